This is an optimization exercise on Yosys and OpenROAD, whose aim is small area, not a production implementation.
Function was checked by simulation only, so behaviour that the tests miss may differ from the original.
Order is by start time. A run may have started before the one above it ended, and the first run may already hold edits.
Not every run is shown, and edits may drop behaviour that the tests do not exercise.
Power is estimated from default activity; no workload was simulated. The flow treats the clock pin as an ideal source, which a real chip does not have.

===== design/flow/config.mk =====
export PLATFORM = sky130hd
export DESIGN_NAME = apb_master_slave
export DESIGN_NICKNAME = apb_master_slave
export VERILOG_FILES = /design/flow/design.v
export SDC_FILE = /design/flow/constraint.sdc
export NUM_CORES = 4
export LEC_CHECK = 0
export CAP_MARGIN = 20
export CORE_MARGIN = 2
export CORE_UTILIZATION = 40
export SLEW_MARGIN = 20

===== design/flow/constraint.sdc =====
create_clock -name core_clock -period 5.0 [get_ports {clk}]
set_input_delay 1.0000 -clock core_clock [delete_from_list [all_inputs] [get_ports {clk}]]
set_output_delay 1.0000 -clock core_clock [all_outputs]
set_load 0.01 [all_outputs]

===== design/flow/design.v =====
module apb_master_slave #(
    parameter int MEM_DEPTH   = 64,
    parameter int WAIT_STATES = 0
) (
    input  logic        clk,
    input  logic        rst,
    input  logic        wr_en,
    input  logic        transfer,
    input  logic [31:0] address,
    input  logic [31:0] write_data,
    output logic [31:0] read_data,
    output logic        ready
);
    localparam int AW = $clog2(MEM_DEPTH);
    typedef enum logic [1:0] {
        ST_IDLE   = 2'd0,
        ST_SETUP  = 2'd1,
        ST_ACCESS = 2'd2
    } state_t;
    state_t         r_state;
    logic           r_psel;
    logic           r_penable;
    logic           r_pwrite;
    logic [31:0]    r_paddr;
    logic [31:0]    r_pwdata;
    logic [2:0]     r_wait_cnt;
    logic [31:0]    r_read_data;
    logic [31:0]    r_mem [MEM_DEPTH];
    logic           w_pready;
    logic           w_ready;
    logic [AW-1:0]  w_idx;
    logic           w_unused_paddr_hi;
    assign w_pready = (r_state == ST_ACCESS) && (r_wait_cnt == 3'd0);
    assign w_ready  = r_psel & r_penable & w_pready;
    assign w_idx             = r_paddr[AW-1:0];
    assign w_unused_paddr_hi = ^r_paddr[31:AW];
    assign read_data = r_read_data;
    assign ready     = w_ready;
    always_ff @(posedge clk or negedge rst) begin
        if (!rst) begin
            r_state     <= ST_IDLE;
            r_psel      <= 1'b0;
            r_penable   <= 1'b0;
            r_pwrite    <= 1'b0;
            r_paddr     <= '0;
            r_pwdata    <= '0;
            r_wait_cnt  <= '0;
            r_read_data <= '0;
            for (int i = 0; i < MEM_DEPTH; i++) begin
                r_mem[i] <= '0;
            end
        end else begin
            case (r_state)
                ST_IDLE: begin
                    r_psel    <= 1'b0;
                    r_penable <= 1'b0;
                    if (transfer) begin
                        r_state  <= ST_SETUP;
                        r_psel   <= 1'b1;
                        r_paddr  <= address;
                        r_pwdata <= write_data;
                        r_pwrite <= wr_en;
                    end
                end
                ST_SETUP: begin
                    r_state    <= ST_ACCESS;
                    r_psel     <= 1'b1;
                    r_penable  <= 1'b1;
                    r_wait_cnt <= 3'(WAIT_STATES);
                end
                ST_ACCESS: begin
                    if (w_pready) begin
                        if (r_pwrite) begin
                            r_mem[w_idx] <= r_pwdata;
                        end else begin
                            r_read_data <= r_mem[w_idx];
                        end
                        if (transfer) begin
                            r_state   <= ST_SETUP;
                            r_psel    <= 1'b1;
                            r_penable <= 1'b0;
                            r_paddr   <= address;
                            r_pwdata  <= write_data;
                            r_pwrite  <= wr_en;
                        end else begin
                            r_state   <= ST_IDLE;
                            r_psel    <= 1'b0;
                            r_penable <= 1'b0;
                        end
                    end else begin
                        r_wait_cnt <= r_wait_cnt - 3'd1;
                    end
                end
                default: begin
                    r_state   <= ST_IDLE;
                    r_psel    <= 1'b0;
                    r_penable <= 1'b0;
                end
            endcase
        end
    end
endmodule

===== design/flow/run.sh =====
#!/bin/bash
# synth_recipe.tcl (not shown) runs the flow's synth.tcl, then flattens the netlist and writes it again
# the make line also repeats each setting of config.mk as NAME=value (left out here)
make -C /OpenROAD-flow-scripts/flow DESIGN_CONFIG=/design/flow/config.mk WORK_HOME=/design/flow/orfs CLKGATE_MAP_FILE= SYNTH_SCRIPT=/design/flow/synth_recipe.tcl finish

==> impl_table.tex, run 1 <==
\begin{tabular}{lr}
\hline
Metric & Value \\
\hline
\multicolumn{2}{l}{\textbf{Yosys}} \\
Area contributors post-synth & sky130\_fd\_sc\_hd\_\_dfrtp\_1 (57\%), sky130\_fd\_sc\_hd\_\_mux2\_2 (25\%), sky130\_fd\_sc\_hd\_\_a22oi\_1 (5.8\%) \\
Cell type with the largest total area after synthesis & sky130\_fd\_sc\_hd\_\_dfrtp\_1 \\
Number of synthesized flops with an enable pin & 0 \\
Post-synthesis cell type count & 73 \\
Flip-flop and latch count after synthesis & roughly 2,100 \\
Post-Synthesis Net Count & $\sim$6,800 \\
Syn Std Cell Area & slightly above 0.09 mm² \\
Sequential area share after synthesis & 0.573 \\
Area share of the largest cell type after synthesis & 0.573 \\
Number of standard cells after synthesis & 6,742 \\
Proportion of synthesized flip-flops having asynchronous set or reset & 1.00 \\
Number of synthesis warnings & 2 \\
Ys flop type & sky130\_fd\_sc\_hd\_\_dfrtp\_1 \\
Synthesized area divided by synthesized cell count & around 14 µm² \\
\multicolumn{2}{l}{\textbf{Floorplan}} \\
Number of placed I/O pins & slightly above 100 \\
Starting density of the core & 0.403 \\
DIE WIDTH & slightly below 500 µm \\
Total Die Area & roughly 0.24 mm² \\
Die H & between 400 and 500 µm \\
Cell row count & roughly 180 \\
Core footprint & between 0.2 and 0.25 mm² \\
\multicolumn{2}{l}{\textbf{Clock tree}} \\
Resized Gates After CTS & 0 \\
Hold buffer count at cts & 0 \\
Count of buffers added by post-CTS timing repair for setup & 0 \\
H-tree levels & 4 \\
Clock transition at path regs & about 0.06 ns \\
Number of buffers created by CTS & 223 \\
Buffer type at the clock tree root & sky130\_fd\_sc\_hd\_\_clkbuf\_16 \\
Deepest clock path buffer count & 3 \\
Clock latency of the later-clocked register in the worst-skew pair & between 0.9 and 1 ns \\
Clk sinks & approximately 2,100 \\
CTS tree & done \\
\multicolumn{2}{l}{\textbf{Flow run}} \\
Total of max-cap violations & 0 \\
\multicolumn{2}{l}{\textbf{Global routing}} \\
Gr ovfl total & 0 \\
Number of global-route vias before repair & around 64,000 \\
GRT Overall Usage & 0.318 \\
Initial antenna violation count & 27 \\
Largest net degree at the start of global routing & 133 \\
First-pass GRT wire length & about 520 mm \\
\multicolumn{2}{l}{\textbf{Timing}} \\
Remaining max-slew budget at the tightest pin & 0.134 \\
Final hold viol count & 0 \\
Final worst-path cycle share & 0.884 \\
Highest achievable clock rate & $\sim$230 MHz \\
Fin crit period & approximately 4.4 ns \\
Setup repair after global routing missed its margin & no \\
Transition time at the pin with the least slew margin & 1.30 ns \\
Number of pins exceeding their max-slew limit in the final report & 0 \\
Total negative slack for setup checks & 0 ns \\
Setup-violating endpoint count in the final report & 0 \\
Post-route clock skew & about 0.057 ns \\
\multicolumn{2}{l}{\textbf{Final layout}} \\
Leading cell type in the layout, fill and taps excluded & sky130\_fd\_sc\_hd\_\_dfrtp\_1 \\
Area Growth Syn to Fin & 13.9\% \\
Proportion of layout cells with a drive suffix above 1 & 0.426 \\
Final Instance Area & between 0.1 and 0.15 mm² \\
Net count, final & 6,771 \\
Commonest cells after routing, fill and taps aside & sky130\_fd\_sc\_hd\_\_dfrtp\_1 (2,091), sky130\_fd\_sc\_hd\_\_mux2\_2 (2,030), sky130\_fd\_sc\_hd\_\_a22oi\_1 (722), sky130\_fd\_sc\_hd\_\_buf\_4 (308), sky130\_fd\_sc\_hd\_\_clkbuf\_16 (224) \\
\multicolumn{2}{l}{\textbf{Run status}} \\
Result of the run & finished clean \\
\multicolumn{2}{l}{\textbf{Worst setup path}} \\
Type of origin of the critical path & flop \\
Library cell appearing most often on the critical path & sky130\_fd\_sc\_hd\_\_buf\_4 \\
Peak per-stage delay on the critical path & 1.05 ns \\
Cell type group with the largest total delay on the critical path & simple AND/OR/NAND/NOR gates \\
Slowest cell on the critical path & sky130\_fd\_sc\_hd\_\_dfrtp\_1 \\
Maximum net fanout on the critical path & 24 \\
Buf/Inv on CP & 3 \\
Element type at the critical path end & flop \\
Chain of cells forming the critical path & buf\_4 -> nand4bb\_2 -> nor2\_4 -> buf\_4 -> a22oi\_1 -> and4\_1 -> nor4bb\_1 -> buf\_4 -> a21oi\_1 \\
Critical path start-end classification & flop to flop \\
Critical path data required time & 5.82 ns \\
Critical Path AT & 5.23 ns \\
\multicolumn{2}{l}{\textbf{Placement}} \\
Number of I/O port buffers & 74 \\
Gp weighted congestion & between 0.9 and 1 \\
Detailed placer's ending HPWL & about 230 mm \\
Placed cell area & 0.0982 mm² \\
\multicolumn{2}{l}{\textbf{Drt}} \\
Routed vias/inst & around 6.6 \\
Average wire length per cell after detail routing & roughly 38 µm \\
1st-pass router iterations & 6 \\
Routed via count & 65,200 \\
Routed WL & around 380 mm \\
Number of DRC markers in iteration 0 & 8,576 \\
Number of routed nets with antenna violations & 0 \\
DRC errors left & 0 \\
\multicolumn{2}{l}{\textbf{Pwr}} \\
Power Density & 388 mW/mm² \\
Worst vdd rail ir drop & about 400 µV \\
Leakage Power & 51.8 nW \\
\multicolumn{2}{l}{\textbf{Worst hold path}} \\
Tightest Hold Check Type & primary input to asynchronous set/reset pin \\
\hline
\end{tabular}
per-stage QoR:
stage | power (mW) | utilization | std cells | setup WS [ns] | hold WS, ns
after floorplan | 22.0 | - | 6742 | 2.50 | 0.449
after global placement | 24.1 | 0.426 | 9495 | 0.888 | 0.459
after detailed placement | 24.3 | 0.426 | 9499 | 0.880 | 0.466
after CTS | 41.0 | 0.459 | 9900 | 0.870 | 0.101
after global routing | 42.3 | 0.459 | 9904 | 0.777 | 0.136
final | 41.0 | 0.459 | 9916 | 0.581 | 0.116
worst reg2reg max path: stages (launching register included):
cell and delay (ns):
sky130_fd_sc_hd__dfrtp_1 1.05, sky130_fd_sc_hd__buf_4 0.32, sky130_fd_sc_hd__nand4bb_2 0.79, sky130_fd_sc_hd__nor2_4 1.05, sky130_fd_sc_hd__buf_4 0.42, sky130_fd_sc_hd__a22oi_1 0.14, sky130_fd_sc_hd__and4_1 0.19, sky130_fd_sc_hd__nor4bb_1 0.13
sky130_fd_sc_hd__buf_4 0.15, sky130_fd_sc_hd__a21oi_1 0.12
synthesized netlist by cell type, types with 17 or more instances:
library cell / n
sky130_fd_sc_hd__nand3_1: 87
sky130_fd_sc_hd__nor4_1: 62
sky130_fd_sc_hd__a21oi_1: 69
sky130_fd_sc_hd__a32oi_1: 17
sky130_fd_sc_hd__o22ai_1: 54
sky130_fd_sc_hd__a22o_1: 53
sky130_fd_sc_hd__buf_1: 37
sky130_fd_sc_hd__nand4_1: 128
sky130_fd_sc_hd__mux2_1: 109
sky130_fd_sc_hd__clkbuf_1: 359
sky130_fd_sc_hd__buf_4: 32
sky130_fd_sc_hd__nor2_1: 33
sky130_fd_sc_hd__buf_2: 265
sky130_fd_sc_hd__a22oi_1: 722
sky130_fd_sc_hd__and3_1: 200
sky130_fd_sc_hd__a2111oi_0: 62
sky130_fd_sc_hd__dfrtp_1: 2126
sky130_fd_sc_hd__mux2_2: 2030
sky130_fd_sc_hd__nand2_1: 76
sky130_fd_sc_hd__and2_1: 26
sequential cells by signal, summed over array words and instances, names as in the netlist:
register     flops
r_mem         2048
r_paddr          6
r_penable        1
r_psel           1
r_pwdata        32
r_pwrite         1
r_read_data     32
r_state          2
r_wait_cnt       3
power by group:
group | total [mW] | switching (mW) | internal (mW) | leakage, nW
logic | 4.09 | 2.41 | 1.68 | 18.8
clock network | 16.9 | 7.18 | 9.73 | 3.68
registers | 20.0 | 1.38 | 18.7 | 29.3
total | 41.0 | 11.0 | 30.1 | 51.8
routing by layer:
| metal | up-vias | wire length [µm] | GRT usage |
|---|---|---|---|
| met1 | 34800 | 148000 | 0.415 |
| met2 | 4044 | 164000 | 0.467 |
| met5 | - | 364 | 0 |
| li1 | 25100 | - | - |
| met4 | 24 | 26200 | 0.191 |
| met3 | 1198 | 42100 | 0.0925 |
cell families (layout without fill, tap and decap cells):
logic type               Yosys count  count (layout)  synth area share
AND/OR/NAND/NOR                  705             705            0.0477
buffers and inverters            709             844            0.0341
AO/OA/AOI/OAI                   1047            1047            0.0844
flip-flops                      2126            2126             0.573
multiplexers                    2153            2153             0.261
adder cells (fa/ha/maj)            2               2          0.000269
other                              0              13                 0
path summary, 6_finish.rpt:
| kind | start | end | slack (ns) | cells past startpoint |
|---|---|---|---|---|
| setup / recovery | r_paddr[1] | r_read_data[29] | 0.58 | 9 |
| setup reg to reg | r_paddr[1] | r_read_data[29] | 0.58 | 9 |
| max in group asynchronous | rst | r_pwdata[17] | 3.41 | 2 |
| min in group core_clock | r_mem[15][8] | r_mem[15][8] | 0.48 | 1 |
| hold reg to reg | r_mem[15][8] | r_mem[15][8] | 0.48 | 1 |
| hold / removal | rst | r_pwdata[11] | 0.12 | 1 |
layout make-up:
| class | count | area [µm²] |
|---|---|---|
| Antenna cell | 13 | 32.5 |
| Clock buffer | 344 | 6760 |
| Clock inverter | 57 | 717 |
| Fill cell | 20300 | 125000 |
| Inverter | 9 | 33.8 |
| Multi-Input combinational cell | 3907 | 37100 |
| Sequential cell | 2126 | 53300 |
| Tap cell | 3026 | 3790 |
| Timing Repair Buffer | 434 | 4130 |
==> inputs of run 2 (changes only) <==
==> design/flow/design.v (replaced) <==
module apb_master_slave #(
    parameter int MEM_DEPTH   = 64,
    parameter int WAIT_STATES = 0
) (
    input  logic        clk,
    input  logic        rst,
    input  logic        wr_en,
    input  logic        transfer,
    input  logic [31:0] address,
    input  logic [31:0] write_data,
    output logic [31:0] read_data,
    output logic        ready
);
    localparam int AW = $clog2(MEM_DEPTH);
    localparam int NR = MEM_DEPTH / 2;       
    logic           r_setup;     
    logic           r_access;    
    logic           r_phase;     
    logic           r_write;     
    logic [AW-1:0]  r_idx;       
    logic [31:0]    r_wdata;     
    logic [31:0]    r_read_data;
    logic [32:0]    r_tap;       
    logic [31:0]    r_pos0 [NR];
    logic [31:0]    r_pos1 [NR];
    logic [NR-1:0]  r_v0;
    logic [NR-1:0]  r_v1;
    logic           w_ins;       
    logic [NR-1:0]  w_ring;      
    logic [32:0]    w_tap;       
    logic [32:0]    w_word;
    assign w_ins = r_write & (r_setup | r_access) & (r_idx[0] ^ r_phase);
    always_comb begin
        w_tap = '0;
        for (int r = 0; r < NR; r++) begin
            w_ring[r] = (r_idx[AW-1:1] == (AW-1)'(r));
            w_tap = w_tap | ({33{w_ring[r]}} & {r_v1[r], r_pos1[r]});
        end
    end
    assign w_word = (r_idx[0] ^ r_phase) ? w_tap : r_tap;
    assign read_data = r_read_data;
    assign ready     = r_access;
    always_ff @(posedge clk or negedge rst) begin
        if (!rst) begin
            r_setup     <= 1'b0;
            r_access    <= 1'b0;
            r_phase     <= 1'b0;
            r_read_data <= '0;
            r_v0        <= '0;
            r_v1        <= '0;
        end else begin
            r_setup  <= transfer & ~r_setup;
            r_access <= r_setup;
            r_phase  <= ~r_phase;
            if (r_access && !r_write) begin
                r_read_data <= w_word[32] ? w_word[31:0] : 32'd0;
            end
            r_v1 <= r_v0;
            r_v0 <= r_v1 | ({NR{w_ins}} & w_ring);
        end
    end
    always_ff @(posedge clk) begin
        if (!r_setup) begin
            r_write <= wr_en;
            r_idx   <= address[AW-1:0];
            r_wdata <= write_data;
        end
        r_tap <= w_tap;
        for (int r = 0; r < NR; r++) begin
            r_pos1[r] <= r_pos0[r];
            r_pos0[r] <= (w_ins && w_ring[r]) ? r_wdata : r_pos1[r];
        end
    end
endmodule
==> run 2 against run 1 <==
Net effect:
- sequential cell count grew 93
- routed wire length down 45%
- non-clock buffer count down 192
- final cell count shrank 28%
- sequential power shrank 3%
- global-route usage fell by 7.5 points
- die area fell by 29%
- critical path depth shrank 1
- fmax grew 1.5%
- sequential share of layout area up 8.7 points
- critical endpoint is now r_read_data[20]
- largest power group unchanged
==> impl_table.tex, run 2 <==
\begin{tabular}{lr}
\hline
Metric & Value \\
\hline
\multicolumn{2}{l}{\textbf{Floorplan}} \\
Starting density of the core & 0.404 \\
Die H & roughly 410 µm \\
Cell row count & around 150 \\
Number of placed I/O pins & around 100 \\
Core footprint & roughly 0.16 mm² \\
DIE WIDTH & between 400 and 500 µm \\
Total Die Area & about 0.17 mm² \\
\multicolumn{2}{l}{\textbf{Final layout}} \\
Filler cell count in the final layout & between 10,000 and 15,000 \\
Leading cell type in the layout, fill and taps excluded & sky130\_fd\_sc\_hd\_\_dfxtp\_1 \\
Net count, final & just under 5,000 \\
Area Growth Syn to Fin & 16.5\% \\
Commonest cells after routing, fill and taps aside & sky130\_fd\_sc\_hd\_\_dfxtp\_1 (2,081), sky130\_fd\_sc\_hd\_\_mux2\_2 (1,027), sky130\_fd\_sc\_hd\_\_a22oi\_1 (349), sky130\_fd\_sc\_hd\_\_clkbuf\_16 (220), sky130\_fd\_sc\_hd\_\_buf\_4 (149) \\
Registers with the most flip-flops & r\_pos0: 1024 flops, r\_pos1: 1024 flops, r\_tap: 33 flops \\
Proportion of layout cells with a drive suffix above 1 & 0.339 \\
\multicolumn{2}{l}{\textbf{Pwr}} \\
Proportion of total power due to net switching & 0.220 \\
Overall Power & between 30 and 40 mW \\
Cell-internal power & around 29 mW \\
Combinational fraction of design power & 0.036 \\
Sequential share of power & 0.528 \\
Leakage Power & 31.5 nW \\
Worst vdd rail ir drop & between 300 and 400 µV \\
Clock network power share & 0.436 \\
Power Density & 481 mW/mm² \\
P\_sw & approximately 8.1 mW \\
\multicolumn{2}{l}{\textbf{Worst setup path}} \\
Element type at the critical path end & flop \\
Slack of the worst reg-to-reg path & between 0.6 and 0.7 ns \\
Critical path data required time & 5.77 ns \\
Critical path destination & r\_read\_data[20] \\
Critical path start-end classification & flop to flop \\
Type of origin of the critical path & flop \\
Launching instance or port of the critical path & r\_idx[2] \\
Reg2Reg Capture Point & r\_read\_data[20] \\
Worst R2R Path Depth & 8 \\
Maximum net fanout on the critical path & 17 \\
Critical Path AT & 5.12 ns \\
Start of the worst register-to-register path & r\_idx[2] \\
\multicolumn{2}{l}{\textbf{Clock tree}} \\
Clock transition at path regs & $\sim$0.060 ns \\
H-tree levels & 4 \\
Clock latency of the later-clocked register in the worst-skew pair & 0.84 ns \\
Count of buffers added by post-CTS timing repair for setup & 0 \\
Resized Gates After CTS & 0 \\
Clk sinks & around 2,200 \\
Number of buffers created by CTS & 210 \\
CTS tree & done \\
Hold buffer count at cts & 0 \\
Buffer type at the clock tree root & sky130\_fd\_sc\_hd\_\_clkbuf\_16 \\
Deepest clock path buffer count & 3 \\
\multicolumn{2}{l}{\textbf{Placement}} \\
Number of I/O port buffers & 74 \\
Detailed placer's ending HPWL & 121 mm \\
Gp weighted congestion & 0.812 \\
\multicolumn{2}{l}{\textbf{Yosys}} \\
Post-synthesis xor/xnor area fraction & 0.000133 \\
Area share of the largest cell type after synthesis & 0.632 \\
Number of synthesized flops with an enable pin & 39 \\
Cell type with the largest total area after synthesis & sky130\_fd\_sc\_hd\_\_dfxtp\_1 \\
Syn Std Cell Area & 0.0659 mm² \\
Number of standard cells after synthesis & roughly 4,700 \\
Adder-cell share of the synthesized area & 0 \\
Synthesized area divided by synthesized cell count & 14.1 µm² \\
Ys flop type & sky130\_fd\_sc\_hd\_\_dfxtp\_1 \\
Main combinational cell family by area after synthesis & multiplexers \\
Share of cell area taken by muxes after synthesis & 0.180 \\
Sequential area share after synthesis & 0.688 \\
Fraction of the mapped netlist area in simple logic gates & 0.0455 \\
Fraction of the mapped netlist area in compound gates & 0.0612 \\
Area contributors post-synth & sky130\_fd\_sc\_hd\_\_dfxtp\_1 (63\%), sky130\_fd\_sc\_hd\_\_mux2\_2 (18\%), sky130\_fd\_sc\_hd\_\_a22oi\_1 (4.0\%) \\
Number of synthesis warnings & 3 \\
Post-Synthesis Net Count & between 4,000 and 5,000 \\
Top-count cell post-synth & sky130\_fd\_sc\_hd\_\_dfxtp\_1 \\
Proportion of synthesized flip-flops having asynchronous set or reset & 0.0446 \\
Most frequent cells after synthesis & sky130\_fd\_sc\_hd\_\_dfxtp\_1 (2,081), sky130\_fd\_sc\_hd\_\_mux2\_2 (1,027), sky130\_fd\_sc\_hd\_\_a22oi\_1 (349), sky130\_fd\_sc\_hd\_\_clkbuf\_1 (186), sky130\_fd\_sc\_hd\_\_buf\_2 (131) \\
Post-synthesis cell type count & 60 \\
Flip-flop and latch count after synthesis & roughly 2,200 \\
\multicolumn{2}{l}{\textbf{Flow run}} \\
Total of max-cap violations & 0 \\
\multicolumn{2}{l}{\textbf{Timing}} \\
Final hold viol count & 0 \\
Post-route clock skew & 0.0261 ns \\
Setup-violating endpoint count in the final report & 0 \\
Fin crit period & between 4 and 5 ns \\
Number of pins exceeding their max-slew limit in the final report & 0 \\
Highest achievable clock rate & 230 MHz \\
Transition time at the pin with the least slew margin & 1.17 ns \\
Setup repair after global routing missed its margin & no \\
Final worst-path cycle share & 0.871 \\
Remaining max-slew budget at the tightest pin & 0.215 \\
Total negative slack for setup checks & 0 ns \\
\multicolumn{2}{l}{\textbf{Global routing}} \\
Largest net degree at the start of global routing & 100 \\
Gr ovfl total & 0 \\
Number of global-route vias before repair & roughly 38,000 \\
First-pass GRT wire length & 291 mm \\
GRT Overall Usage & 0.243 \\
Initial antenna violation count & 13 \\
\multicolumn{2}{l}{\textbf{Drt}} \\
1st-pass router iterations & 5 \\
Routed via count & 38,700 \\
Average wire length per cell after detail routing & about 29 µm \\
DRC errors left & 0 \\
Routed WL & 208 mm \\
Number of routed nets with antenna violations & 0 \\
Routed vias/inst & about 5.4 \\
Number of DRC markers in iteration 0 & roughly 3,500 \\
\multicolumn{2}{l}{\textbf{Worst hold path}} \\
Tightest Hold Check Type & primary input to asynchronous set/reset pin \\
\multicolumn{2}{l}{\textbf{Run status}} \\
Result of the run & finished clean \\
\hline
\end{tabular}
## run 2: cell count changes after synthesis, sizes merged, moves of 56 or more
cell	before	now
a21oi	69	13
a22oi	722	349
and3	200	105
buf	341	160
clkbuf	359	187
dfrtp	2126	99
dfxtp	0	2081
mux2	2139	1027
nand2	79	21
nor4	63	2
## run 2: power groups by stage
stage	Combinational [mW]	Clock [mW]	Sequential, mW
after floorplan	0.854	0	19.6
after global placement	1.21	0	19.8
after detailed placement	1.27	0	19.9
after CTS	1.28	16.2	19.5
after global routing	1.39	17.0	19.6
final	1.33	16.1	19.5
## run 2: how the worst min path moves through the flow
| stage | startpoint | to | cells past startpoint |
|---|---|---|---|
| after global routing | rst | r_phase | 2 |
| after detailed placement | r_pos0[0][10] | r_pos1[0][10] | 0 |
| final | rst | r_phase | 2 |
| after global placement | r_pos0[2][4] | r_pos1[2][4] | 0 |
| after floorplan | r_pos0[0][0] | r_pos1[0][0] | 0 |
| after CTS | rst | r_read_data[4] | 2 |
## run 2: layout make-up
class	instances	area [µm²]	area share
Tap cell	2175	2720	0.0355
Timing Repair Buffer	242	2240	0.0292
Clock buffer	329	6460	0.0843
Inverter	12	46.3	0.000603
Clock inverter	59	573	0.00747
Multi-Input combinational cell	2080	19400	0.252
Antenna cell	1	2.50	0.0000326
Sequential cell	2219	45300	0.591
## run 2: per-layer routing
layer / GRT usage / share of wire / vias to the layer above
met2: 0.374 / 0.44 / 1430
li1: - / - / 16900
met4: 0.0899 / 0.037 / 2
met3: 0.0477 / 0.070 / 378
met1: 0.337 / 0.45 / 20000
met5: 0 / 0.000039 / -
## run 2: kinds of logic after synthesis
logic type                after synthesis
DFF                                  2219
muxes                                1058
AOI/OAI and AO/OA                     514
and+or+nand+nor                       507
buffers and inverters                 359
xor gates and xnor gates                1
## run 2: through the flow
step | utilization | hold slack, ns | cell area [µm²] | worst slack [ns] | instances
finish | 0.470 | 0.221 | 76700 | 0.646 | 7117
global route | 0.470 | 0.256 | 76700 | 0.588 | 7116
floorplan | - | 0.310 | 65900 | 2.64 | 4658
CTS | 0.470 | 0.245 | 76600 | 0.712 | 7109
global placement | 0.425 | 0.310 | 69400 | 0.748 | 6713
detailed placement | 0.426 | 0.312 | 69600 | 0.762 | 6721
## run 2: critical path, cell delays in order (launching register included)
cell                       delay, ns
sky130_fd_sc_hd__edfxtp_1       0.64
sky130_fd_sc_hd__buf_4          0.32
sky130_fd_sc_hd__nand3b_1       0.64
sky130_fd_sc_hd__nor2_4         1.00
sky130_fd_sc_hd__a22oi_1        0.21
sky130_fd_sc_hd__nand4_1        0.21
sky130_fd_sc_hd__or3_2          0.75
sky130_fd_sc_hd__buf_4          0.31
sky130_fd_sc_hd__a31o_2         0.16
==> inputs of run 3 (changes only) <==
--- a/design/flow/config.mk
+++ b/design/flow/config.mk
@@ -8,4 +8,6 @@
 export CAP_MARGIN = 20
 export CORE_MARGIN = 2
-export CORE_UTILIZATION = 40
+export CORE_UTILIZATION = 60
+export CTS_BUF_LIST = sky130_fd_sc_hd__clkbuf_4
+export CTS_CLUSTER_SIZE = 20
 export SLEW_MARGIN = 20
==> run 3 against run 2 <==
Net effect:
- final cell count down 3.2%
- global-route usage up 12 points
- worst hold slack better by 0.046 ns
- non-clock buffer count up 7
- sequential power about the same
- largest power group unchanged
- still clean on timing, DRC and antenna
- routed wire length down 0.51%
- fmax up 3.3%
- critical path depth up 1
==> impl_table.tex, run 3 <==
\begin{tabular}{lr}
\hline
Metric & Value \\
\hline
\multicolumn{2}{l}{\textbf{Clock tree}} \\
H-tree levels & 6 \\
Count of buffers added by post-CTS timing repair for setup & 0 \\
Clock transition at path regs & roughly 0.060 ns \\
Number of buffers created by CTS & $\sim$570 \\
Clock latency of the later-clocked register in the worst-skew pair & 1.31 ns \\
CTS tree & done \\
Clk sinks & 2,219 \\
Buffer type at the clock tree root & sky130\_fd\_sc\_hd\_\_clkbuf\_4 \\
Deepest clock path buffer count & 4 \\
\multicolumn{2}{l}{\textbf{Yosys}} \\
Number of synthesis warnings & 3 \\
Cell type with the largest total area after synthesis & sky130\_fd\_sc\_hd\_\_dfxtp\_1 \\
Sequential area share after synthesis & 0.688 \\
Area contributors post-synth & sky130\_fd\_sc\_hd\_\_dfxtp\_1 (63\%), sky130\_fd\_sc\_hd\_\_mux2\_2 (18\%), sky130\_fd\_sc\_hd\_\_a22oi\_1 (4.0\%) \\
Syn Std Cell Area & approximately 0.066 mm² \\
Flip-flop and latch count after synthesis & approximately 2,200 \\
Post-synthesis cell type count & 60 \\
Number of synthesized flops with an enable pin & 39 \\
Synthesized area divided by synthesized cell count & 14.1 µm² \\
Post-Synthesis Net Count & 4,726 \\
Number of standard cells after synthesis & around 4,700 \\
Ys flop type & sky130\_fd\_sc\_hd\_\_dfxtp\_1 \\
Proportion of synthesized flip-flops having asynchronous set or reset & 0.0446 \\
Most frequent cells after synthesis & sky130\_fd\_sc\_hd\_\_dfxtp\_1 (2,081), sky130\_fd\_sc\_hd\_\_mux2\_2 (1,027), sky130\_fd\_sc\_hd\_\_a22oi\_1 (349), sky130\_fd\_sc\_hd\_\_clkbuf\_1 (186), sky130\_fd\_sc\_hd\_\_buf\_2 (131) \\
Area share of the largest cell type after synthesis & 0.632 \\
Top-count cell post-synth & sky130\_fd\_sc\_hd\_\_dfxtp\_1 \\
\multicolumn{2}{l}{\textbf{Pwr}} \\
P\_sw & between 8 and 9 mW \\
Clock network power share & 0.419 \\
Cell-internal power & approximately 28 mW \\
Combinational fraction of design power & 0.037 \\
Proportion of total power due to net switching & 0.231 \\
Sequential share of power & 0.544 \\
Worst vdd rail ir drop & approximately 280 µV \\
Power Density & about 470 mW/mm² \\
Leakage Power & $\sim$32 nW \\
\multicolumn{2}{l}{\textbf{Final layout}} \\
Area Growth Syn to Fin & 14.7\% \\
Area taken by multi-input logic gates & roughly 0.019 mm² \\
Commonest cells after routing, fill and taps aside & sky130\_fd\_sc\_hd\_\_dfxtp\_1 (2,081), sky130\_fd\_sc\_hd\_\_mux2\_2 (1,027), sky130\_fd\_sc\_hd\_\_clkbuf\_4 (810), sky130\_fd\_sc\_hd\_\_a22oi\_1 (349), sky130\_fd\_sc\_hd\_\_buf\_4 (157) \\
Filler cell count in the final layout & approximately 7,900 \\
Net count, final & 5,195 \\
Storage cell area & 0.0453 mm² \\
Proportion of layout cells with a drive suffix above 1 & 0.402 \\
Leading cell type in the layout, fill and taps excluded & sky130\_fd\_sc\_hd\_\_dfxtp\_1 \\
Registers with the most flip-flops & r\_pos0: 1024 flops, r\_pos1: 1024 flops, r\_tap: 33 flops \\
Post-layout util & 0.694 \\
\multicolumn{2}{l}{\textbf{Floorplan}} \\
Total Die Area & around 0.11 mm² \\
Number of placed I/O pins & roughly 100 \\
Cell row count & around 120 \\
DIE WIDTH & roughly 340 µm \\
Die H & $\sim$340 µm \\
Core footprint & 0.109 mm² \\
Starting density of the core & 0.605 \\
\multicolumn{2}{l}{\textbf{Drt}} \\
Number of routed nets with antenna violations & 0 \\
DRC errors left & 0 \\
Routed vias/inst & roughly 6.0 \\
Number of DRC markers in iteration 0 & between 3,000 and 4,000 \\
Routed WL & 207 mm \\
Average wire length per cell after detail routing & $\sim$30 µm \\
1st-pass router iterations & 6 \\
Routed via count & slightly above 40,000 \\
\multicolumn{2}{l}{\textbf{Timing}} \\
Number of pins exceeding their max-slew limit in the final report & 0 \\
Highest achievable clock rate & 237 MHz \\
Remaining max-slew budget at the tightest pin & 0.188 \\
Setup repair after global routing missed its margin & no \\
Final hold viol count & 0 \\
Transition time at the pin with the least slew margin & $\sim$1.2 ns \\
Total negative slack for setup checks & 0 ns \\
Fin crit period & 4.21 ns \\
Final worst-path cycle share & 0.843 \\
Setup-violating endpoint count in the final report & 0 \\
Post-route clock skew & 0.0976 ns \\
\multicolumn{2}{l}{\textbf{Worst setup path}} \\
Critical Path AT & between 5 and 6 ns \\
Worst R2R Path Depth & 9 \\
Library cell appearing most often on the critical path & sky130\_fd\_sc\_hd\_\_buf\_4 \\
Start of the worst register-to-register path & r\_idx[5] \\
Type of origin of the critical path & flop \\
Peak per-stage delay on the critical path & 0.77 ns \\
Slack of the worst reg-to-reg path & around 0.79 ns \\
Critical path start-end classification & flop to flop \\
Element type at the critical path end & flop \\
Maximum net fanout on the critical path & 18 \\
Chain of cells forming the critical path & buf\_4 -> nand2b\_1 -> nor2\_4 -> buf\_4 -> a22oi\_1 -> nand4\_1 -> or3\_2 -> buf\_12 -> a31o\_2 \\
Buf/Inv on CP & 3 \\
Cell type group with the largest total delay on the critical path & simple AND/OR/NAND/NOR gates \\
Critical path data required time & 6.16 ns \\
Slowest cell on the critical path & sky130\_fd\_sc\_hd\_\_or3\_2 \\
Reg2Reg Capture Point & r\_read\_data[11] \\
\multicolumn{2}{l}{\textbf{Worst hold path}} \\
Hold worst-path end & r\_wdata[22] \\
Hold path start & write\_data[22] \\
Cell depth of the worst min-delay path & 1 \\
Tightest Hold Check Type & primary input to flop \\
\multicolumn{2}{l}{\textbf{Flow run}} \\
Total of max-cap violations & 0 \\
\multicolumn{2}{l}{\textbf{Global routing}} \\
First-pass GRT wire length & about 290 mm \\
Largest net degree at the start of global routing & 54 \\
Number of global-route vias before repair & $\sim$40,000 \\
GRT Overall Usage & 0.364 \\
Initial antenna violation count & 8 \\
Gr ovfl total & 0 \\
\multicolumn{2}{l}{\textbf{Run status}} \\
Result of the run & finished clean \\
\multicolumn{2}{l}{\textbf{Placement}} \\
Detailed placer's ending HPWL & approximately 120 mm \\
Gp weighted congestion & about 0.83 \\
Number of I/O port buffers & 74 \\
\hline
\end{tabular}
-- run 3: cell counts after synthesis --
No cell type changed its count.
-- run 3: area by class of cell --
type,instances,share of cell area
sequential,2219,0.600
multi-input combinational,2080,0.256
clock buffer,810,0.0805
timing repair buffer,249,0.0297
tap,1414,0.0234
clock inverter,95,0.00956
inverter,12,0.000596
antenna,8,0.000265
-- run 3: layer usage --
layer / GRT usage / vias to the layer above / wire, µm
li1: - / 17900 / -
met1: 0.506 / 21000 / 91000
met2: 0.558 / 1845 / 93000
met3: 0.0819 / 326 / 16500
met4: 0.134 / 0 / 6080
met5: 0 / - / 0
-- run 3: what timing repair did --
| action | CTS | global route |
|---|---|---|
| hold endpoints to repair | 51 | 0 |
| hold buffers | 1 | 0 |
| gates resized for setup | 0 | 0 |
-- run 3: metrics by stage --
stage	instance area, µm²	hold slack (ns)	cells	setup slack (ns)	power (mW)
detailed placement	68600	0.312	5963	0.968	21.1
global placement	68500	0.310	5962	0.939	21.0
floorplan	65900	0.310	4658	2.64	20.4
global route	75600	0.163	6886	0.861	37.1
CTS	75400	0.153	6869	0.947	35.9
finish	75600	0.267	6887	0.787	35.8
-- run 3: cells by family after synthesis --
logic type / count (synthesis) / share of synthesized area
buffers and inverters: 359 / 0.0251
DFF: 2219 / 0.688
AOI/OAI and AO/OA: 514 / 0.0612
muxes: 1058 / 0.180
xor gates and xnor gates: 1 / 0.000133
and+or+nand+nor: 507 / 0.0455
-- run 3: worst max path at each step --
stage	end	start	cells after the start	slack (ns)
floorplan	r_read_data[16]	r_idx[2]	9	2.64
detailed placement	r_read_data[8]	r_idx[5]	9	0.97
global placement	r_read_data[8]	r_idx[5]	9	0.94
CTS	r_pos0[3][9]	r_idx[1]	6	0.95
finish	r_read_data[11]	r_idx[5]	9	0.79
global route	r_read_data[11]	r_idx[5]	9	0.86
-- run 3: worst reg2reg max path: cells and delay by family, from the launching register on --
kind                   cells  cell delay [ns]
buffers and inverters      3             0.99
AO/OA/AOI/OAI              2             0.56
flip-flops                 1             0.58
AND/OR/NAND/NOR            4             1.99
-- run 3: power by group through the flow --
stage	combinational, mW	sequential (mW)	clock [mW]
after floorplan	0.854	19.6	0
after global placement	1.21	19.8	0
after detailed placement	1.24	19.9	0
after CTS	1.25	19.5	15.1
after global routing	1.37	19.6	16.2
final	1.32	19.5	15.0
==> inputs of run 4 (changes only) <==
--- a/design/flow/config.mk
+++ b/design/flow/config.mk
@@ -9,5 +9,5 @@
 export CORE_MARGIN = 2
 export CORE_UTILIZATION = 60
-export CTS_BUF_LIST = sky130_fd_sc_hd__clkbuf_4
-export CTS_CLUSTER_SIZE = 20
+export CTS_BUF_LIST = sky130_fd_sc_hd__clkbuf_8
+export CTS_CLUSTER_SIZE = 30
 export SLEW_MARGIN = 20
==> run 4 against run 3 <==
Net effect:
- register-to-register slack worse by 0.04 ns
- clock power is 3% lower
- worst setup slack worse by 0.038 ns
- global-route usage is 0.55 points lower
- synthesized cell count stayed put
- non-clock buffer count is 3 lower
- critical path type unchanged
- via count is 3.3% lower
- fmax is 0.90% lower
==> impl_table.tex, run 4 <==
\begin{tabular}{lr}
\hline
Metric & Value \\
\hline
\multicolumn{2}{l}{\textbf{Yosys}} \\
Proportion of synthesized flip-flops having asynchronous set or reset & 0.0446 \\
Synthesized area divided by synthesized cell count & 14.1 µm² \\
Top-count cell post-synth & sky130\_fd\_sc\_hd\_\_dfxtp\_1 \\
Area contributors post-synth & sky130\_fd\_sc\_hd\_\_dfxtp\_1 (63\%), sky130\_fd\_sc\_hd\_\_mux2\_2 (18\%), sky130\_fd\_sc\_hd\_\_a22oi\_1 (4.0\%) \\
Area share of the largest cell type after synthesis & 0.632 \\
Post-synthesis cell type count & 60 \\
Cell type with the largest total area after synthesis & sky130\_fd\_sc\_hd\_\_dfxtp\_1 \\
Number of synthesis warnings & 3 \\
Flip-flop and latch count after synthesis & 2,219 \\
Ys flop type & sky130\_fd\_sc\_hd\_\_dfxtp\_1 \\
Syn Std Cell Area & around 0.066 mm² \\
Sequential area share after synthesis & 0.688 \\
Post-Synthesis Net Count & $\sim$4,700 \\
Most frequent cells after synthesis & sky130\_fd\_sc\_hd\_\_dfxtp\_1 (2,081), sky130\_fd\_sc\_hd\_\_mux2\_2 (1,027), sky130\_fd\_sc\_hd\_\_a22oi\_1 (349), sky130\_fd\_sc\_hd\_\_clkbuf\_1 (186), sky130\_fd\_sc\_hd\_\_buf\_2 (131) \\
Number of standard cells after synthesis & $\sim$4,700 \\
Number of synthesized flops with an enable pin & 39 \\
\multicolumn{2}{l}{\textbf{Clock tree}} \\
Number of buffers created by CTS & 342 \\
Clock latency of the later-clocked register in the worst-skew pair & 0.98 ns \\
CTS tree & done \\
Clock transition at path regs & about 0.060 ns \\
Buffer type at the clock tree root & sky130\_fd\_sc\_hd\_\_clkbuf\_8 \\
Clk sinks & 2,219 \\
Resized Gates After CTS & 0 \\
Count of buffers added by post-CTS timing repair for setup & 0 \\
Hold buffer count at cts & 0 \\
H-tree levels & 5 \\
Deepest clock path buffer count & 4 \\
\multicolumn{2}{l}{\textbf{Timing}} \\
Highest achievable clock rate & between 200 and 250 MHz \\
Final hold viol count & 0 \\
Remaining max-slew budget at the tightest pin & 0.189 \\
Transition time at the pin with the least slew margin & about 1.2 ns \\
Final worst-path cycle share & 0.850 \\
Setup-violating endpoint count in the final report & 0 \\
Number of pins exceeding their max-slew limit in the final report & 0 \\
Total negative slack for setup checks & 0 ns \\
Fin crit period & 4.25 ns \\
Setup repair after global routing missed its margin & no \\
Post-route clock skew & between 0.05 and 0.06 ns \\
\multicolumn{2}{l}{\textbf{Drt}} \\
Routed vias/inst & 6.04 \\
Number of routed nets with antenna violations & 0 \\
Number of DRC markers in iteration 0 & around 4,200 \\
Routed via count & about 40,000 \\
1st-pass router iterations & 6 \\
Routed WL & roughly 200 mm \\
DRC errors left & 0 \\
Average wire length per cell after detail routing & a little over 30 µm \\
\multicolumn{2}{l}{\textbf{Global routing}} \\
Initial antenna violation count & 12 \\
First-pass GRT wire length & around 290 mm \\
Gr ovfl total & 0 \\
GRT Overall Usage & 0.359 \\
Largest net degree at the start of global routing & 54 \\
Number of global-route vias before repair & just under 40,000 \\
\multicolumn{2}{l}{\textbf{Worst setup path}} \\
Start of the worst register-to-register path & r\_idx[5] \\
Critical Path AT & a little over 5 ns \\
Element type at the critical path end & flop \\
Type of origin of the critical path & flop \\
Maximum net fanout on the critical path & 18 \\
Launching instance or port of the critical path & r\_idx[5] \\
Slack of the worst reg-to-reg path & approximately 0.75 ns \\
Critical path start-end classification & flop to flop \\
Critical path data required time & between 5 and 6 ns \\
\multicolumn{2}{l}{\textbf{Final layout}} \\
Storage cell area & around 0.045 mm² \\
Final cell count without fillers & 6,566 \\
Post-layout util & 0.693 \\
Net count, final & between 4,000 and 5,000 \\
Registers with the most flip-flops & r\_pos0: 1024 flops, r\_pos1: 1024 flops, r\_tap: 33 flops \\
Area taken by multi-input logic gates & between 0.015 and 0.02 mm² \\
Filler cell count in the final layout & 7,801 \\
Area Growth Syn to Fin & 14.4\% \\
Proportion of layout cells with a drive suffix above 1 & 0.352 \\
Leading cell type in the layout, fill and taps excluded & sky130\_fd\_sc\_hd\_\_dfxtp\_1 \\
Final Instance Area & between 0.07 and 0.08 mm² \\
Commonest cells after routing, fill and taps aside & sky130\_fd\_sc\_hd\_\_dfxtp\_1 (2,081), sky130\_fd\_sc\_hd\_\_mux2\_2 (1,027), sky130\_fd\_sc\_hd\_\_clkbuf\_8 (440), sky130\_fd\_sc\_hd\_\_a22oi\_1 (349), sky130\_fd\_sc\_hd\_\_buf\_4 (157) \\
\multicolumn{2}{l}{\textbf{Run status}} \\
Result of the run & finished clean \\
\multicolumn{2}{l}{\textbf{Floorplan}} \\
Starting density of the core & 0.605 \\
Die H & 335 µm \\
Cell row count & about 120 \\
DIE WIDTH & between 300 and 400 µm \\
Total Die Area & between 0.1 and 0.15 mm² \\
Number of placed I/O pins & 101 \\
Core footprint & 0.109 mm² \\
\multicolumn{2}{l}{\textbf{Placement}} \\
Placed cell count & roughly 6,000 \\
Number of I/O port buffers & 74 \\
Detailed placer's ending HPWL & between 100 and 150 mm \\
Placed cell area & 0.0686 mm² \\
Gp weighted congestion & just over 0.8 \\
\multicolumn{2}{l}{\textbf{Pwr}} \\
Power Density & around 470 mW/mm² \\
Worst vdd rail ir drop & around 320 µV \\
Proportion of total power due to net switching & 0.227 \\
P\_sw & about 8 mW \\
Sequential share of power & 0.550 \\
Combinational fraction of design power & 0.037 \\
Leakage Power & approximately 32 nW \\
Cell-internal power & 27.4 mW \\
Clock network power share & 0.413 \\
\multicolumn{2}{l}{\textbf{Flow run}} \\
Total of max-cap violations & 0 \\
\multicolumn{2}{l}{\textbf{Worst hold path}} \\
Tightest Hold Check Type & primary input to asynchronous set/reset pin \\
\hline
\end{tabular}
-- run 4: cell type report --
class	count	area share
multi-input cells	2080	0.257
inverters	12	0.000597
clock buffers	440	0.0803
flip-flops and latches	2219	0.601
well taps	1414	0.0235
diodes	2	0.0000664
clock inverters	153	0.00863
repair buffers	246	0.0290
-- run 4: worst paths after layout --
path                       cells after the start         endpoint
max in group asynchronous                      2  r_read_data[17]
setup / recovery                               9  r_read_data[11]
setup reg to reg                               9  r_read_data[11]
min in group core_clock                        0    r_pos1[18][5]
hold reg to reg                                0    r_pos1[18][5]
hold / removal                                 1   r_read_data[5]
-- run 4: routing by layer --
layer  global-route usage  vias to the layer above  part of all wire
met5                    0                        -          0.000059
met2                0.548                     1678              0.45
li1                     -                    17200                 -
met1                0.513                    20400              0.45
met4                0.135                        2             0.035
met3               0.0590                      379             0.070
-- run 4: logic make-up (layout without fill, tap and decap cells) --
logic type             after synthesis  count (layout)  synth area share
AND/OR/NAND/NOR                    507             507            0.0455
buffers and inverters              359             851            0.0251
flip-flops                        2219            2219             0.688
AO/OA/AOI/OAI                      514             514            0.0612
XOR/XNOR                             1               1          0.000133
other                                0               2                 0
multiplexers                      1058            1058             0.180
-- run 4: power by group through the flow --
stage	Combinational (mW)	Sequential [mW]	Clock [mW]
CTS	1.25	19.5	14.7
floorplan	0.854	19.6	0
detailed placement	1.24	19.9	0
finish	1.30	19.5	14.6
global route	1.35	19.6	15.6
global placement	1.21	19.8	0
-- run 4: stage by stage --
step | setup slack, ns | hold slack (ns) | power [mW]
after floorplan | 2.64 | 0.310 | 20.4
after global placement | 0.939 | 0.310 | 21.0
after detailed placement | 0.968 | 0.312 | 21.1
after CTS | 0.945 | 0.117 | 35.5
after global routing | 0.846 | 0.176 | 36.5
final | 0.748 | 0.167 | 35.4
-- run 4: worst max-delay path, cell delays in order, from the launching register on --
cell                       delay, ns
sky130_fd_sc_hd__edfxtp_1       0.58
sky130_fd_sc_hd__buf_4          0.38
sky130_fd_sc_hd__nand2b_1       0.67
sky130_fd_sc_hd__nor2_4         0.33
sky130_fd_sc_hd__buf_4          0.33
sky130_fd_sc_hd__a22oi_1        0.27
sky130_fd_sc_hd__nand4_1        0.23
sky130_fd_sc_hd__or3_2          0.77
sky130_fd_sc_hd__buf_12         0.29
sky130_fd_sc_hd__a31o_2         0.23
==> inputs of run 5 (changes only) <==
==> design/flow/design.v (replaced) <==
module apb_master_slave #(
    parameter int MEM_DEPTH   = 64,
    parameter int WAIT_STATES = 0
) (
    input  logic        clk,
    input  logic        rst,
    input  logic        wr_en,
    input  logic        transfer,
    input  logic [31:0] address,
    input  logic [31:0] write_data,
    output logic [31:0] read_data,
    output logic        ready
);
    localparam int NR = 16;                  
    logic           r_setup;     
    logic           r_access;    
    logic [2:0]     r_cnt;       
    logic [31:0]    r_read_data;
    logic [32:0]    r_tap;       
    logic           r_a_wr, r_b_wr;        
    logic           r_a_pend, r_b_pend;    
    logic [5:0]     r_a_idx, r_b_idx;
    logic           r_a_pol, r_b_pol;      
    logic [31:0]    r_a_data, r_b_data;
    logic [31:0]    r_pos [NR][4];
    logic [3:0]     r_v [NR];
    function automatic logic pol(input logic [1:0] k, input logic [2:0] c);
        logic [2:0] s;
        s = c + {1'b0, k};
        pol = s[2];
    endfunction
    function automatic logic at3(input logic [1:0] k, input logic [1:0] c);
        at3 = ((k + c) == 2'd3);
    endfunction
    logic           w_sample;
    logic [2:0]     w_cnt_n;
    logic           w_pol_n;
    logic           w_a_go, w_b_go;
    logic [NR-1:0]  w_sa, w_sb, w_h;
    logic [31:0]    w_pos0 [NR];
    logic [1:0]     w_rpos;      
    logic [2*NR-1:0] w_rsel;     
    logic [33*2*NR-1:0] w_rin;   
    logic [32:0]    w_tap;
    logic [32:0]    w_word;
    logic           w_p;
    logic           w_fwd;
    logic [31:0]    w_rd;
    assign w_sample = transfer & ~r_setup;
    assign w_cnt_n  = r_cnt + 3'd1;
    assign w_pol_n  = pol(address[1:0], w_cnt_n);
    assign w_a_go = r_a_pend & at3(r_a_idx[1:0], r_cnt[1:0]);
    assign w_b_go = r_b_pend & at3(r_b_idx[1:0], r_cnt[1:0])
                  & ~(r_a_pend && r_a_idx == r_b_idx);
    assign w_rpos = r_a_idx[1:0] + r_cnt[1:0];
    always_comb begin
        for (int r = 0; r < NR; r++) begin
            w_sa[r] = w_a_go & (r_a_idx[5:2] == 4'(r));
            w_sb[r] = w_b_go & (r_b_idx[5:2] == 4'(r));
            w_h[r]  = ~(w_sa[r] | w_sb[r]);
            w_rsel[2*r]   = (r_a_idx[5:2] == 4'(r)) & ~w_rpos[1];
            w_rsel[2*r+1] = (r_a_idx[5:2] == 4'(r)) &  w_rpos[1];
            w_rin[33*(2*r)   +: 33] = {r_v[r][0], r_pos[r][0]};
            w_rin[33*(2*r+1) +: 33] = {r_v[r][2], r_pos[r][2]};
        end
    end
    for (genvar r = 0; r < NR; r++) begin : g_ring
        for (genvar b = 0; b < 32; b++) begin : g_bit
            aoi222 u_in (
                .a1(w_h[r]),  .a2(r_pos[r][3][b]),
                .b1(w_sa[r]), .b2(r_a_data[b]),
                .c1(w_sb[r]), .c2(r_b_data[b]),
                .y (w_pos0[r][b])
            );
        end
    end
    for (genvar b = 0; b < 33; b++) begin : g_rmux
        logic [2*NR-1:0] col;
        for (genvar i = 0; i < 2*NR; i++) begin : g_col
            assign col[i] = w_rin[33*i + b];
        end
        or32_sel u_mux (.sel(w_rsel), .d(col), .y(w_tap[b]));
    end
    assign w_word = w_rpos[0] ? r_tap : w_tap;
    assign w_p    = pol(r_a_idx[1:0], r_cnt);
    assign w_fwd  = r_b_wr && (r_b_idx == r_a_idx);
    assign w_rd   = w_fwd    ? (r_b_data ^ {32{r_b_pol}}) :
                    w_word[32] ? (w_word[31:0] ^ {32{w_p}}) : 32'd0;
    assign read_data = r_read_data;
    assign ready     = r_access;
    always_ff @(posedge clk or negedge rst) begin
        if (!rst) begin
            r_setup     <= 1'b0;
            r_access    <= 1'b0;
            r_cnt       <= '0;
            r_read_data <= '0;
            r_a_wr      <= 1'b0;
            r_b_wr      <= 1'b0;
            r_a_pend    <= 1'b0;
            r_b_pend    <= 1'b0;
            for (int r = 0; r < NR; r++) r_v[r] <= '0;
        end else begin
            r_setup  <= w_sample;
            r_access <= r_setup;
            r_cnt    <= w_cnt_n;
            if (r_access && !r_a_wr) begin
                r_read_data <= w_rd;
            end
            if (w_sample) begin
                r_a_wr   <= wr_en;
                r_a_pend <= wr_en;
                r_b_wr   <= r_a_wr;
                r_b_pend <= r_a_pend & ~w_a_go;
            end else begin
                if (w_a_go) r_a_pend <= 1'b0;
                if (at3(r_b_idx[1:0], r_cnt[1:0])) r_b_pend <= 1'b0;
            end
            for (int r = 0; r < NR; r++) begin
                r_v[r][1] <= r_v[r][0];
                r_v[r][2] <= r_v[r][1];
                r_v[r][3] <= r_v[r][2];
                r_v[r][0] <= r_v[r][3] | w_sa[r] | w_sb[r];
            end
        end
    end
    always_ff @(posedge clk) begin
        if (w_sample) begin
            r_a_idx  <= address[5:0];
            r_a_pol  <= w_pol_n;
            r_a_data <= write_data ^ {32{w_pol_n}};
            r_b_idx  <= r_a_idx;
            r_b_pol  <= r_a_pol;
            r_b_data <= r_a_data;
        end
        r_tap <= w_tap;
        for (int r = 0; r < NR; r++) begin
            r_pos[r][1] <= r_pos[r][0];
            r_pos[r][2] <= r_pos[r][1];
            r_pos[r][3] <= r_pos[r][2];
            r_pos[r][0] <= w_pos0[r];
        end
    end
endmodule
module aoi222 (
    input  logic a1, a2, b1, b2, c1, c2,
    output logic y
);
    assign y = ~((a1 & a2) | (b1 & b2) | (c1 & c2));
endmodule
module aoi22 (
    input  logic a1, a2, b1, b2,
    output logic y
);
    assign y = ~((a1 & a2) | (b1 & b2));
endmodule
module nand4 (
    input  logic a, b, c, d,
    output logic y
);
    assign y = ~(a & b & c & d);
endmodule
module nand3 (
    input  logic a, b, c,
    output logic y
);
    assign y = ~(a & b & c);
endmodule
module or3 (
    input  logic a, b, c,
    output logic y
);
    assign y = a | b | c;
endmodule
module or32_sel (
    input  logic [31:0] sel,
    input  logic [31:0] d,
    output logic        y
);
    logic [10:0] n;
    logic [2:0]  m;
    for (genvar g = 0; g < 10; g++) begin : g_aoi
        aoi222 u (.a1(sel[3*g]), .a2(d[3*g]), .b1(sel[3*g+1]), .b2(d[3*g+1]),
                  .c1(sel[3*g+2]), .c2(d[3*g+2]), .y(n[g]));
    end
    aoi22 u_last (.a1(sel[30]), .a2(d[30]), .b1(sel[31]), .b2(d[31]), .y(n[10]));
    nand4 u_m0 (.a(n[0]), .b(n[1]), .c(n[2]),  .d(n[3]), .y(m[0]));
    nand4 u_m1 (.a(n[4]), .b(n[5]), .c(n[6]),  .d(n[7]), .y(m[1]));
    nand3 u_m2 (.a(n[8]), .b(n[9]), .c(n[10]), .y(m[2]));
    or3   u_y  (.a(m[0]), .b(m[1]), .c(m[2]), .y(y));
endmodule
--- a/design/flow/config.mk
+++ b/design/flow/config.mk
@@ -8,6 +8,6 @@
 export CAP_MARGIN = 20
 export CORE_MARGIN = 2
-export CORE_UTILIZATION = 60
-export CTS_BUF_LIST = sky130_fd_sc_hd__clkbuf_8
-export CTS_CLUSTER_SIZE = 30
+export CORE_UTILIZATION = 40
 export SLEW_MARGIN = 20
+export SYNTH_HIERARCHICAL = 1
+export SYNTH_MINIMUM_KEEP_SIZE = 0
==> run 5 against run 4 <==
Net effect:
- still clean
- sequential cell count is 45 higher
- synthesized cell count is 21% lower
- routed wire length is 3.7% lower
==> impl_table.tex, run 5 <==
\begin{tabular}{lr}
\hline
Metric & Value \\
\hline
\multicolumn{2}{l}{\textbf{Timing}} \\
Fin crit period & approximately 4.4 ns \\
Final worst-path cycle share & 0.871 \\
Transition time at the pin with the least slew margin & approximately 1.1 ns \\
Post-route clock skew & around 0.027 ns \\
Remaining max-slew budget at the tightest pin & 0.265 \\
Worst Slack Setup Final & roughly 0.64 ns \\
Setup-violating endpoint count in the final report & 0 \\
Highest achievable clock rate & about 230 MHz \\
Setup repair after global routing missed its margin & no \\
Total negative slack for setup checks & 0 ns \\
Final hold viol count & 0 \\
Number of pins exceeding their max-slew limit in the final report & 0 \\
\multicolumn{2}{l}{\textbf{Clock tree}} \\
Hold buffer count at cts & 0 \\
Clock transition at path regs & $\sim$0.070 ns \\
CTS tree & done \\
H-tree levels & 4 \\
Clk sinks & around 2,300 \\
Buffer type at the clock tree root & sky130\_fd\_sc\_hd\_\_clkbuf\_16 \\
Clock latency of the later-clocked register in the worst-skew pair & roughly 0.8 ns \\
Deepest clock path buffer count & 3 \\
Number of buffers created by CTS & between 200 and 250 \\
Count of buffers added by post-CTS timing repair for setup & 0 \\
Resized Gates After CTS & 0 \\
\multicolumn{2}{l}{\textbf{Worst setup path}} \\
Critical path start-end classification & flop to flop \\
Start of the worst register-to-register path & r\_a\_idx[0] \\
Critical Path AT & between 5 and 6 ns \\
Type of origin of the critical path & flop \\
Maximum net fanout on the critical path & 32 \\
Critical path data required time & approximately 5.7 ns \\
Launching instance or port of the critical path & r\_a\_idx[0] \\
Element type at the critical path end & flop \\
\multicolumn{2}{l}{\textbf{Pwr}} \\
Leakage Power & between 20 and 30 nW \\
Cell-internal power & around 30 mW \\
Combinational fraction of design power & 0.034 \\
Power Density & between 500 and 600 mW/mm² \\
P\_sw & 8.28 mW \\
Worst vdd rail ir drop & 332 µV \\
Proportion of total power due to net switching & 0.219 \\
Sequential share of power & 0.538 \\
Clock network power share & 0.428 \\
\multicolumn{2}{l}{\textbf{Final layout}} \\
Leading cell type in the layout, fill and taps excluded & sky130\_fd\_sc\_hd\_\_dfxtp\_1 \\
Proportion of layout cells with a drive suffix above 1 & 0.137 \\
Net count, final & between 4,000 and 5,000 \\
Registers with the most flip-flops & r\_pos: 2048 flops, r\_v: 64 flops, r\_tap: 33 flops \\
Most flops, register & r\_pos \\
Area Growth Syn to Fin & 20.0\% \\
Filler cell count in the final layout & between 10,000 and 15,000 \\
Post-layout util & 0.482 \\
Number of flip-flops in the largest register & roughly 2,000 \\
Final cell count without fillers & around 6,000 \\
Diode count & 0 \\
Commonest cells after routing, fill and taps aside & sky130\_fd\_sc\_hd\_\_dfxtp\_1 (2,081), sky130\_fd\_sc\_hd\_\_a222oi\_1 (842), sky130\_fd\_sc\_hd\_\_clkbuf\_16 (215), sky130\_fd\_sc\_hd\_\_buf\_4 (108), sky130\_fd\_sc\_hd\_\_dfrtp\_1 (105) \\
\multicolumn{2}{l}{\textbf{Floorplan}} \\
Starting density of the core & 0.402 \\
Number of placed I/O pins & around 100 \\
Total Die Area & between 0.15 and 0.2 mm² \\
DIE WIDTH & 389 µm \\
Cell row count & $\sim$140 \\
Core footprint & 0.147 mm² \\
Die H & between 300 and 400 µm \\
\multicolumn{2}{l}{\textbf{Drt}} \\
Average wire length per cell after detail routing & 31.9 µm \\
Routed vias/inst & between 6 and 7 \\
Number of DRC markers in iteration 0 & around 7,400 \\
DRC errors left & 0 \\
1st-pass router iterations & 10 \\
Routed WL & between 150 and 200 mm \\
Number of routed nets with antenna violations & 0 \\
Routed via count & about 39,000 \\
\multicolumn{2}{l}{\textbf{Global routing}} \\
Initial antenna violation count & 0 \\
GRT Overall Usage & 0.253 \\
First-pass GRT wire length & around 280 mm \\
Largest net degree at the start of global routing & 70 \\
Number of global-route vias before repair & about 38,000 \\
Gr ovfl total & 0 \\
\multicolumn{2}{l}{\textbf{Yosys}} \\
Number of synthesis warnings & 12 \\
Area share of the largest cell type after synthesis & 0.704 \\
Number of synthesized flops with an enable pin & between 70 and 80 \\
Synthesized area divided by synthesized cell count & $\sim$16 µm² \\
Post-Synthesis Net Count & 3,774 \\
Proportion of synthesized flip-flops having asynchronous set or reset & 0.0464 \\
Post-synthesis cell type count & between 40 and 50 \\
Area contributors post-synth & sky130\_fd\_sc\_hd\_\_dfxtp\_1 (70\%), sky130\_fd\_sc\_hd\_\_a222oi\_1 (14\%), sky130\_fd\_sc\_hd\_\_dfrtp\_1 (4.4\%) \\
Sequential area share after synthesis & 0.788 \\
Flip-flop and latch count after synthesis & $\sim$2,300 \\
Syn Std Cell Area & 0.0592 mm² \\
Top-count cell post-synth & sky130\_fd\_sc\_hd\_\_dfxtp\_1 \\
Number of standard cells after synthesis & between 3,000 and 4,000 \\
Ys flop type & sky130\_fd\_sc\_hd\_\_dfxtp\_1 \\
Most frequent cells after synthesis & sky130\_fd\_sc\_hd\_\_dfxtp\_1 (2,081), sky130\_fd\_sc\_hd\_\_a222oi\_1 (842), sky130\_fd\_sc\_hd\_\_dfrtp\_1 (105), sky130\_fd\_sc\_hd\_\_nand4\_1 (83), sky130\_fd\_sc\_hd\_\_xnor2\_1 (80) \\
Cell type with the largest total area after synthesis & sky130\_fd\_sc\_hd\_\_dfxtp\_1 \\
\multicolumn{2}{l}{\textbf{Worst hold path}} \\
Tightest Hold Check Type & primary input to asynchronous set/reset pin \\
\multicolumn{2}{l}{\textbf{Placement}} \\
Gp weighted congestion & 0.827 \\
Placed cell count & just under 6,000 \\
Detailed placer's ending HPWL & $\sim$110 mm \\
Worst setup timing slack at the placement stage & $\sim$0.73 ns \\
Number of I/O port buffers & between 70 and 80 \\
\multicolumn{2}{l}{\textbf{Run status}} \\
Result of the run & finished clean \\
\multicolumn{2}{l}{\textbf{Flow run}} \\
Total of max-cap violations & 0 \\
\hline
\end{tabular}
[run 5: cell types whose count changed in the layout (fill, tap and decap cells not counted), sizes merged, moves of 48 or more]
cell and delta:
mux2 -1027, nand3 -72, inv -124, xnor2 +80, a22oi -316, clkbuf -120, and3 -103, buf -48
a222oi +833
[run 5: worst max-delay path, cell delays in order (launching register included)]
cell and delay [ns]:
sky130_fd_sc_hd__edfxtp_1 0.46, sky130_fd_sc_hd__ha_4 0.20, sky130_fd_sc_hd__fa_1 0.58, sky130_fd_sc_hd__or2_2 0.53, sky130_fd_sc_hd__nor2_4 0.89, sky130_fd_sc_hd__a222oi_1 0.29, sky130_fd_sc_hd__nand3_1 0.20, sky130_fd_sc_hd__or3_1 0.16
sky130_fd_sc_hd__mux2i_1 0.07, sky130_fd_sc_hd__a311o_2 0.37, sky130_fd_sc_hd__buf_12 0.21, sky130_fd_sc_hd__o211ai_1 0.23
[run 5: cells by family (layout without fill, tap and decap cells)]
kind of cell,after synthesis,in the layout,share of synthesized area
AOI/OAI and AO/OA,947,947,0.159
xor gates and xnor gates,106,106,0.0159
adders and majority gates,5,5,0.00118
buffers and inverters,47,587,0.00334
DFF,2264,2264,0.788
muxes,33,33,0.00558
and+or+nand+nor,299,299,0.0271
[run 5: through the flow]
step,hold WS (ns),total power [mW],instance area (µm²)
2_1_floorplan,0.310,21.1,59200
3_3_place_gp,0.310,21.9,63900
3_5_place_dp,0.312,21.9,63900
4_1_cts,0.276,37.9,71000
5_1_grt,0.322,38.9,71000
6_report,0.299,37.8,71000
[run 5: worst paths after layout]
check | to | slack (ns) | depth (start not counted)
min in group core_clock | r_pos[14][17] | 0.31 | 0
max reg2reg | r_read_data[12] | 0.64 | 11
min | r_a_pend | 0.30 | 1
max in group asynchronous | r_read_data[15] | 3.72 | 2
max | r_read_data[12] | 0.64 | 11
min reg2reg | r_pos[14][17] | 0.31 | 0
[run 5: per-layer routing]
layer	track usage	share of wire	up-vias
met5	0.00159	0	-
met4	0.105	0.041	0
met3	0.0583	0.11	508
met2	0.387	0.44	2406
met1	0.345	0.41	19700
li1	-	-	16100
[run 5: power groups by stage]
stage,Combinational [mW],Clock [mW],Sequential [mW]
6_report,1.27,16.2,20.3
5_1_grt,1.35,17.1,20.4
4_1_cts,1.26,16.3,20.3
3_5_place_dp,1.25,0,20.7
3_3_place_gp,1.24,0,20.6
2_1_floorplan,0.764,0,20.4
[run 5: cell type report]
type | count | area, µm² | area share
repair buffers | 198 | 1880 | 0.0265
well taps | 1930 | 2410 | 0.0340
flip-flops and latches | 2264 | 46600 | 0.657
clock buffers | 320 | 6250 | 0.0881
clock inverters | 64 | 796 | 0.0112
multi-input cells | 1390 | 13000 | 0.183
inverters | 5 | 23.8 | 0.000335
[run 5: Yosys stat by module (local to each module, per instance), excerpt]
module,cells,flip-flops and latches
aoi22,1,0
aoi222,1,0
apb_master_slave,2694,2264
nand3,1,0
nand4,1,0
or3,1,0
==> inputs of run 6 (changes only) <==
==> design/flow/flow/run.sh (new file) <==
#!/bin/bash
# The standard layout (standard.sh), with two changes passed to ORFS:
#  * the clock tree is built from larger sink clusters (up to 26 registers
#    per leaf buffer) and without dummy loads;
#  * each input and output port gets a buf_1 as its port buffer.
# The full output of the flow goes to standard.log here; ORFS keeps the
# per-step logs under orfs/logs.
set -o pipefail
export CTS_ARGS="-sink_clustering_enable -repair_clock_nets -sink_clustering_size 26 -sink_clustering_max_diameter 80 -sink_buffer_max_cap_derate 1.0 -dont_use_dummy_load -buf_list sky130_fd_sc_hd__clkbuf_16"
export BUFFER_PORTS_ARGS="-buffer_cell sky130_fd_sc_hd__buf_1"
bash standard.sh > standard.log 2>&1
==> design/flow/standard.sh (new file) <==
#!/bin/bash
# synth_recipe.tcl (not shown) runs the flow's synth.tcl, then flattens the netlist and writes it again
# the make line also repeats each setting of config.mk as NAME=value (left out here)
make -C /OpenROAD-flow-scripts/flow DESIGN_CONFIG=/design/flow/config.mk WORK_HOME=/design/flow/orfs CLKGATE_MAP_FILE= SYNTH_SCRIPT=/design/flow/synth_recipe.tcl "${@:-finish}"
--- a/design/flow/config.mk
+++ b/design/flow/config.mk
@@ -8,5 +8,5 @@
 export CAP_MARGIN = 20
 export CORE_MARGIN = 2
-export CORE_UTILIZATION = 40
+export CORE_UTILIZATION = 50
 export SLEW_MARGIN = 20
 export SYNTH_HIERARCHICAL = 1
removed: design/flow/run.sh
==> run 6 against run 5 <==
Net effect:
- register-to-register slack got worse by 0.03 ns
- critical path depth unchanged
- clock skew increased by 0.035 ns
- final cell count decreased by 11%
- clock power decreased by 46%
==> impl_table.tex, run 6 <==
\begin{tabular}{lr}
\hline
Metric & Value \\
\hline
\multicolumn{2}{l}{\textbf{Yosys}} \\
Number of synthesis warnings & 12 \\
Area share of the largest cell type after synthesis & 0.704 \\
Number of standard cells after synthesis & $\sim$3,700 \\
Sequential area share after synthesis & 0.788 \\
Post-Synthesis Net Count & $\sim$3,800 \\
Synthesized area divided by synthesized cell count & approximately 16 µm² \\
Cell type with the largest total area after synthesis & sky130\_fd\_sc\_hd\_\_dfxtp\_1 \\
Syn Std Cell Area & between 0.05 and 0.06 mm² \\
Flip-flop and latch count after synthesis & 2,264 \\
Post-synthesis cell type count & 46 \\
Proportion of synthesized flip-flops having asynchronous set or reset & 0.0464 \\
Ys flop type & sky130\_fd\_sc\_hd\_\_dfxtp\_1 \\
Area contributors post-synth & sky130\_fd\_sc\_hd\_\_dfxtp\_1 (70\%), sky130\_fd\_sc\_hd\_\_a222oi\_1 (14\%), sky130\_fd\_sc\_hd\_\_dfrtp\_1 (4.4\%) \\
Top-count cell post-synth & sky130\_fd\_sc\_hd\_\_dfxtp\_1 \\
Number of synthesized flops with an enable pin & 78 \\
Most frequent cells after synthesis & sky130\_fd\_sc\_hd\_\_dfxtp\_1 (2,081), sky130\_fd\_sc\_hd\_\_a222oi\_1 (842), sky130\_fd\_sc\_hd\_\_dfrtp\_1 (105), sky130\_fd\_sc\_hd\_\_nand4\_1 (83), sky130\_fd\_sc\_hd\_\_xnor2\_1 (80) \\
\multicolumn{2}{l}{\textbf{Final layout}} \\
Net count, final & roughly 4,000 \\
Final Instance Area & approximately 0.066 mm² \\
Storage cell area & 0.0466 mm² \\
Area taken by multi-input logic gates & roughly 0.013 mm² \\
Most flops, register & r\_pos \\
Registers with the most flip-flops & r\_pos: 2048 flops, r\_v: 64 flops, r\_tap: 33 flops \\
Proportion of layout cells with a drive suffix above 1 & 0.0904 \\
Filler cell count in the final layout & $\sim$9,500 \\
Commonest cells after routing, fill and taps aside & sky130\_fd\_sc\_hd\_\_dfxtp\_1 (2,081), sky130\_fd\_sc\_hd\_\_a222oi\_1 (842), sky130\_fd\_sc\_hd\_\_buf\_4 (109), sky130\_fd\_sc\_hd\_\_dfrtp\_1 (105), sky130\_fd\_sc\_hd\_\_clkbuf\_16 (98) \\
Leading cell type in the layout, fill and taps excluded & sky130\_fd\_sc\_hd\_\_dfxtp\_1 \\
Area Growth Syn to Fin & 10.7\% \\
Number of flip-flops in the largest register & a little over 2,000 \\
\multicolumn{2}{l}{\textbf{Worst setup path}} \\
Type of origin of the critical path & flop \\
Peak per-stage delay on the critical path & slightly below 1 ns \\
Element type at the critical path end & flop \\
Maximum net fanout on the critical path & 32 \\
Cell type group with the largest total delay on the critical path & simple AND/OR/NAND/NOR gates \\
Launching instance or port of the critical path & r\_a\_idx[0] \\
Slowest cell on the critical path & sky130\_fd\_sc\_hd\_\_nor2\_4 \\
Start of the worst register-to-register path & r\_a\_idx[0] \\
Critical path start-end classification & flop to flop \\
Chain of cells forming the critical path & ha\_4 -> fa\_1 -> nand2\_1 -> nor2\_4 -> a222oi\_1 -> nand4\_1 -> or3\_1 -> mux2i\_1 -> a311o\_2 -> buf\_12 -> o221ai\_1 \\
Buf/Inv on CP & 1 \\
Critical path data required time & around 5.6 ns \\
Critical Path AT & around 5.0 ns \\
\multicolumn{2}{l}{\textbf{Pwr}} \\
Leakage Power & $\sim$25 nW \\
Power Density & about 460 mW/mm² \\
Worst vdd rail ir drop & roughly 310 µV \\
Overall Power & just over 30 mW \\
\multicolumn{2}{l}{\textbf{Flow run}} \\
Total of max-cap violations & 0 \\
\multicolumn{2}{l}{\textbf{Floorplan}} \\
DIE WIDTH & approximately 350 µm \\
Number of placed I/O pins & about 100 \\
Cell row count & between 100 and 150 \\
Core footprint & between 0.1 and 0.15 mm² \\
Die H & around 350 µm \\
Starting density of the core & 0.503 \\
Total Die Area & approximately 0.12 mm² \\
\multicolumn{2}{l}{\textbf{Clock tree}} \\
Deepest clock path buffer count & 3 \\
Count of buffers added by post-CTS timing repair for setup & 0 \\
CTS tree & done \\
H-tree levels & 3 \\
Clock latency of the later-clocked register in the worst-skew pair & 0.72 ns \\
Resized Gates After CTS & 0 \\
Clock transition at path regs & roughly 0.10 ns \\
Hold buffer count at cts & 0 \\
Clk sinks & $\sim$2,300 \\
Number of buffers created by CTS & 98 \\
Buffer type at the clock tree root & sky130\_fd\_sc\_hd\_\_clkbuf\_16 \\
\multicolumn{2}{l}{\textbf{Timing}} \\
Setup repair after global routing missed its margin & no \\
Highest achievable clock rate & between 200 and 250 MHz \\
Fin crit period & 4.39 ns \\
Post-route clock skew & between 0.06 and 0.07 ns \\
Setup-violating endpoint count in the final report & 0 \\
Final worst-path cycle share & 0.878 \\
Final hold viol count & 0 \\
Transition time at the pin with the least slew margin & 1.21 ns \\
Number of pins exceeding their max-slew limit in the final report & 0 \\
Remaining max-slew budget at the tightest pin & 0.196 \\
\multicolumn{2}{l}{\textbf{Worst hold path}} \\
Tightest Hold Check Type & flop to flop \\
Hold path start & r\_pos[62][3] \\
\multicolumn{2}{l}{\textbf{Placement}} \\
Number of I/O port buffers & 74 \\
Detailed placer's ending HPWL & between 100 and 150 mm \\
Placed cell area & 0.0631 mm² \\
Gp weighted congestion & slightly above 0.8 \\
\multicolumn{2}{l}{\textbf{Drt}} \\
Number of DRC markers in iteration 0 & 8,172 \\
1st-pass router iterations & 13 \\
DRC errors left & 0 \\
Number of routed nets with antenna violations & 0 \\
Routed via count & approximately 38,000 \\
Routed WL & slightly below 200 mm \\
Average wire length per cell after detail routing & 35.1 µm \\
Routed vias/inst & slightly below 7 \\
\multicolumn{2}{l}{\textbf{Run status}} \\
Result of the run & finished clean \\
\multicolumn{2}{l}{\textbf{Global routing}} \\
Initial antenna violation count & 7 \\
First-pass GRT wire length & 271 mm \\
Gr ovfl total & 0 \\
GRT Overall Usage & 0.311 \\
Largest net degree at the start of global routing & 106 \\
Number of global-route vias before repair & $\sim$37,000 \\
\hline
\end{tabular}
## run 6: stage by stage
| step | worst slack, ns | TNS, ns | instances | utilization | hold slack, ns |
|---|---|---|---|---|---|
| floorplan | -0.854 | -119.07 | 3701 | - | 0.310 |
| global placement | 0.760 | 0 | 5397 | 0.535 | 0.310 |
| detailed placement | 0.699 | 0 | 5398 | 0.536 | 0.312 |
| CTS | 0.656 | 0 | 5496 | 0.556 | 0.307 |
| global route | 0.467 | 0 | 5496 | 0.556 | 0.305 |
| finish | 0.611 | 0 | 5498 | 0.556 | 0.305 |
## run 6: modules after synthesis (local to each module, per instance), excerpt
module	cells	cell area, µm²
aoi22	1	12.5
aoi222	1	10.0
apb_master_slave	2694	49600
nand3	1	5.00
nand4	1	6.26
or3	1	6.26
## run 6: path summary, 6_finish.rpt
kind                            slack [ns]         endpoint  depth (start not counted)
worst min register to register        0.30     r_pos[63][3]                          0
worst max register to register        0.61  r_read_data[17]                         11
min in group asynchronous             0.38   r_read_data[4]                          2
max in group asynchronous             3.98  r_read_data[18]                          2
worst max-delay path                  0.61  r_read_data[17]                         11
worst min-delay path                  0.30     r_pos[63][3]                          0
## run 6: logic make-up after synthesis
logic type	Yosys count	synth area share
DFF	2264	0.788
AOI/OAI and AO/OA	947	0.159
adders and majority gates	5	0.00118
xor gates and xnor gates	106	0.0159
and+or+nand+nor	299	0.0271
muxes	33	0.00558
buffers and inverters	47	0.00334
## run 6: cell type report
type	count	share of cell area
clock buffer	98	0.0374
antenna	2	0.0000764
tap	1536	0.0293
timing repair buffer	203	0.0229
multi-input combinational	1390	0.198
sequential	2264	0.712
inverter	5	0.000363
## run 6: layer usage
| layer | GRT usage | wire length (µm) | share of wire | vias up |
|---|---|---|---|---|
| met5 | 0 | 13 | 0.000067 | - |
| met4 | 0.105 | 7190 | 0.037 | 2 |
| met3 | 0.0601 | 20900 | 0.11 | 413 |
| met2 | 0.468 | 84000 | 0.44 | 2324 |
| met1 | 0.451 | 81000 | 0.42 | 19400 |
| li1 | - | - | - | 15700 |
## run 6: power breakdown
part           total, mW  internal, mW  switching (mW)
clock network       8.79          3.51            5.27
registers           20.3          19.5           0.763
logic               1.22         0.549           0.668
==> inputs of run 7 (changes only) <==
--- a/design/flow/design.v
+++ b/design/flow/design.v
@@ -15,7 +15,9 @@
     logic           r_setup;     
     logic           r_access;    
-    logic [2:0]     r_cnt;       
+    logic [1:0]     r_cnt;       
+    logic [3:0]     r_clr;       
+    logic [3:0]     r_pol;       
     logic [31:0]    r_read_data;
-    logic [32:0]    r_tap;       
+    logic [31:0]    r_tap;       
     logic           r_a_wr, r_b_wr;        
     logic           r_a_pend, r_b_pend;    
@@ -24,16 +26,13 @@
     logic [31:0]    r_a_data, r_b_data;
     logic [31:0]    r_pos [NR][4];
-    logic [3:0]     r_v [NR];
-    function automatic logic pol(input logic [1:0] k, input logic [2:0] c);
-        logic [2:0] s;
-        s = c + {1'b0, k};
-        pol = s[2];
-    endfunction
     function automatic logic at3(input logic [1:0] k, input logic [1:0] c);
         at3 = ((k + c) == 2'd3);
     endfunction
     logic           w_sample;
-    logic [2:0]     w_cnt_n;
-    logic           w_pol_n;
+    logic [1:0]     w_cnt_n;
+    logic [3:0]     w_pass;      
+    logic [3:0]     w_clr_n, w_pol_n;
+    logic           w_wipe;      
+    logic           w_m_n;       
     logic           w_a_go, w_b_go;
     logic [NR-1:0]  w_sa, w_sb, w_h;
@@ -41,13 +40,23 @@
     logic [1:0]     w_rpos;      
     logic [2*NR-1:0] w_rsel;     
-    logic [33*2*NR-1:0] w_rin;   
-    logic [32:0]    w_tap;
-    logic [32:0]    w_word;
+    logic [32*2*NR-1:0] w_rin;   
+    logic [31:0]    w_tap;
+    logic [31:0]    w_nword;     
     logic           w_p;
     logic           w_fwd;
+    logic           w_live, w_old;
+    logic           w_load;      
+    logic           w_vld;       
     logic [31:0]    w_rd;
+    logic [31:0]    w_rdn;       
     assign w_sample = transfer & ~r_setup;
-    assign w_cnt_n  = r_cnt + 3'd1;
-    assign w_pol_n  = pol(address[1:0], w_cnt_n);
+    assign w_cnt_n  = r_cnt + 2'd1;
+    for (genvar k = 0; k < 4; k++) begin : g_slot
+        assign w_pass[k]  = at3(2'(k), r_cnt);
+        assign w_clr_n[k] = r_clr[k] | w_pass[k];
+        assign w_pol_n[k] = w_pass[k] ? (~r_pol[k] | ~r_clr[k]) : r_pol[k];
+    end
+    assign w_wipe = |(w_pass & ~r_clr);
+    assign w_m_n = w_clr_n[address[1:0]] & w_pol_n[address[1:0]];
     assign w_a_go = r_a_pend & at3(r_a_idx[1:0], r_cnt[1:0]);
     assign w_b_go = r_b_pend & at3(r_b_idx[1:0], r_cnt[1:0])
@@ -58,9 +67,9 @@
             w_sa[r] = w_a_go & (r_a_idx[5:2] == 4'(r));
             w_sb[r] = w_b_go & (r_b_idx[5:2] == 4'(r));
-            w_h[r]  = ~(w_sa[r] | w_sb[r]);
+            w_h[r]  = ~(w_sa[r] | w_sb[r] | w_wipe);
             w_rsel[2*r]   = (r_a_idx[5:2] == 4'(r)) & ~w_rpos[1];
             w_rsel[2*r+1] = (r_a_idx[5:2] == 4'(r)) &  w_rpos[1];
-            w_rin[33*(2*r)   +: 33] = {r_v[r][0], r_pos[r][0]};
-            w_rin[33*(2*r+1) +: 33] = {r_v[r][2], r_pos[r][2]};
+            w_rin[32*(2*r)   +: 32] = r_pos[r][0];
+            w_rin[32*(2*r+1) +: 32] = r_pos[r][2];
         end
     end
@@ -75,16 +84,31 @@
         end
     end
-    for (genvar b = 0; b < 33; b++) begin : g_rmux
+    for (genvar b = 0; b < 32; b++) begin : g_rmux
         logic [2*NR-1:0] col;
         for (genvar i = 0; i < 2*NR; i++) begin : g_col
-            assign col[i] = w_rin[33*i + b];
+            assign col[i] = w_rin[32*i + b];
         end
         or32_sel u_mux (.sel(w_rsel), .d(col), .y(w_tap[b]));
     end
-    assign w_word = w_rpos[0] ? r_tap : w_tap;
-    assign w_p    = pol(r_a_idx[1:0], r_cnt);
     assign w_fwd  = r_b_wr && (r_b_idx == r_a_idx);
-    assign w_rd   = w_fwd    ? (r_b_data ^ {32{r_b_pol}}) :
-                    w_word[32] ? (w_word[31:0] ^ {32{w_p}}) : 32'd0;
+    assign w_live = ~w_fwd & ~w_rpos[0];
+    assign w_old  = ~w_fwd &  w_rpos[0];
+    assign w_p    = w_fwd ? r_b_pol : r_pol[r_a_idx[1:0]];
+    assign w_load = r_access & ~r_a_wr;
+    assign w_vld  = w_fwd | r_clr[r_a_idx[1:0]];
+    for (genvar b = 0; b < 32; b++) begin : g_rd
+        aoi222 u_sel (
+            .a1(w_live), .a2(w_tap[b]),
+            .b1(w_old),  .b2(r_tap[b]),
+            .c1(w_fwd),  .c2(r_b_data[b]),
+            .y (w_nword[b])
+        );
+        xnor2 u_pol (.a(w_nword[b]), .b(w_p), .y(w_rd[b]));
+        ao22 u_ld (
+            .a1(w_load & w_vld), .a2(w_rd[b]),
+            .b1(~w_load),        .b2(r_read_data[b]),
+            .y (w_rdn[b])
+        );
+    end
     assign read_data = r_read_data;
     assign ready     = r_access;
@@ -94,4 +118,6 @@
             r_access    <= 1'b0;
             r_cnt       <= '0;
+            r_clr       <= '0;
+            r_pol       <= '0;
             r_read_data <= '0;
             r_a_wr      <= 1'b0;
@@ -99,12 +125,11 @@
             r_a_pend    <= 1'b0;
             r_b_pend    <= 1'b0;
-            for (int r = 0; r < NR; r++) r_v[r] <= '0;
         end else begin
             r_setup  <= w_sample;
             r_access <= r_setup;
             r_cnt    <= w_cnt_n;
-            if (r_access && !r_a_wr) begin
-                r_read_data <= w_rd;
-            end
+            r_clr    <= w_clr_n;
+            r_pol    <= w_pol_n;
+            r_read_data <= w_rdn;
             if (w_sample) begin
                 r_a_wr   <= wr_en;
@@ -116,10 +141,4 @@
                 if (at3(r_b_idx[1:0], r_cnt[1:0])) r_b_pend <= 1'b0;
             end
-            for (int r = 0; r < NR; r++) begin
-                r_v[r][1] <= r_v[r][0];
-                r_v[r][2] <= r_v[r][1];
-                r_v[r][3] <= r_v[r][2];
-                r_v[r][0] <= r_v[r][3] | w_sa[r] | w_sb[r];
-            end
         end
     end
@@ -127,6 +146,6 @@
         if (w_sample) begin
             r_a_idx  <= address[5:0];
-            r_a_pol  <= w_pol_n;
-            r_a_data <= write_data ^ {32{w_pol_n}};
+            r_a_pol  <= w_m_n;
+            r_a_data <= write_data ^ {32{w_m_n}};
             r_b_idx  <= r_a_idx;
             r_b_pol  <= r_a_pol;
@@ -148,4 +167,16 @@
     assign y = ~((a1 & a2) | (b1 & b2) | (c1 & c2));
 endmodule
+module xnor2 (
+    input  logic a, b,
+    output logic y
+);
+    assign y = ~(a ^ b);
+endmodule
+module ao22 (
+    input  logic a1, a2, b1, b2,
+    output logic y
+);
+    assign y = (a1 & a2) | (b1 & b2);
+endmodule
 module aoi22 (
     input  logic a1, a2, b1, b2,
==> design/flow/flow/run.sh (replaced) <==
#!/bin/bash
# The standard layout (standard.sh), with two changes passed to ORFS:
#  * the clock tree is built from larger sink clusters (up to 30 registers
#    per leaf buffer) and without dummy loads;
#  * each input and output port gets a buf_1 as its port buffer.
# The full output of the flow goes to standard.log here; ORFS keeps the
# per-step logs under orfs/logs.
set -o pipefail
export CTS_ARGS="-sink_clustering_enable -repair_clock_nets -sink_clustering_size 30 -sink_clustering_max_diameter 80 -sink_buffer_max_cap_derate 1.0 -dont_use_dummy_load -buf_list sky130_fd_sc_hd__clkbuf_16"
export BUFFER_PORTS_ARGS="-buffer_cell sky130_fd_sc_hd__buf_1"
bash standard.sh > standard.log 2>&1
==> run 7 against run 6 <==
Net effect:
- sequential power shrank 2%
- synthesized cell count fell by 4.8%
- critical path depth down 1
- combinational power is 12% higher
- utilization shrank 0.11 points
- sequential share of layout area increased by 0.28 points
- final area is 3.5% lower
- critical endpoint is now r_read_data[27]
==> impl_table.tex, run 7 <==
\begin{tabular}{lr}
\hline
Metric & Value \\
\hline
\multicolumn{2}{l}{\textbf{Final layout}} \\
Post-layout util & 0.555 \\
Number of flip-flops in the largest register & 2,048 \\
Most flops, register & r\_pos \\
Diode count & 0 \\
Final Instance Area & around 0.063 mm² \\
Commonest cells after routing, fill and taps aside & sky130\_fd\_sc\_hd\_\_dfxtp\_1 (2,080), sky130\_fd\_sc\_hd\_\_a222oi\_1 (864), sky130\_fd\_sc\_hd\_\_buf\_4 (124), sky130\_fd\_sc\_hd\_\_clkbuf\_16 (85), sky130\_fd\_sc\_hd\_\_edfxtp\_1 (78) \\
Area Growth Syn to Fin & 10.7\% \\
Proportion of layout cells with a drive suffix above 1 & 0.0949 \\
Net count, final & roughly 3,900 \\
Leading cell type in the layout, fill and taps excluded & sky130\_fd\_sc\_hd\_\_dfxtp\_1 \\
\multicolumn{2}{l}{\textbf{Floorplan}} \\
Total Die Area & $\sim$0.12 mm² \\
Starting density of the core & 0.502 \\
DIE WIDTH & approximately 340 µm \\
Core footprint & between 0.1 and 0.15 mm² \\
Number of placed I/O pins & between 100 and 150 \\
Die H & roughly 340 µm \\
Cell row count & 124 \\
\multicolumn{2}{l}{\textbf{Worst setup path}} \\
Peak per-stage delay on the critical path & between 0.7 and 0.8 ns \\
Element type at the critical path end & flop \\
Library cell appearing most often on the critical path & sky130\_fd\_sc\_hd\_\_a222oi\_1 \\
Maximum net fanout on the critical path & 23 \\
Type of origin of the critical path & flop \\
Chain of cells forming the critical path & ha\_1 -> xor3\_2 -> nor2\_4 -> buf\_4 -> a222oi\_1 -> nand4\_1 -> or3\_1 -> a222oi\_1 -> xnor2\_1 -> a22o\_1 \\
Critical path data required time & 5.60 ns \\
Slowest cell on the critical path & sky130\_fd\_sc\_hd\_\_xor3\_2 \\
Critical path start-end classification & flop to flop \\
Critical Path AT & about 5.0 ns \\
\multicolumn{2}{l}{\textbf{Pwr}} \\
Sequential share of power & 0.676 \\
Power Density & about 460 mW/mm² \\
Worst vdd rail ir drop & approximately 270 µV \\
Clock network power share & 0.277 \\
Leakage Power & roughly 24 nW \\
Combinational fraction of design power & 0.047 \\
Proportion of total power due to net switching & 0.224 \\
Cell-internal power & approximately 23 mW \\
P\_sw & about 6.6 mW \\
\multicolumn{2}{l}{\textbf{Yosys}} \\
Number of synthesis warnings & 10 \\
Cell type with the largest total area after synthesis & sky130\_fd\_sc\_hd\_\_dfxtp\_1 \\
Area contributors post-synth & sky130\_fd\_sc\_hd\_\_dfxtp\_1 (73\%), sky130\_fd\_sc\_hd\_\_a222oi\_1 (15\%), sky130\_fd\_sc\_hd\_\_edfxtp\_1 (4.1\%) \\
Post-synthesis cell type count & 42 \\
Area share of the largest cell type after synthesis & 0.729 \\
Synthesized area divided by synthesized cell count & approximately 16 µm² \\
Flip-flop and latch count after synthesis & approximately 2,200 \\
Syn Std Cell Area & 0.0572 mm² \\
Ys flop type & sky130\_fd\_sc\_hd\_\_dfxtp\_1 \\
Number of synthesized flops with an enable pin & just under 80 \\
Number of standard cells after synthesis & around 3,500 \\
Post-Synthesis Net Count & roughly 3,600 \\
Sequential area share after synthesis & 0.791 \\
Proportion of synthesized flip-flops having asynchronous set or reset & 0.0218 \\
Most frequent cells after synthesis & sky130\_fd\_sc\_hd\_\_dfxtp\_1 (2,080), sky130\_fd\_sc\_hd\_\_a222oi\_1 (864), sky130\_fd\_sc\_hd\_\_edfxtp\_1 (78), sky130\_fd\_sc\_hd\_\_xnor2\_1 (70), sky130\_fd\_sc\_hd\_\_nand4\_1 (65) \\
Top-count cell post-synth & sky130\_fd\_sc\_hd\_\_dfxtp\_1 \\
\multicolumn{2}{l}{\textbf{Drt}} \\
Average wire length per cell after detail routing & about 35 µm \\
Number of routed nets with antenna violations & 0 \\
Routed WL & approximately 190 mm \\
Routed vias/inst & a little under 7 \\
Routed via count & about 36,000 \\
DRC errors left & 0 \\
1st-pass router iterations & 10 \\
Number of DRC markers in iteration 0 & slightly above 8,000 \\
\multicolumn{2}{l}{\textbf{Global routing}} \\
Number of global-route vias before repair & approximately 35,000 \\
First-pass GRT wire length & approximately 260 mm \\
Largest net degree at the start of global routing & 46 \\
Gr ovfl total & 0 \\
GRT Overall Usage & 0.312 \\
Initial antenna violation count & 5 \\
\multicolumn{2}{l}{\textbf{Clock tree}} \\
Buffer type at the clock tree root & sky130\_fd\_sc\_hd\_\_clkbuf\_16 \\
CTS tree & done \\
Number of buffers created by CTS & 85 \\
Count of buffers added by post-CTS timing repair for setup & 0 \\
Hold buffer count at cts & 0 \\
H-tree levels & 3 \\
Clock transition at path regs & between 0.1 and 0.15 ns \\
Resized Gates After CTS & 0 \\
Deepest clock path buffer count & 3 \\
Clock latency of the later-clocked register in the worst-skew pair & approximately 0.70 ns \\
Clk sinks & 2,206 \\
\multicolumn{2}{l}{\textbf{Timing}} \\
Transition time at the pin with the least slew margin & about 1.2 ns \\
Remaining max-slew budget at the tightest pin & 0.197 \\
Fin Hold WS & 0.294 ns \\
Post-route clock skew & between 0.04 and 0.05 ns \\
Fin crit period & 4.41 ns \\
Final worst-path cycle share & 0.881 \\
Setup repair after global routing missed its margin & no \\
Setup-violating endpoint count in the final report & 0 \\
Highest achievable clock rate & 227 MHz \\
Number of pins exceeding their max-slew limit in the final report & 0 \\
Final hold viol count & 0 \\
\multicolumn{2}{l}{\textbf{Worst hold path}} \\
Tightest Hold Check Type & flop to flop \\
\multicolumn{2}{l}{\textbf{Flow run}} \\
Total of max-cap violations & 0 \\
\multicolumn{2}{l}{\textbf{Placement}} \\
Gp weighted congestion & 0.827 \\
Detailed placer's ending HPWL & about 110 mm \\
Number of I/O port buffers & 74 \\
Placed cell area & just over 0.06 mm² \\
\multicolumn{2}{l}{\textbf{Run status}} \\
Result of the run & finished clean \\
\hline
\end{tabular}
## run 7: Yosys stat by module, one instance, submodules excluded, a selection
module	cells	copies in the design	cell area (µm²)
apb_master_slave	2434	1	46800
aoi22	1	32	12.5
aoi222	1	864	10.0
ao22	1	32	8.76
xnor2	1	32	8.76
nand4	1	64	6.26
or3	1	32	6.26
nand3	1	32	5.00
## run 7: critical path, delay by kind of cell (launching register included)
family,cells,cell delay [ns]
simple gates,3,1.15
compound gates,3,1.05
xor+xnor,2,0.90
flops,1,0.52
buf+inv,1,0.37
fa+ha+maj,1,0.27
## run 7: worst paths after layout
path	slack [ns]	startpoint	end	cells past startpoint
max in group asynchronous	3.74	rst	r_read_data[19]	2
min reg2reg	0.29	r_pos[57][28]	r_pos[58][28]	0
min	0.29	r_pos[57][28]	r_pos[58][28]	0
max	0.59	r_a_idx[0]	r_read_data[27]	10
max reg2reg	0.59	r_a_idx[0]	r_read_data[27]	10
min in group asynchronous	0.30	rst	r_clr[2]	1
## run 7: stage by stage
step                setup slack, ns  std cells  power, mW  TNS [ns]
floorplan                    -0.517       3522       20.7    -33.08
global placement              0.714       5229       21.5         0
detailed placement            0.675       5229       21.5         0
CTS                           0.667       5314       29.4         0
global route                  0.504       5315       30.2         0
finish                        0.595       5315       29.3         0
## run 7: metal layers
layer | vias up | global-route usage | share of wire
met5 | - | 0 | 0
met4 | 0 | 0.132 | 0.045
met3 | 438 | 0.0713 | 0.12
met2 | 2363 | 0.466 | 0.43
met1 | 18500 | 0.436 | 0.40
li1 | 15200 | - | -
## run 7: logic make-up after synthesis
group	Yosys count	share of synthesized area
flops	2206	0.791
compound gates	953	0.168
simple gates	246	0.0233
xor+xnor	78	0.0125
buf+inv	25	0.00193
mux	8	0.00236
fa+ha+maj	6	0.00131
## run 7: layout make-up
cell class / instances / area [µm²]
flip-flops and latches: 2206 / 45200
clock buffers: 85 / 2130
well taps: 1512 / 1890
multi-input cells: 1291 / 12500
repair buffers: 212 / 1500
inverters: 9 / 36.3
fillers: 9275 / 50600
## run 7: power by group through the flow
stage          combinational (mW)  clock [mW]  sequential [mW]
2_1_floorplan               0.769           0             19.9
3_3_place_gp                 1.34           0             20.2
3_5_place_dp                 1.35           0             20.2
4_1_cts                      1.36        8.20             19.8
5_1_grt                      1.45        8.81             19.9
6_report                     1.37        8.11             19.8
==> inputs of run 8 (changes only) <==
--- a/design/flow/design.v
+++ b/design/flow/design.v
@@ -41,9 +41,9 @@
     logic [2*NR-1:0] w_rsel;     
     logic [32*2*NR-1:0] w_rin;   
-    logic [31:0]    w_tap;
-    logic [31:0]    w_nword;     
+    logic [31:0]    w_tap;       
+    logic           w_tapen;     
     logic           w_p;
     logic           w_fwd;
-    logic           w_live, w_old;
+    logic           w_use_tap, w_use_b;
     logic           w_load;      
     logic           w_vld;       
@@ -68,6 +68,6 @@
             w_sb[r] = w_b_go & (r_b_idx[5:2] == 4'(r));
             w_h[r]  = ~(w_sa[r] | w_sb[r] | w_wipe);
-            w_rsel[2*r]   = (r_a_idx[5:2] == 4'(r)) & ~w_rpos[1];
-            w_rsel[2*r+1] = (r_a_idx[5:2] == 4'(r)) &  w_rpos[1];
+            w_rsel[2*r]   = (r_a_idx[5:2] == 4'(r)) & ~w_rpos[1] & w_tapen;
+            w_rsel[2*r+1] = (r_a_idx[5:2] == 4'(r)) &  w_rpos[1] & w_tapen;
             w_rin[32*(2*r)   +: 32] = r_pos[r][0];
             w_rin[32*(2*r+1) +: 32] = r_pos[r][2];
@@ -84,25 +84,22 @@
         end
     end
+    assign w_fwd   = r_b_wr && (r_b_idx == r_a_idx);
+    assign w_tapen = ~(r_access & (w_fwd | w_rpos[0]));
+    assign w_use_tap = r_access & ~w_fwd & w_rpos[0];    
+    assign w_use_b   = r_access & w_fwd;                 
     for (genvar b = 0; b < 32; b++) begin : g_rmux
-        logic [2*NR-1:0] col;
+        logic [2*NR+1:0] col;
         for (genvar i = 0; i < 2*NR; i++) begin : g_col
             assign col[i] = w_rin[32*i + b];
         end
-        or32_sel u_mux (.sel(w_rsel), .d(col), .y(w_tap[b]));
-    end
-    assign w_fwd  = r_b_wr && (r_b_idx == r_a_idx);
-    assign w_live = ~w_fwd & ~w_rpos[0];
-    assign w_old  = ~w_fwd &  w_rpos[0];
+        assign col[2*NR]   = r_tap[b];
+        assign col[2*NR+1] = r_b_data[b];
+        or34_sel u_mux (.sel({w_use_b, w_use_tap, w_rsel}), .d(col), .y(w_tap[b]));
+    end
     assign w_p    = w_fwd ? r_b_pol : r_pol[r_a_idx[1:0]];
     assign w_load = r_access & ~r_a_wr;
     assign w_vld  = w_fwd | r_clr[r_a_idx[1:0]];
     for (genvar b = 0; b < 32; b++) begin : g_rd
-        aoi222 u_sel (
-            .a1(w_live), .a2(w_tap[b]),
-            .b1(w_old),  .b2(r_tap[b]),
-            .c1(w_fwd),  .c2(r_b_data[b]),
-            .y (w_nword[b])
-        );
-        xnor2 u_pol (.a(w_nword[b]), .b(w_p), .y(w_rd[b]));
+        xor2 u_pol (.a(w_tap[b]), .b(w_p), .y(w_rd[b]));
         ao22 u_ld (
             .a1(w_load & w_vld), .a2(w_rd[b]),
@@ -167,9 +164,15 @@
     assign y = ~((a1 & a2) | (b1 & b2) | (c1 & c2));
 endmodule
-module xnor2 (
+module xor2 (
     input  logic a, b,
     output logic y
 );
-    assign y = ~(a ^ b);
+    assign y = a ^ b;
+endmodule
+module nand2 (
+    input  logic a, b,
+    output logic y
+);
+    assign y = ~(a & b);
 endmodule
 module ao22 (
@@ -179,10 +182,4 @@
     assign y = (a1 & a2) | (b1 & b2);
 endmodule
-module aoi22 (
-    input  logic a1, a2, b1, b2,
-    output logic y
-);
-    assign y = ~((a1 & a2) | (b1 & b2));
-endmodule
 module nand4 (
     input  logic a, b, c, d,
@@ -203,19 +200,19 @@
     assign y = a | b | c;
 endmodule
-module or32_sel (
-    input  logic [31:0] sel,
-    input  logic [31:0] d,
+module or34_sel (
+    input  logic [33:0] sel,
+    input  logic [33:0] d,
     output logic        y
 );
-    logic [10:0] n;
+    logic [11:0] n;
     logic [2:0]  m;
-    for (genvar g = 0; g < 10; g++) begin : g_aoi
+    for (genvar g = 0; g < 11; g++) begin : g_aoi
         aoi222 u (.a1(sel[3*g]), .a2(d[3*g]), .b1(sel[3*g+1]), .b2(d[3*g+1]),
                   .c1(sel[3*g+2]), .c2(d[3*g+2]), .y(n[g]));
     end
-    aoi22 u_last (.a1(sel[30]), .a2(d[30]), .b1(sel[31]), .b2(d[31]), .y(n[10]));
-    nand4 u_m0 (.a(n[0]), .b(n[1]), .c(n[2]),  .d(n[3]), .y(m[0]));
-    nand4 u_m1 (.a(n[4]), .b(n[5]), .c(n[6]),  .d(n[7]), .y(m[1]));
-    nand3 u_m2 (.a(n[8]), .b(n[9]), .c(n[10]), .y(m[2]));
+    nand2 u_last (.a(sel[33]), .b(d[33]), .y(n[11]));
+    nand4 u_m0 (.a(n[0]), .b(n[1]), .c(n[2]),  .d(n[3]),  .y(m[0]));
+    nand4 u_m1 (.a(n[4]), .b(n[5]), .c(n[6]),  .d(n[7]),  .y(m[1]));
+    nand4 u_m2 (.a(n[8]), .b(n[9]), .c(n[10]), .d(n[11]), .y(m[2]));
     or3   u_y  (.a(m[0]), .b(m[1]), .c(m[2]), .y(y));
 endmodule
==> run 8 against run 7 <==
Net effect:
- highest routed layer unchanged
- register-to-register slack better by 0.33 ns
- clock power is 1% lower
- worst hold slack worse by 0.15 ns
- utilization is 0.076 points lower
- non-clock buffer count is 42 lower
- still clean
- power is 0.53% lower
- die area is 0.34% lower
- largest cell class unchanged
- final cell count is 0.92% lower
==> impl_table.tex, run 8 <==
\begin{tabular}{lr}
\hline
Metric & Value \\
\hline
\multicolumn{2}{l}{\textbf{Worst setup path}} \\
Worst R2R Path Depth & 11 \\
Critical path start-end classification & flop to flop \\
Critical path data required time & 5.63 ns \\
Type of origin of the critical path & flop \\
Start of the worst register-to-register path & r\_a\_idx[2] \\
Reg2Reg Capture Point & r\_read\_data[21] \\
Slowest cell on the critical path & sky130\_fd\_sc\_hd\_\_edfxtp\_1 \\
Slack of the worst reg-to-reg path & just over 0.9 ns \\
Buf/Inv on CP & 2 \\
Library cell appearing most often on the critical path & sky130\_fd\_sc\_hd\_\_nand4\_1 \\
Maximum net fanout on the critical path & 18 \\
Critical Path AT & 4.71 ns \\
Cell type group with the largest total delay on the critical path & simple AND/OR/NAND/NOR gates \\
Launching instance or port of the critical path & r\_a\_idx[2] \\
Element type at the critical path end & flop \\
Peak per-stage delay on the critical path & between 0.5 and 0.6 ns \\
Critical path destination & r\_read\_data[21] \\
Number of stages on the worst setup path & 11 \\
Chain of cells forming the critical path & xnor2\_1 -> nand4\_1 -> o31ai\_4 -> buf\_12 -> nor2\_4 -> buf\_4 -> a222oi\_1 -> nand4\_1 -> or3\_1 -> xor2\_1 -> a22o\_1 \\
\multicolumn{2}{l}{\textbf{Yosys}} \\
Area share of the largest cell type after synthesis & 0.731 \\
Number of standard cells after synthesis & $\sim$3,500 \\
Cell type with the largest total area after synthesis & sky130\_fd\_sc\_hd\_\_dfxtp\_1 \\
Sequential area share after synthesis & 0.793 \\
Number of synthesized flops with an enable pin & 78 \\
Post-synthesis cell type count & about 40 \\
Ys flop type & sky130\_fd\_sc\_hd\_\_dfxtp\_1 \\
Area contributors post-synth & sky130\_fd\_sc\_hd\_\_dfxtp\_1 (73\%), sky130\_fd\_sc\_hd\_\_a222oi\_1 (15\%), sky130\_fd\_sc\_hd\_\_edfxtp\_1 (4.1\%) \\
Number of synthesis warnings & 10 \\
Proportion of synthesized flip-flops having asynchronous set or reset & 0.0218 \\
Post-Synthesis Net Count & about 3,600 \\
Synthesized area divided by synthesized cell count & about 16 µm² \\
Most frequent cells after synthesis & sky130\_fd\_sc\_hd\_\_dfxtp\_1 (2,080), sky130\_fd\_sc\_hd\_\_a222oi\_1 (864), sky130\_fd\_sc\_hd\_\_nand4\_1 (98), sky130\_fd\_sc\_hd\_\_edfxtp\_1 (78), sky130\_fd\_sc\_hd\_\_nand2\_1 (55) \\
Syn Std Cell Area & 0.0570 mm² \\
Top-count cell post-synth & sky130\_fd\_sc\_hd\_\_dfxtp\_1 \\
Flip-flop and latch count after synthesis & between 2,000 and 2,500 \\
\multicolumn{2}{l}{\textbf{Clock tree}} \\
Buffer type at the clock tree root & sky130\_fd\_sc\_hd\_\_clkbuf\_16 \\
Clock latency of the later-clocked register in the worst-skew pair & around 0.72 ns \\
Hold buffer count at cts & 0 \\
Number of buffers created by CTS & 84 \\
Clk sinks & $\sim$2,200 \\
CTS tree & done \\
Clock transition at path regs & between 0.1 and 0.15 ns \\
Count of buffers added by post-CTS timing repair for setup & 0 \\
Resized Gates After CTS & 0 \\
H-tree levels & 3 \\
Deepest clock path buffer count & 3 \\
\multicolumn{2}{l}{\textbf{Global routing}} \\
Initial antenna violation count & 2 \\
Gr ovfl total & 0 \\
GRT Overall Usage & 0.277 \\
First-pass GRT wire length & $\sim$240 mm \\
Largest net degree at the start of global routing & 67 \\
Number of global-route vias before repair & approximately 35,000 \\
\multicolumn{2}{l}{\textbf{Timing}} \\
Post-route clock skew & between 0.07 and 0.08 ns \\
Setup-violating endpoint count in the final report & 0 \\
Fin crit period & between 4 and 5 ns \\
Setup repair after global routing missed its margin & no \\
Highest achievable clock rate & $\sim$250 MHz \\
Final worst-path cycle share & 0.815 \\
Final hold viol count & 0 \\
Total negative slack for setup checks & 0 ns \\
Number of pins exceeding their max-slew limit in the final report & 0 \\
Remaining max-slew budget at the tightest pin & 0.229 \\
Transition time at the pin with the least slew margin & $\sim$1.2 ns \\
\multicolumn{2}{l}{\textbf{Final layout}} \\
Net count, final & between 3,000 and 4,000 \\
Most flops, register & r\_pos \\
Diode count & 0 \\
Area Growth Syn to Fin & 9.84\% \\
Leading cell type in the layout, fill and taps excluded & sky130\_fd\_sc\_hd\_\_dfxtp\_1 \\
Final cell count without fillers & roughly 5,300 \\
Proportion of layout cells with a drive suffix above 1 & 0.0773 \\
Number of flip-flops in the largest register & 2,048 \\
Commonest cells after routing, fill and taps aside & sky130\_fd\_sc\_hd\_\_dfxtp\_1 (2,080), sky130\_fd\_sc\_hd\_\_a222oi\_1 (864), sky130\_fd\_sc\_hd\_\_nand4\_1 (98), sky130\_fd\_sc\_hd\_\_buf\_4 (91), sky130\_fd\_sc\_hd\_\_clkbuf\_16 (84) \\
\multicolumn{2}{l}{\textbf{Placement}} \\
Gp weighted congestion & between 0.8 and 0.9 \\
Number of I/O port buffers & 74 \\
Detailed placer's ending HPWL & between 90 and 100 mm \\
Placed cell count & 5,181 \\
\multicolumn{2}{l}{\textbf{Drt}} \\
Average wire length per cell after detail routing & approximately 32 µm \\
DRC errors left & 0 \\
Routed via count & approximately 35,000 \\
Routed vias/inst & $\sim$6.7 \\
Routed WL & $\sim$170 mm \\
Number of DRC markers in iteration 0 & 7,668 \\
1st-pass router iterations & 8 \\
Number of routed nets with antenna violations & 0 \\
\multicolumn{2}{l}{\textbf{Pwr}} \\
Power Density & around 470 mW/mm² \\
Leakage Power & approximately 23 nW \\
Overall Power & 29.2 mW \\
Worst vdd rail ir drop & $\sim$340 µV \\
\multicolumn{2}{l}{\textbf{Floorplan}} \\
Core footprint & between 0.1 and 0.15 mm² \\
Number of placed I/O pins & around 100 \\
Die H & around 340 µm \\
Starting density of the core & 0.505 \\
DIE WIDTH & between 300 and 400 µm \\
Cell row count & about 120 \\
Total Die Area & about 0.12 mm² \\
\multicolumn{2}{l}{\textbf{Run status}} \\
Result of the run & finished clean \\
\multicolumn{2}{l}{\textbf{Flow run}} \\
Total of max-cap violations & 0 \\
\multicolumn{2}{l}{\textbf{Worst hold path}} \\
Tightest Hold Check Type & primary input to asynchronous set/reset pin \\
\hline
\end{tabular}
run 8: stage by stage:
stage / util / setup WS (ns) / area [µm²] / hold slack, ns
3_5_place_dp: 0.536 / 0.945 / 60400 / 0.312
4_1_cts: 0.554 / 0.898 / 62500 / 0.103
6_report: 0.555 / 0.923 / 62600 / 0.142
3_3_place_gp: 0.536 / 0.960 / 60400 / 0.310
2_1_floorplan: - / 0.981 / 57000 / 0.310
5_1_grt: 0.555 / 0.798 / 62600 / 0.114
run 8: per-layer routing:
metal	track usage	vias to the layer above	wire [µm]	share of wire
met4	0.101	0	6490	0.039
met5	0	-	0	0
li1	-	15100	-	-
met1	0.401	17900	70600	0.43
met2	0.422	1998	72600	0.44
met3	0.0433	306	16400	0.099
run 8: per-module statistics from Yosys (local to each module, per instance), a selection:
module,cells,copies in the design,flops+latches
ao22,1,32,0
aoi222,1,864,0
apb_master_slave,2438,1,2206
nand2,1,32,0
nand4,1,96,0
or3,1,32,0
xor2,1,32,0
run 8: where the power goes:
| part | switching (mW) | internal, mW |
|---|---|---|
| Combinational | 0.709 | 0.560 |
| Clock | 4.99 | 3.04 |
| Sequential | 0.777 | 19.1 |
| Total | 6.47 | 22.7 |
run 8: worst min-delay path by stage:
stage                       from              end  slack (ns)  cells after the start
floorplan            r_pos[9][0]     r_pos[10][0]        0.31                      0
global placement    r_pos[61][3]     r_pos[62][3]        0.31                      0
detailed placement  r_pos[61][3]     r_pos[62][3]        0.31                      0
CTS                          rst  r_read_data[18]        0.10                      1
global route                 rst  r_read_data[18]        0.11                      1
finish                       rst  r_read_data[26]        0.14                      1
run 8: kinds of logic after synthesis:
kind of cell             count (synthesis)  synth area share
XOR/XNOR                                76            0.0123
flip-flops                            2206             0.793
AO/OA/AOI/OAI                          924             0.162
multiplexers                             8           0.00217
adder cells (fa/ha/maj)                  6           0.00132
buffers and inverters                   24           0.00209
AND/OR/NAND/NOR                        282            0.0263
run 8: worst reg2reg max path, cell delays in order (launching register included):
cell                       delay [ns]
sky130_fd_sc_hd__edfxtp_1        0.57
sky130_fd_sc_hd__xnor2_1         0.27
sky130_fd_sc_hd__nand4_1         0.30
sky130_fd_sc_hd__o31ai_4         0.34
sky130_fd_sc_hd__buf_12          0.27
sky130_fd_sc_hd__nor2_4          0.21
sky130_fd_sc_hd__buf_4           0.32
sky130_fd_sc_hd__a222oi_1        0.42
sky130_fd_sc_hd__nand4_1         0.29
sky130_fd_sc_hd__or3_1           0.45
sky130_fd_sc_hd__xor2_1          0.39
sky130_fd_sc_hd__a22o_1          0.21
run 8: cell type report:
| cell class | count | area [µm²] |
|---|---|---|
| Clock buffer | 84 | 2100 |
| Fill cell | 9104 | 50200 |
| Inverter | 10 | 40.0 |
| Multi-Input combinational cell | 1296 | 12300 |
| Sequential cell | 2206 | 45200 |
| Tap cell | 1500 | 1880 |
| Timing Repair Buffer | 170 | 1070 |
==> inputs of run 9 (changes only) <==
==> design/flow/flow/run.sh (replaced) <==
#!/bin/bash
# The standard layout (standard.sh), with two changes passed to ORFS:
#  * the clock tree is built from larger sink clusters (up to 33 registers
#    per leaf buffer) and without dummy loads;
#  * each input and output port gets a buf_1 as its port buffer.
# The full output of the flow goes to standard.log here; ORFS keeps the
# per-step logs under orfs/logs.
set -o pipefail
export CTS_ARGS="-sink_clustering_enable -repair_clock_nets -sink_clustering_size 33 -sink_clustering_max_diameter 90 -sink_buffer_max_cap_derate 1.0 -dont_use_dummy_load -buf_list sky130_fd_sc_hd__clkbuf_16"
export BUFFER_PORTS_ARGS="-buffer_cell sky130_fd_sc_hd__buf_1"
bash standard.sh > standard.log 2>&1
--- a/design/flow/config.mk
+++ b/design/flow/config.mk
@@ -8,5 +8,5 @@
 export CAP_MARGIN = 20
 export CORE_MARGIN = 2
-export CORE_UTILIZATION = 50
+export CORE_UTILIZATION = 55
 export SLEW_MARGIN = 20
 export SYNTH_HIERARCHICAL = 1
==> run 9 against run 8 <==
Net effect:
- largest power group unchanged
- sequential cell count unchanged
- register-to-register slack got worse by 0.45 ns
- sequential share of layout area about the same
- critical path depth increased by 1
- largest cell class unchanged
- critical path type unchanged
==> impl_table.tex, run 9 <==
\begin{tabular}{lr}
\hline
Metric & Value \\
\hline
\multicolumn{2}{l}{\textbf{Run status}} \\
Result of the run & finished clean \\
\multicolumn{2}{l}{\textbf{Timing}} \\
Remaining max-slew budget at the tightest pin & 0.178 \\
Fin crit period & roughly 4.5 ns \\
Highest achievable clock rate & around 220 MHz \\
Final worst-path cycle share & 0.905 \\
Total negative slack for setup checks & 0 ns \\
Transition time at the pin with the least slew margin & approximately 1.2 ns \\
Setup repair after global routing missed its margin & no \\
Setup-violating endpoint count in the final report & 0 \\
Post-route clock skew & between 0.06 and 0.07 ns \\
Number of pins exceeding their max-slew limit in the final report & 0 \\
Fin Hold WS & slightly below 0.3 ns \\
Final hold viol count & 0 \\
Worst Slack Setup Final & $\sim$0.48 ns \\
\multicolumn{2}{l}{\textbf{Worst setup path}} \\
Start of the worst register-to-register path & r\_a\_idx[1] \\
Critical path start-end classification & flop to flop \\
Reg2Reg Capture Point & r\_read\_data[1] \\
Worst R2R Path Depth & 12 \\
Maximum net fanout on the critical path & 13 \\
Critical Path AT & 5.11 ns \\
Critical path data required time & around 5.6 ns \\
Type of origin of the critical path & flop \\
Slack of the worst reg-to-reg path & $\sim$0.48 ns \\
Element type at the critical path end & flop \\
\multicolumn{2}{l}{\textbf{Drt}} \\
DRC errors left & 0 \\
Number of routed nets with antenna violations & 0 \\
Routed via count & 37,100 \\
Average wire length per cell after detail routing & approximately 36 µm \\
Routed WL & approximately 190 mm \\
Routed vias/inst & roughly 7 \\
Number of DRC markers in iteration 0 & around 8,500 \\
1st-pass router iterations & 13 \\
\multicolumn{2}{l}{\textbf{Final layout}} \\
Number of flip-flops in the largest register & 2,048 \\
Most flops, register & r\_pos \\
Leading cell type in the layout, fill and taps excluded & sky130\_fd\_sc\_hd\_\_dfxtp\_1 \\
Commonest cells after routing, fill and taps aside & sky130\_fd\_sc\_hd\_\_dfxtp\_1 (2,080), sky130\_fd\_sc\_hd\_\_a222oi\_1 (864), sky130\_fd\_sc\_hd\_\_buf\_4 (112), sky130\_fd\_sc\_hd\_\_nand4\_1 (98), sky130\_fd\_sc\_hd\_\_edfxtp\_1 (78) \\
Storage cell area & $\sim$0.045 mm² \\
Net count, final & 3,864 \\
Area Growth Syn to Fin & 9.84\% \\
Area taken by multi-input logic gates & around 0.012 mm² \\
Filler cell count in the final layout & between 7,000 and 8,000 \\
Proportion of layout cells with a drive suffix above 1 & 0.0826 \\
\multicolumn{2}{l}{\textbf{Yosys}} \\
Ys flop type & sky130\_fd\_sc\_hd\_\_dfxtp\_1 \\
Most frequent cells after synthesis & sky130\_fd\_sc\_hd\_\_dfxtp\_1 (2,080), sky130\_fd\_sc\_hd\_\_a222oi\_1 (864), sky130\_fd\_sc\_hd\_\_nand4\_1 (98), sky130\_fd\_sc\_hd\_\_edfxtp\_1 (78), sky130\_fd\_sc\_hd\_\_nand2\_1 (55) \\
Number of synthesis warnings & 10 \\
Area contributors post-synth & sky130\_fd\_sc\_hd\_\_dfxtp\_1 (73\%), sky130\_fd\_sc\_hd\_\_a222oi\_1 (15\%), sky130\_fd\_sc\_hd\_\_edfxtp\_1 (4.1\%) \\
Number of synthesized flops with an enable pin & 78 \\
Top-count cell post-synth & sky130\_fd\_sc\_hd\_\_dfxtp\_1 \\
Post-Synthesis Net Count & between 3,000 and 4,000 \\
Flip-flop and latch count after synthesis & roughly 2,200 \\
Post-synthesis cell type count & a little over 40 \\
Synthesized area divided by synthesized cell count & roughly 16 µm² \\
Syn Std Cell Area & roughly 0.057 mm² \\
Proportion of synthesized flip-flops having asynchronous set or reset & 0.0218 \\
Area share of the largest cell type after synthesis & 0.731 \\
Cell type with the largest total area after synthesis & sky130\_fd\_sc\_hd\_\_dfxtp\_1 \\
Sequential area share after synthesis & 0.793 \\
Number of standard cells after synthesis & 3,526 \\
\multicolumn{2}{l}{\textbf{Clock tree}} \\
Hold buffer count at cts & 0 \\
Number of buffers created by CTS & a little under 80 \\
Clk sinks & 2,206 \\
Clock latency of the later-clocked register in the worst-skew pair & $\sim$0.69 ns \\
Buffer type at the clock tree root & sky130\_fd\_sc\_hd\_\_clkbuf\_16 \\
CTS tree & done \\
Clock transition at path regs & between 0.1 and 0.15 ns \\
Resized Gates After CTS & 0 \\
Deepest clock path buffer count & 3 \\
H-tree levels & 3 \\
Count of buffers added by post-CTS timing repair for setup & 0 \\
\multicolumn{2}{l}{\textbf{Placement}} \\
Number of I/O port buffers & 74 \\
Gp weighted congestion & 0.857 \\
Detailed placer's ending HPWL & 110 mm \\
Worst setup timing slack at the placement stage & between 0.5 and 0.6 ns \\
\multicolumn{2}{l}{\textbf{Floorplan}} \\
Die H & between 300 and 400 µm \\
Number of placed I/O pins & between 100 and 150 \\
Cell row count & $\sim$120 \\
Total Die Area & between 0.1 and 0.15 mm² \\
Starting density of the core & 0.553 \\
Core footprint & 0.103 mm² \\
DIE WIDTH & around 330 µm \\
\multicolumn{2}{l}{\textbf{Global routing}} \\
Largest net degree at the start of global routing & 51 \\
Initial antenna violation count & 3 \\
GRT Overall Usage & 0.341 \\
Number of global-route vias before repair & roughly 37,000 \\
First-pass GRT wire length & 265 mm \\
Gr ovfl total & 0 \\
\multicolumn{2}{l}{\textbf{Pwr}} \\
Worst vdd rail ir drop & between 300 and 400 µV \\
Power Density & between 400 and 500 mW/mm² \\
Leakage Power & 23.4 nW \\
\multicolumn{2}{l}{\textbf{Worst hold path}} \\
Hold worst-path end & r\_pos[10][1] \\
Tightest Hold Check Type & flop to flop \\
Hold path start & r\_pos[9][1] \\
Cell depth of the worst min-delay path & 0 \\
\multicolumn{2}{l}{\textbf{Flow run}} \\
Total of max-cap violations & 0 \\
\hline
\end{tabular}
==> run 9: cell types whose count changed in the layout (fill, tap and decap cells not counted), sizes merged <==
cell	previous run	this run
buf	170	199
clkbuf	84	77
diode	0	1
==> run 9: report_power, final <==
part	switching, mW	internal (mW)	total (mW)
logic	0.732	0.561	1.29
clock network	4.96	2.81	7.77
registers	0.834	19.1	19.9
total	6.52	22.5	29.0
==> run 9: critical path: stages, from the launching register on <==
cell,delay [ns]
sky130_fd_sc_hd__edfxtp_1,0.51
sky130_fd_sc_hd__xnor2_1,0.30
sky130_fd_sc_hd__nand4_1,0.34
sky130_fd_sc_hd__o31ai_4,0.72
sky130_fd_sc_hd__buf_4,0.43
sky130_fd_sc_hd__nor2_4,0.21
sky130_fd_sc_hd__buf_16,0.22
sky130_fd_sc_hd__buf_4,0.21
sky130_fd_sc_hd__a222oi_1,0.40
sky130_fd_sc_hd__nand4_1,0.24
sky130_fd_sc_hd__or3_1,0.44
sky130_fd_sc_hd__xor2_1,0.16
sky130_fd_sc_hd__a22o_1,0.22
==> run 9: metrics by stage <==
| stage | utilization | instances | area [µm²] | total power, mW |
|---|---|---|---|---|
| after floorplan | - | 3526 | 57000 | 20.7 |
| after global placement | 0.587 | 5087 | 60500 | 21.4 |
| after detailed placement | 0.588 | 5088 | 60500 | 21.5 |
| after CTS | 0.606 | 5165 | 62500 | 29.0 |
| after global routing | 0.607 | 5168 | 62600 | 29.8 |
| final | 0.607 | 5169 | 62600 | 29.0 |
==> run 9: how the worst max path moves through the flow <==
| stage | start | end | slack (ns) | cells after the start |
|---|---|---|---|---|
| 2_1_floorplan | r_a_idx[0] | r_pos[24][0] | 0.98 | 7 |
| 3_3_place_gp | r_a_idx[1] | r_read_data[1] | 0.57 | 11 |
| 3_5_place_dp | r_a_idx[1] | r_read_data[1] | 0.54 | 11 |
| 4_1_cts | r_a_idx[1] | r_read_data[1] | 0.53 | 11 |
| 5_1_grt | r_a_idx[1] | r_read_data[1] | 0.27 | 12 |
| 6_report | r_a_idx[1] | r_read_data[1] | 0.48 | 12 |
==> run 9: cells by family after synthesis <==
group,count (synthesis),share of synthesized area
xor gates and xnor gates,76,0.0123
adders and majority gates,6,0.00132
AOI/OAI and AO/OA,924,0.162
muxes,8,0.00217
and+or+nand+nor,282,0.0263
buffers and inverters,24,0.00209
DFF,2206,0.793
==> run 9: final cells by class <==
| class | instances | area share |
|---|---|---|
| Antenna cell | 1 | 0.0000400 |
| Inverter | 10 | 0.000640 |
| Tap cell | 1380 | 0.0276 |
| Clock buffer | 77 | 0.0308 |
| Timing Repair Buffer | 199 | 0.0222 |
| Multi-Input combinational cell | 1296 | 0.196 |
| Sequential cell | 2206 | 0.722 |
==> run 9: routing by layer <==
| layer | track usage | share of wire |
|---|---|---|
| met1 | 0.466 | 0.39 |
| met2 | 0.531 | 0.45 |
| met3 | 0.0758 | 0.12 |
| met4 | 0.134 | 0.042 |
| met5 | 0 | 0.00014 |
==> run 9: Yosys stat by module, one instance, submodules excluded, a selection <==
module	flip-flops and latches	times used
xor2	0	32
nand2	0	32
nand4	0	96
ao22	0	32
apb_master_slave	2206	1
or3	0	32
aoi222	0	864
==> inputs of run 10 (changes only) <==
--- a/design/flow/flow/run.sh
+++ b/design/flow/flow/run.sh
@@ -7,5 +7,5 @@
 # per-step logs under orfs/logs.
 set -o pipefail
-export CTS_ARGS="-sink_clustering_enable -repair_clock_nets -sink_clustering_size 33 -sink_clustering_max_diameter 90 -sink_buffer_max_cap_derate 1.0 -dont_use_dummy_load -buf_list sky130_fd_sc_hd__clkbuf_16"
+export CTS_ARGS="-sink_clustering_enable -repair_clock_nets -sink_clustering_size 33 -sink_clustering_max_diameter 80 -sink_buffer_max_cap_derate 1.0 -dont_use_dummy_load -buf_list sky130_fd_sc_hd__clkbuf_16"
 export BUFFER_PORTS_ARGS="-buffer_cell sky130_fd_sc_hd__buf_1"
 bash standard.sh > standard.log 2>&1
--- a/design/flow/config.mk
+++ b/design/flow/config.mk
@@ -8,5 +8,6 @@
 export CAP_MARGIN = 20
 export CORE_MARGIN = 2
-export CORE_UTILIZATION = 55
+export CORE_UTILIZATION = 50
+export PLACE_DENSITY = 0.8
 export SLEW_MARGIN = 20
 export SYNTH_HIERARCHICAL = 1
==> run 10 against run 9 <==
Net effect:
- clock skew grew 0.016 ns
- clock power shrank 0.5%
- still clean on timing, DRC and antenna
- synthesized cell count is the same
- largest cell class unchanged
- global-route usage shrank 6.0 points
==> impl_table.tex, run 10 <==
\begin{tabular}{lr}
\hline
Metric & Value \\
\hline
\multicolumn{2}{l}{\textbf{Yosys}} \\
Share of cell area taken by muxes after synthesis & 0.00218 \\
Post-synthesis cell type count & slightly above 40 \\
Synthesized area divided by synthesized cell count & $\sim$16 µm² \\
Main combinational cell family by area after synthesis & compound AO/OA/AOI/OAI gates \\
Area contributors post-synth & sky130\_fd\_sc\_hd\_\_dfxtp\_1 (73\%), sky130\_fd\_sc\_hd\_\_a222oi\_1 (15\%), sky130\_fd\_sc\_hd\_\_edfxtp\_1 (4.1\%) \\
Ys flop type & sky130\_fd\_sc\_hd\_\_dfxtp\_1 \\
Proportion of synthesized flip-flops having asynchronous set or reset & 0.0218 \\
Number of synthesis warnings & 10 \\
Sequential area share after synthesis & 0.793 \\
Adder-cell share of the synthesized area & 0.00132 \\
Post-Synthesis Net Count & 3,600 \\
Number of synthesized flops with an enable pin & between 70 and 80 \\
Top-count cell post-synth & sky130\_fd\_sc\_hd\_\_dfxtp\_1 \\
Cell type with the largest total area after synthesis & sky130\_fd\_sc\_hd\_\_dfxtp\_1 \\
Number of standard cells after synthesis & between 3,000 and 4,000 \\
Most frequent cells after synthesis & sky130\_fd\_sc\_hd\_\_dfxtp\_1 (2,080), sky130\_fd\_sc\_hd\_\_a222oi\_1 (864), sky130\_fd\_sc\_hd\_\_nand4\_1 (98), sky130\_fd\_sc\_hd\_\_edfxtp\_1 (78), sky130\_fd\_sc\_hd\_\_nand2\_1 (55) \\
Fraction of the mapped netlist area in simple logic gates & 0.0263 \\
Area share of the largest cell type after synthesis & 0.731 \\
Post-synthesis xor/xnor area fraction & 0.0123 \\
Syn Std Cell Area & between 0.05 and 0.06 mm² \\
Flip-flop and latch count after synthesis & roughly 2,200 \\
Fraction of the mapped netlist area in compound gates & 0.162 \\
\multicolumn{2}{l}{\textbf{Worst setup path}} \\
Chain of cells forming the critical path & xnor2\_1 -> nand4\_1 -> o31ai\_4 -> buf\_4 -> nor2\_4 -> buf\_4 -> a222oi\_1 -> nand4\_1 -> or3\_1 -> xor2\_1 -> a22o\_1 \\
Worst R2R Path Depth & 11 \\
Slack of the worst reg-to-reg path & between 0.5 and 0.6 ns \\
Slowest cell on the critical path & sky130\_fd\_sc\_hd\_\_or3\_1 \\
Critical path data required time & about 5.6 ns \\
Reg2Reg Capture Point & r\_read\_data[17] \\
Critical path start-end classification & flop to flop \\
Critical Path AT & between 4 and 5 ns \\
Maximum net fanout on the critical path & 19 \\
Peak per-stage delay on the critical path & about 0.59 ns \\
Type of origin of the critical path & flop \\
Element type at the critical path end & flop \\
Start of the worst register-to-register path & r\_a\_idx[3] \\
\multicolumn{2}{l}{\textbf{Timing}} \\
Number of pins exceeding their max-slew limit in the final report & 0 \\
Fin crit period & between 4 and 5 ns \\
Post-route clock skew & roughly 0.085 ns \\
Final worst-path cycle share & 0.882 \\
Highest achievable clock rate & about 230 MHz \\
Total negative slack for setup checks & 0 ns \\
Remaining max-slew budget at the tightest pin & 0.164 \\
Setup-violating endpoint count in the final report & 0 \\
Transition time at the pin with the least slew margin & 1.25 ns \\
Final hold viol count & 0 \\
Setup repair after global routing missed its margin & no \\
\multicolumn{2}{l}{\textbf{Final layout}} \\
Most flops, register & r\_pos \\
Leading cell type in the layout, fill and taps excluded & sky130\_fd\_sc\_hd\_\_dfxtp\_1 \\
Proportion of layout cells with a drive suffix above 1 & 0.0765 \\
Filler cell count in the final layout & around 8,500 \\
Final cell count without fillers & about 5,300 \\
Area Growth Syn to Fin & 9.58\% \\
Number of flip-flops in the largest register & 2,048 \\
Net count, final & between 3,000 and 4,000 \\
Commonest cells after routing, fill and taps aside & sky130\_fd\_sc\_hd\_\_dfxtp\_1 (2,080), sky130\_fd\_sc\_hd\_\_a222oi\_1 (864), sky130\_fd\_sc\_hd\_\_nand4\_1 (98), sky130\_fd\_sc\_hd\_\_buf\_4 (96) \\
\multicolumn{2}{l}{\textbf{Floorplan}} \\
Starting density of the core & 0.505 \\
Total Die Area & around 0.12 mm² \\
Core footprint & 0.113 mm² \\
Number of placed I/O pins & 101 \\
DIE WIDTH & 341 µm \\
Die H & about 340 µm \\
Cell row count & roughly 120 \\
\multicolumn{2}{l}{\textbf{Placement}} \\
Placed cell count & roughly 5,200 \\
Gp weighted congestion & between 0.8 and 0.9 \\
Number of I/O port buffers & 74 \\
Detailed placer's ending HPWL & 97.9 mm \\
\multicolumn{2}{l}{\textbf{Pwr}} \\
Worst vdd rail ir drop & between 300 and 400 µV \\
Power Density & $\sim$460 mW/mm² \\
Leakage Power & between 20 and 25 nW \\
\multicolumn{2}{l}{\textbf{Run status}} \\
Result of the run & finished clean \\
\multicolumn{2}{l}{\textbf{Drt}} \\
Number of routed nets with antenna violations & 0 \\
Routed WL & approximately 170 mm \\
Number of DRC markers in iteration 0 & approximately 8,900 \\
DRC errors left & 0 \\
1st-pass router iterations & 14 \\
Routed via count & about 37,000 \\
Average wire length per cell after detail routing & $\sim$32 µm \\
Routed vias/inst & approximately 7.0 \\
\multicolumn{2}{l}{\textbf{Clock tree}} \\
Hold buffer count at cts & 0 \\
Count of buffers added by post-CTS timing repair for setup & 0 \\
Clock latency of the later-clocked register in the worst-skew pair & $\sim$0.70 ns \\
H-tree levels & 3 \\
Clk sinks & between 2,000 and 2,500 \\
Buffer type at the clock tree root & sky130\_fd\_sc\_hd\_\_clkbuf\_16 \\
Resized Gates After CTS & 0 \\
Deepest clock path buffer count & 3 \\
Clock transition at path regs & between 0.1 and 0.15 ns \\
CTS tree & done \\
Number of buffers created by CTS & roughly 80 \\
\multicolumn{2}{l}{\textbf{Global routing}} \\
Initial antenna violation count & 3 \\
GRT Overall Usage & 0.281 \\
Number of global-route vias before repair & about 37,000 \\
Largest net degree at the start of global routing & 50 \\
First-pass GRT wire length & about 240 mm \\
Gr ovfl total & 0 \\
\multicolumn{2}{l}{\textbf{Flow run}} \\
Total of max-cap violations & 0 \\
\multicolumn{2}{l}{\textbf{Worst hold path}} \\
Cell depth of the worst min-delay path & 0 \\
Hold worst-path end & r\_pos[14][22] \\
Hold path start & r\_pos[13][22] \\
Tightest Hold Check Type & flop to flop \\
\hline
\end{tabular}
-- run 10: changes by cell type in the layout (fill, tap and decap cells not counted), sizes merged --
cell and delta:
clkbuf +1, diode +2, buf -26
-- run 10: through the flow --
step	total power [mW]	setup WS, ns	area, µm²	hold slack (ns)	utilization
finish	28.9	0.591	62400	0.240	0.553
global route	29.7	0.491	62400	0.256	0.553
CTS	28.8	0.796	62400	0.244	0.553
detailed placement	21.4	0.824	60400	0.312	0.536
global placement	21.3	0.926	60400	0.309	0.536
floorplan	20.7	0.981	57000	0.310	-
-- run 10: cells by family (layout without fill, tap and decap cells) --
logic type / after synthesis / count (layout)
other: 0 / 3
multiplexers: 8 / 8
XOR/XNOR: 76 / 76
flip-flops: 2206 / 2206
adder cells (fa/ha/maj): 6 / 6
AND/OR/NAND/NOR: 282 / 282
buffers and inverters: 24 / 261
AO/OA/AOI/OAI: 924 / 924
-- run 10: how the worst max path moves through the flow --
stage / cells past startpoint / end / from
floorplan: 7 / r_pos[24][0] / r_a_idx[0]
global placement: 11 / r_read_data[29] / r_a_idx[3]
detailed placement: 11 / r_read_data[17] / r_a_idx[2]
CTS: 11 / r_read_data[17] / r_a_idx[3]
global route: 11 / r_read_data[15] / r_a_idx[3]
finish: 11 / r_read_data[17] / r_a_idx[3]
-- run 10: layout make-up --
class | instances | area [µm²] | share of cell area
clock buffer | 78 | 1950 | 0.0313
inverter | 10 | 40.0 | 0.000642
tap | 1500 | 1880 | 0.0301
sequential | 2206 | 45200 | 0.724
multi-input combinational | 1296 | 12300 | 0.197
antenna | 3 | 7.51 | 0.000120
timing repair buffer | 173 | 1060 | 0.0170
-- run 10: metal layers --
| layer | vias up | global-route usage | share of wire |
|---|---|---|---|
| li1 | 15100 | - | - |
| met1 | 18100 | 0.380 | 0.37 |
| met2 | 3180 | 0.403 | 0.41 |
| met3 | 588 | 0.103 | 0.17 |
| met4 | 4 | 0.125 | 0.050 |
| met5 | - | 0.00245 | 0.00015 |
-- run 10: per-module statistics from Yosys, one instance, submodules excluded, excerpt --
module | area [µm²] | times used | cells
or3 | 6.26 | 32 | 1
nand4 | 6.26 | 96 | 1
aoi222 | 10.0 | 864 | 1
xor2 | 8.76 | 32 | 1
nand2 | 3.75 | 32 | 1
apb_master_slave | 46800 | 1 | 2438
ao22 | 8.76 | 32 | 1
-- run 10: worst max-delay path, delay by kind of cell, from the launching register on --
kind                      cells  cell delay [ns]
xor gates and xnor gates      2             0.53
AOI/OAI and AO/OA             3             0.97
and+or+nand+nor               4             1.41
DFF                           1             0.56
buffers and inverters         2             0.77
-- run 10: report_power, final --
part	total [mW]	leakage (nW)	switching [mW]	internal, mW
clock network	7.73	0.961	4.89	2.84
registers	19.9	18.8	0.784	19.1
logic	1.29	3.49	0.738	0.554
total	28.9	23.2	6.41	22.5
==> inputs of run 11 (changes only) <==
==> design/flow/flow/run.sh (replaced) <==
#!/bin/bash
# The standard layout (standard.sh), with two changes passed to ORFS:
#  * the clock tree is built from larger sink clusters (up to 30 registers
#    per leaf buffer) and without dummy loads;
#  * each input and output port gets a buf_1 as its port buffer.
# The full output of the flow goes to standard.log here; ORFS keeps the
# per-step logs under orfs/logs.
set -o pipefail
export CTS_ARGS="-sink_clustering_enable -repair_clock_nets -sink_clustering_size 30 -sink_clustering_max_diameter 80 -sink_buffer_max_cap_derate 1.0 -dont_use_dummy_load -buf_list sky130_fd_sc_hd__clkbuf_16"
export BUFFER_PORTS_ARGS="-buffer_cell sky130_fd_sc_hd__buf_1"
bash standard.sh > standard.log 2>&1
==> run 11 against run 10 <==
Net effect:
- worst setup slack improved by 0.036 ns
- power is 0.87% higher
- sequential cell count unchanged
- register-to-register slack gained 0.04 ns
- sequential share of layout area fell by 0.19 points
- final cell count hardly changed
- combinational power is essentially flat
- clock power rose by 3.2%
- area after synthesis unchanged
- worst hold slack improved by 0.017 ns
- critical path type unchanged
- highest routed layer is now met4
==> impl_table.tex, run 11 <==
\begin{tabular}{lr}
\hline
Metric & Value \\
\hline
\multicolumn{2}{l}{\textbf{Timing}} \\
Total negative slack for setup checks & 0 ns \\
Highest achievable clock rate & about 230 MHz \\
Setup repair after global routing missed its margin & no \\
Post-route clock skew & 0.0779 ns \\
Remaining max-slew budget at the tightest pin & 0.186 \\
Final hold viol count & 0 \\
Final worst-path cycle share & 0.875 \\
Fin crit period & $\sim$4.4 ns \\
Number of pins exceeding their max-slew limit in the final report & 0 \\
Transition time at the pin with the least slew margin & 1.22 ns \\
Setup-violating endpoint count in the final report & 0 \\
\multicolumn{2}{l}{\textbf{Global routing}} \\
GRT Overall Usage & 0.282 \\
Largest net degree at the start of global routing & 50 \\
First-pass GRT wire length & 244 mm \\
Initial antenna violation count & 2 \\
Gr ovfl total & 0 \\
Number of global-route vias before repair & 37,400 \\
\multicolumn{2}{l}{\textbf{Drt}} \\
Average wire length per cell after detail routing & 32.3 µm \\
Number of routed nets with antenna violations & 0 \\
Routed via count & 36,900 \\
Number of DRC markers in iteration 0 & between 8,000 and 9,000 \\
1st-pass router iterations & 13 \\
Routed vias/inst & approximately 7.0 \\
Routed WL & 170 mm \\
DRC errors left & 0 \\
\multicolumn{2}{l}{\textbf{Floorplan}} \\
Total Die Area & about 0.12 mm² \\
Number of placed I/O pins & just over 100 \\
DIE WIDTH & between 300 and 400 µm \\
Cell row count & around 120 \\
Die H & between 300 and 400 µm \\
Core footprint & 0.113 mm² \\
Starting density of the core & 0.505 \\
\multicolumn{2}{l}{\textbf{Yosys}} \\
Area contributors post-synth & sky130\_fd\_sc\_hd\_\_dfxtp\_1 (73\%), sky130\_fd\_sc\_hd\_\_a222oi\_1 (15\%), sky130\_fd\_sc\_hd\_\_edfxtp\_1 (4.1\%) \\
Area share of the largest cell type after synthesis & 0.731 \\
Flip-flop and latch count after synthesis & 2,206 \\
Syn Std Cell Area & 0.0570 mm² \\
Synthesized area divided by synthesized cell count & 16.2 µm² \\
Most frequent cells after synthesis & sky130\_fd\_sc\_hd\_\_dfxtp\_1 (2,080), sky130\_fd\_sc\_hd\_\_a222oi\_1 (864), sky130\_fd\_sc\_hd\_\_nand4\_1 (98), sky130\_fd\_sc\_hd\_\_edfxtp\_1 (78), sky130\_fd\_sc\_hd\_\_nand2\_1 (55) \\
Cell type with the largest total area after synthesis & sky130\_fd\_sc\_hd\_\_dfxtp\_1 \\
Sequential area share after synthesis & 0.793 \\
Proportion of synthesized flip-flops having asynchronous set or reset & 0.0218 \\
Number of synthesis warnings & 10 \\
Number of synthesized flops with an enable pin & 78 \\
Post-synthesis cell type count & 41 \\
Top-count cell post-synth & sky130\_fd\_sc\_hd\_\_dfxtp\_1 \\
Ys flop type & sky130\_fd\_sc\_hd\_\_dfxtp\_1 \\
Post-Synthesis Net Count & 3,600 \\
Number of standard cells after synthesis & $\sim$3,500 \\
\multicolumn{2}{l}{\textbf{Final layout}} \\
Most flops, register & r\_pos \\
Final cell count without fillers & approximately 5,300 \\
Storage cell area & approximately 0.045 mm² \\
Filler cell count in the final layout & $\sim$8,500 \\
Number of flip-flops in the largest register & $\sim$2,000 \\
Net count, final & between 3,000 and 4,000 \\
Proportion of layout cells with a drive suffix above 1 & 0.0782 \\
Commonest cells after routing, fill and taps aside & sky130\_fd\_sc\_hd\_\_dfxtp\_1 (2,080), sky130\_fd\_sc\_hd\_\_a222oi\_1 (864), sky130\_fd\_sc\_hd\_\_nand4\_1 (98), sky130\_fd\_sc\_hd\_\_buf\_4 (96), sky130\_fd\_sc\_hd\_\_clkbuf\_16 (84) \\
Area Growth Syn to Fin & 9.87\% \\
Area taken by multi-input logic gates & around 0.012 mm² \\
Final Instance Area & between 0.06 and 0.07 mm² \\
Leading cell type in the layout, fill and taps excluded & sky130\_fd\_sc\_hd\_\_dfxtp\_1 \\
\multicolumn{2}{l}{\textbf{Clock tree}} \\
Clock latency of the later-clocked register in the worst-skew pair & between 0.7 and 0.8 ns \\
Resized Gates After CTS & 0 \\
Number of buffers created by CTS & 84 \\
Clk sinks & roughly 2,200 \\
CTS tree & done \\
Count of buffers added by post-CTS timing repair for setup & 0 \\
Buffer type at the clock tree root & sky130\_fd\_sc\_hd\_\_clkbuf\_16 \\
Hold buffer count at cts & 0 \\
Deepest clock path buffer count & 3 \\
H-tree levels & 3 \\
Clock transition at path regs & about 0.11 ns \\
\multicolumn{2}{l}{\textbf{Worst setup path}} \\
Critical path data required time & about 5.5 ns \\
Maximum net fanout on the critical path & 19 \\
Critical path start-end classification & flop to flop \\
Critical Path AT & $\sim$4.9 ns \\
Type of origin of the critical path & flop \\
Slack of the worst reg-to-reg path & 0.63 ns \\
Element type at the critical path end & flop \\
\multicolumn{2}{l}{\textbf{Placement}} \\
Placed cell area & 0.0604 mm² \\
Gp weighted congestion & 0.861 \\
Detailed placer's ending HPWL & $\sim$98 mm \\
Placed cell count & 5,185 \\
Number of I/O port buffers & between 70 and 80 \\
\multicolumn{2}{l}{\textbf{Pwr}} \\
Worst vdd rail ir drop & 283 µV \\
Leakage Power & 23.3 nW \\
Power Density & 466 mW/mm² \\
\multicolumn{2}{l}{\textbf{Flow run}} \\
Total of max-cap violations & 0 \\
\multicolumn{2}{l}{\textbf{Worst hold path}} \\
Tightest Hold Check Type & primary input to asynchronous set/reset pin \\
\multicolumn{2}{l}{\textbf{Run status}} \\
Result of the run & finished clean \\
\hline
\end{tabular}
## run 11: through the flow
step / setup slack [ns] / hold WS, ns / total power [mW] / util
after floorplan: 0.981 / 0.310 / 20.7 / -
after global placement: 0.926 / 0.309 / 21.3 / 0.536
after detailed placement: 0.824 / 0.312 / 21.4 / 0.536
after CTS: 0.759 / 0.247 / 29.0 / 0.554
after global routing: 0.521 / 0.265 / 29.9 / 0.555
final: 0.627 / 0.257 / 29.1 / 0.555
## run 11: path summary, 6_finish.rpt
kind	start	end	cells past startpoint
worst max-delay path	r_a_idx[2]	r_read_data[17]	11
worst min-delay path	rst	r_b_wr	1
worst max register to register	r_a_idx[2]	r_read_data[17]	11
worst min register to register	r_pos[49][27]	r_pos[50][27]	0
max in group asynchronous	rst	r_read_data[12]	2
min in group core_clock	r_pos[49][27]	r_pos[50][27]	0
## run 11: cells by family (layout without fill, tap and decap cells)
logic type | count (synthesis) | count (layout) | share of synthesized area
compound gates | 924 | 924 | 0.162
xor+xnor | 76 | 76 | 0.0123
fa+ha+maj | 6 | 6 | 0.00132
buf+inv | 24 | 268 | 0.00209
flops | 2206 | 2206 | 0.793
mux | 8 | 8 | 0.00217
other cells | 0 | 1 | 0
simple gates | 282 | 282 | 0.0263
## run 11: area by class of cell
| class | count | area share |
|---|---|---|
| repair buffers | 174 | 0.0173 |
| well taps | 1500 | 0.0300 |
| diodes | 1 | 0.0000400 |
| flip-flops and latches | 2206 | 0.722 |
| inverters | 10 | 0.000640 |
| clock buffers | 84 | 0.0336 |
| multi-input cells | 1296 | 0.196 |
## run 11: critical path, cell delays in order (launching register included)
cell	delay [ns]
sky130_fd_sc_hd__edfxtp_1	0.57
sky130_fd_sc_hd__xnor2_1	0.28
sky130_fd_sc_hd__nand4_1	0.32
sky130_fd_sc_hd__o31ai_4	0.29
sky130_fd_sc_hd__buf_4	0.46
sky130_fd_sc_hd__nor2_4	0.29
sky130_fd_sc_hd__buf_4	0.31
sky130_fd_sc_hd__a222oi_1	0.45
sky130_fd_sc_hd__nand4_1	0.22
sky130_fd_sc_hd__or3_1	0.58
sky130_fd_sc_hd__xor2_1	0.21
sky130_fd_sc_hd__a22o_1	0.23
## run 11: Yosys stat by module (local to each module, per instance), a selection
module / copies in the design / area [µm²] / cells inside
ao22: 32 / 8.76 / 1
aoi222: 864 / 10.0 / 1
apb_master_slave: 1 / 46800 / 2438
nand2: 32 / 3.75 / 1
nand4: 96 / 6.26 / 1
or3: 32 / 6.26 / 1
xor2: 32 / 8.76 / 1
## run 11: power by group
part	total [mW]	internal (mW)	switching (mW)
Clock	7.98	3.04	4.94
Combinational	1.29	0.554	0.737
Sequential	19.9	19.1	0.785
Total	29.1	22.7	6.47
## run 11: routing by layer
metal  track usage  up-vias  part of all wire
li1              -    15100                 -
met5       0.00449        -                 0
met2         0.400     3164              0.41
met3         0.105      587              0.17
met1         0.382    18100              0.36
met4         0.132        0             0.049

==> re-timing with driven ports <==
How much do the figures lean on ideal ports? The routed layouts below were timed once more, with nothing changed but the port constraints. Step 1 assumes that a clkbuf_16 drives the clock port and a buf_2 every other input. Step 2 also shifts input and output timing later by t, the mid clock arrival at the registers, as if the neighbouring blocks saw the same clock. Slacks: ideal ports / drivers / drivers and shift; pairs: ideal ports / drivers.
| run | t, ns | setup WS [ns] | worst data-port slew with drivers (ns) |
|---|---|---|---|
| run 1 | 0.969 | 0.581 / 0.581 / 0.581 | 0.08 |
| run 2 | 0.917 | 0.646 / 0.646 / 0.646 | 0.06 |
| run 3 | 1.337 | 0.787 / 0.787 / 0.787 | 0.05 |
| run 4 | 1.023 | 0.748 / 0.748 / 0.748 | 0.05 |
| run 5 | 0.889 | 0.644 / 0.644 / 0.644 | 0.08 |
| run 6 | 0.770 | 0.611 / 0.611 / 0.611 | 0.07 |
| run 7 | 0.756 | 0.595 / 0.595 / 0.595 | 0.05 |
| run 8 | 0.754 | 0.923 / 0.923 / 0.923 | 0.03 |
| run 9 | 0.728 | 0.475 / 0.475 / 0.475 | 0.04 |
| run 10 | 0.734 | 0.591 / 0.591 / 0.591 | 0.04 |
| run 11 | 0.735 | 0.627 / 0.627 / 0.627 | 0.04 |
After both steps every run listed still meets setup and hold.
